This design comes from an exercise in tuning for small area on the open sky130 flow, not from production work. RTL that was checked went through simulation tests only; none was proved equivalent to the original. Order is by start time. A run may have started before the one above it ended, and the first run may already hold edits. Not every run is shown, and edits may drop behaviour that the tests do not exercise. Function not checked in run 2: the RTL went through the layout flow alone. Power and IR drop assume default switching activity.

### design.v
package rv32_isa_pkg;
    typedef enum logic [4:0] {
        OP_ADD    = 5'b00000,
        OP_SLL    = 5'b00001,
        OP_SLT    = 5'b00010,
        OP_SLTU   = 5'b00011,
        OP_XOR    = 5'b00100,
        OP_SRL    = 5'b00101,
        OP_OR     = 5'b00110,
        OP_AND    = 5'b00111,
        OP_SUB    = 5'b01000,
        OP_SRA    = 5'b01101,
        OP_MUL    = 5'b10000,
        OP_MULH   = 5'b10001,
        OP_MULHSU = 5'b10010,
        OP_MULHU  = 5'b10011,
        OP_DIV    = 5'b10100,
        OP_DIVU   = 5'b10101,
        OP_REM    = 5'b10110,
        OP_REMU   = 5'b10111
    } exec_op_e;
    function automatic logic is_muldiv(input exec_op_e op);
        is_muldiv = op[4];
    endfunction
endpackage
package rv32_flow_pkg;
    typedef logic [4-1:0] tag_t;
    typedef logic [$clog2(4 + 2)-1:0] credit_t;
    typedef enum logic [1:0] {
        MD_IDLE = 2'b00,
        MD_MUL  = 2'b01,
        MD_DIV  = 2'b10,
        MD_DONE = 2'b11   
    } md_state_e;
endpackage
`timescale 1ns/1ns
module rv32_exec_cluster (
    input  logic                   clk_i,
    input  logic                   rst_n_i,
    input  logic                   issue_valid_i,
    input  rv32_isa_pkg::exec_op_e issue_op_i,
    input  logic [32-1:0]       issue_a_i,
    input  logic [32-1:0]       issue_b_i,
    input  rv32_flow_pkg::tag_t    issue_tag_i,
    output logic                   issue_credit_o,
    input  logic                   res_credit_i,
    output logic                   res_valid_o,
    output rv32_flow_pkg::tag_t    res_tag_o,
    output logic [32-1:0]       res_data_o
);
    localparam logic [1:0] PH_PRE  = 2'd0;
    localparam logic [1:0] PH_MAIN = 2'd1;
    localparam logic [1:0] PH_POST = 2'd2;
    localparam logic [1:0] PH_DONE = 2'd3;
    logic [31:0] q_a   [3];
    logic [31:0] q_b   [3];
    logic [4:0]  q_op  [3];
    logic [3:0]  q_tag [3];
    logic [1:0]  q_wp, q_rp, q_n;
    logic [31:0] h_a, h_b;
    logic [4:0]  h_op;
    logic [3:0]  h_tag;
    logic        wv;
    logic [1:0]  ph;
    logic [5:0]  cnt;
    logic [4:0]  op;
    logic [3:0]  tag;
    logic [31:0] A, B;
    logic [32:0] ACC;
    logic        c, fneg;
    logic [2:0]  cr;
    logic done, pop, load;
    assign done = wv && (ph == PH_DONE);
    assign pop  = done && (cr != 3'd0);
    assign load = (q_n != 2'd0) && (!wv || pop);
    assign h_a   = q_a[q_rp];
    assign h_b   = q_b[q_rp];
    assign h_op  = q_op[q_rp];
    assign h_tag = q_tag[q_rp];
    always_ff @(posedge clk_i) begin
        if (issue_valid_i) begin
            q_a[q_wp]   <= issue_a_i;
            q_b[q_wp]   <= issue_b_i;
            q_op[q_wp]  <= issue_op_i;
            q_tag[q_wp] <= issue_tag_i;
        end
    end
    always_ff @(posedge clk_i) begin
        if (!rst_n_i) begin
            q_wp <= 2'd0;
            q_rp <= 2'd0;
            q_n  <= 2'd0;
            cr   <= 3'd0;
        end else begin
            if (issue_valid_i) q_wp <= (q_wp == 2'd2) ? 2'd0 : q_wp + 2'd1;
            if (load)          q_rp <= (q_rp == 2'd2) ? 2'd0 : q_rp + 2'd1;
            q_n <= q_n + 2'(issue_valid_i) - 2'(load);
            cr  <= cr + 3'(res_credit_i) - 3'(pop);
        end
    end
    logic is_md, is_mul, is_div, is_shift, is_slt, is_log, sgn_div, is_rem;
    logic mul_sa, mul_sb, mulh_any;
    assign is_md    = op[4];
    assign is_mul   = op[4] && !op[2];
    assign is_div   = op[4] && op[2];
    assign is_shift = !op[4] && (op[1:0] == 2'b01);
    assign is_slt   = !op[4] && (op[2:1] == 2'b01);
    assign is_log   = !op[4] && op[2] && (op[1:0] != 2'b01);   
    assign sgn_div  = !op[0];
    assign is_rem   = op[4] && op[2] && op[1];
    assign mul_sa   = (op[1:0] == 2'b01) || (op[1:0] == 2'b10);
    assign mul_sb   = (op[1:0] == 2'b01);
    assign mulh_any = (op[1:0] != 2'b00);
    logic last31, last32, sh_end;
    assign last31 = (cnt[4:0] == 5'd31);
    assign last32 = cnt[5];
    assign sh_end = (cnt[4:0] == B[4:0]);
    logic m_mul, m_div, m_chain, m_rot, m_shift, m_sltfix, m_neg;
    assign m_mul    = (ph == PH_MAIN) && is_mul;
    assign m_div    = (ph == PH_MAIN) && is_div;
    assign m_chain  = (ph == PH_POST) && is_md && (is_mul || is_rem);
    assign m_shift  = (ph == PH_MAIN) && is_shift && !sh_end;
    assign m_sltfix = (ph == PH_POST) && !is_md;
    assign m_rot    = (ph == PH_PRE) || ((ph == PH_POST) && is_div && !is_rem) ||
                      ((ph == PH_MAIN) && !is_md && !is_shift);
    assign m_neg    = (ph == PH_PRE) || ((ph == PH_POST) && is_div && fneg);
    logic        inv, bext, cond, ext;
    logic [33:0] S;
    logic [32:0] sel;
    logic        ge;
    assign bext = m_div ? (sgn_div && B[31]) : (mul_sb && B[31]);
    assign inv  = m_div ? !(sgn_div && B[31]) : (last31 && mul_sa);
    assign S    = {1'b0, ACC} + {1'b0, {bext, B} ^ {33{inv}}} + 34'(inv);
    assign ge   = S[33];
    assign cond = m_mul ? A[0] : (m_div ? ge : 1'b0);
    assign sel  = cond ? S[32:0] : ACC;
    assign ext  = m_mul && mul_sb && sel[32];
    logic Bj, P, Q, ci, s, co, first, cinit, negp, lt, tin;
    assign Bj    = B[cnt[4:0]];
    assign first = (m_chain && is_rem) ? (cnt == 6'd1) : (cnt == 6'd0);
    assign P     = (m_chain || m_mul) ? sel[0] : A[0];
    assign Q     = ((ph == PH_MAIN) && !is_md) ? (Bj ^ (op[3] || is_slt)) : 1'b0;
    assign cinit = m_neg || ((ph == PH_MAIN) && !is_md && (op[3] || is_slt)) ||
                   (m_chain && is_rem && fneg);
    assign ci    = first ? cinit : c;
    assign negp  = m_neg || (m_chain && is_rem && fneg);
    assign s     = (P ^ negp) ^ Q ^ ci;
    assign co    = ((P ^ negp) & Q) | ((P ^ negp) & ci) | (Q & ci);
    assign lt    = (!op[0] && (A[0] ^ B[31])) ^ !co;
    always_comb begin
        if (is_shift)                    tin = A[31] && op[3];
        else if (is_slt)                 tin = 1'b0;
        else if (is_log && op[1:0] == 2'b10) tin = A[0] | Bj;
        else if (is_log && op[1:0] == 2'b11) tin = A[0] & Bj;
        else if (is_log)                 tin = A[0] ^ Bj;
        else                             tin = s;
    end
    always_ff @(posedge clk_i) begin
        if (load) begin
            A   <= h_a;
            B   <= h_b;
            ACC <= '0;
            op  <= h_op;
            tag <= h_tag;
        end else begin
            if (m_div)
                ACC <= {sel[31:0], A[31]};
            else
                ACC <= {ext, sel[32:1]};
            if (m_div)
                A <= {A[30:0], ge};
            else if (m_shift && !op[2])
                A <= {A[30:0], 1'b0};
            else if (m_sltfix)
                A <= {A[30:0], c};
            else if (m_mul || m_chain || m_rot || m_shift)
                A <= {tin, A[31:1]};
        end
    end
    always_ff @(posedge clk_i) begin
        if (load) begin
            c    <= 1'b0;
            fneg <= h_op[4] && h_op[2] && !h_op[0] &&
                    (h_op[1] ? h_a[31] : (h_a[31] ^ h_b[31]));
        end else begin
            if ((ph == PH_MAIN) && is_slt && last31)
                c <= lt;
            else
                c <= co;
            if (m_div && cnt == 6'd0 && ge && !is_rem)
                fneg <= 1'b0;
        end
    end
    always_ff @(posedge clk_i) begin
        if (!rst_n_i) begin
            wv  <= 1'b0;
            ph  <= PH_DONE;
            cnt <= '0;
        end else if (load) begin
            wv  <= 1'b1;
            cnt <= '0;
            ph  <= (h_op[4] && h_op[2] && !h_op[0] && h_a[31]) ? PH_PRE : PH_MAIN;
        end else if (pop) begin
            wv <= 1'b0;
        end else if (wv) begin
            cnt <= cnt + 6'd1;
            case (ph)
                PH_PRE: if (last31) begin
                    ph  <= PH_MAIN;
                    cnt <= '0;
                end
                PH_MAIN: begin
                    if (is_div) begin
                        if (last32) begin
                            ph  <= (is_rem || fneg) ? PH_POST : PH_DONE;
                            cnt <= '0;
                        end
                    end else if (is_shift) begin
                        if (sh_end) ph <= PH_DONE;
                    end else if (last31) begin
                        ph  <= ((is_mul && mulh_any) || is_slt) ? PH_POST : PH_DONE;
                        cnt <= '0;
                    end
                end
                PH_POST: begin
                    if (is_slt || (is_rem ? last32 : last31)) ph <= PH_DONE;
                end
                default: ;
            endcase
        end
    end
    assign res_valid_o    = pop;
    assign issue_credit_o = pop;
    assign res_tag_o      = tag;
    assign res_data_o     = A;
endmodule
### run.sh
#!/bin/bash
# synth_recipe.tcl (not shown) runs the flow's synth.tcl, then flattens the netlist and writes it again
# the make line also repeats each setting of config.mk as NAME=value (left out here)
make -C /OpenROAD-flow-scripts/flow DESIGN_CONFIG=/design/flow/config.mk WORK_HOME=/design/flow/orfs CLKGATE_MAP_FILE= SYNTH_SCRIPT=/design/flow/synth_recipe.tcl finish
### config.mk
export PLATFORM = sky130hd
export DESIGN_NAME = rv32_exec_cluster
export DESIGN_NICKNAME = rv32_exec_cluster
export VERILOG_FILES = /design/flow/design.v
export SDC_FILE = /design/flow/constraint.sdc
export NUM_CORES = 4
export LEC_CHECK = 0
export CAP_MARGIN = 20
export CORE_MARGIN = 2
export CORE_UTILIZATION = 40
export SLEW_MARGIN = 20
### constraint.sdc
create_clock -name core_clock -period 10.0 [get_ports {clk_i}]
set_input_delay 2.0000 -clock core_clock [delete_from_list [all_inputs] [get_ports {clk_i}]]
set_output_delay 2.0000 -clock core_clock [all_outputs]
set_load 0.01 [all_outputs]
==> metrics.cfg, run 1 <==
[status]
status=finished clean

[clock_tree]
clk_sink_count=347
cts-buffers-inserted=39
cts.hold.buffers_added=0
cts_max_level=2
bufs_on_longest_clock_path=3
post-cts-setup-buffer-count=0
clk_transition_reported_paths_ns=0.06
cts_tree=done
cts_root_buf=clkbuf_16
cts_repair_resize_count=0
worstSkewPairLatency_ns=0.56

[timing]
rsz_0062_raised_after_global_routing=false
min_period_over_period_pct=64.78
clock-skew-final_ns=0.01963
finalSetupViolations=0
timing_hold_violations_final=0
relSlewSlack_pct=32.39
finalWorstPathRequiredPeriod_ns=6.478
slew_viol_final=0
fmax_mhz=154.4
holdWs_ns=0.5189
worst_slew_pin_slew_ns=1.014
finalSetupTns_ns=0

[critical_path]
critical_path_arrival_ns=6.75
crit_path_max_fanout=30
worstSetupPathType=reg -> reg
type_of_origin_of_the_critical_path=register
required_time_at_the_endpoint_of_the_critical_path_ns=10.27
crit_path_end_kind=register

[yosys]
ys_top_cells_by_area=edfxtp_1 53%, mux2i_1 7.5%, dfxtp_1 6.5%, ha_1 3.8%, nand2_1 2.7%
cell_area_after_synthesis_um2=16610
synth.cells.most_frequent=293 x edfxtp_1, 124 x mux2i_1, 118 x nand2_1
yosysSeqAreaShare_pct=59.49
postSynthNetCount=1464
synth_most_common_cell=edfxtp_1
yosysTopAreaCellShare_pct=52.98
post_synth_edffs=293
postSynth.topFlopCell=edfxtp_1
synth.distinct_cells=72
ys_warn_count=1
synthDominantAreaCellType=edfxtp_1
syn_avg_cell_area_um2=12.46
netlist_instances=1333
async_reset_ff_share_pct=0
ys_seq_elements=347

[power_and_ir_drop]
power.switching_mw=2.243
leakagePower_nw=6.923
totalPowerFinal_mw=5.991
combPwrFrac_pct=40.2
internal-power_mw=3.748
vdd_drop_max_v=0.0001488
power.sequential.fraction_pct=38.0
pwr-share-clk_pct=21.8
power_switching_share_pct=37.44
cellPowerDensity_nw_per_um2=309.3

[final_layout]
antenna_cells=0
final_layout_size_suffix_gt1_share_pct=6.851
syn2layout_area_growth_pct=16.64
nNetsFinal=1552
sequential_cell_area_um2=9887
footprint_of_the_multi_input_gates_um2=6344
fillerInstances=3698
layout.core_utilization_pct=47.33

[floorplanning]
die_area_um2=43160
die_w_um=207.8
initial_core_utilization_pct=40.58
total_number_of_placement_rows=74
ios=115
die_height_um=207.8
placeableCoreArea_um2=40920

[job]
timing.max_cap.violations=0

[routing]
first_pass_iters=7
drc_errors=0
number_of_drc_markers_in_iteration_0=706
detailed_route_wire_length_per_cell_um=18.77
ant_nets=0
num_vias=10693
avgViaCountPerCell=5.409
routed_wl_mm=37.12

[place]
globalplace.congestion=0.8500
final_hpwl_from_detailed_placement_mm=24.34
port_buffers=114

[grt]
grt_pass1_wl_mm=58.35
globalRoute.busiestLayer=met2
globalRouteMet1Util_pct=23.71
global_route.usage.total_pct=17.08
grt.met3_usage_pct=2.995
antenna_found_initial=1
use_met2_pct=27.16
first_global_vias=10441
grt_overflow=0
grt_start_max_net_pins=91

[hold_path]
hold_path_class=reg -> reg

==> critical path, cell delays in order (launching register included) <==
cell and delay [ns]:
edfxtp_1 0.72, nand2_1 0.22, nor2_2 0.64, a21oi_1 0.16
a31oi_4 0.18, buf_4 0.44, xor2_1 0.14, ha_1 0.39
a2111oi_0 0.40, o21ai_1 0.19, a2bb2oi_2 0.21, o31ai_1 0.12
or3_4 0.38, nand2_1 0.58, nor3_1 0.11, a211oi_1 0.28
xnor2_1 0.13, fa_1 0.48, o21ai_0 0.08, o211ai_1 0.11
o21ai_0 0.11, o21ai_0 0.09
==> cell families after synthesis <==
logic type,synth area share (%)
flops,59.49
compound gates,12.37
simple gates,8.100
mux,9.328
buf+inv,2.652
xor+xnor,3.850
fa+ha+maj,4.204
==> sequential cells by signal (all words and copies together) (netlist names), 2 cells and up, named ones only <==
signal / cells
q_a: 96
ACC: 33
q_n: 2
B: 32
cr: 3
q_wp: 2
ph: 2
q_rp: 2
cnt: 6
q_op: 15
tag: 4
A: 32
op: 5
q_b: 96
q_tag: 12
==> final cells by class <==
class	count	share of cell area [%]
flip-flops and latches	347	51.04
multi-input cells	882	32.75
repair buffers	126	6.356
clock buffers	53	5.529
well taps	532	3.436
inverters	25	0.4845
clock inverters	12	0.4005
==> stage by stage <==
stage	std cells	area, um2	worst slack (ns)
2_1_floorplan	1333	16610	2.071
3_3_place_gp	1912	18220	3.611
3_5_place_dp	1912	18220	3.532
4_1_cts	1977	19370	3.500
5_1_grt	1977	19370	2.922
6_report	1977	19370	3.522
==> per-layer routing <==
| metal | wire length (um) | up-vias |
|---|---|---|
| li1 | - | 5199 |
| met1 | 17170 | 5202 |
| met2 | 17330 | 240 |
| met3 | 1826 | 50 |
| met4 | 783 | 2 |
| met5 | 11 | - |
==> path summary, 6_finish.rpt <==
kind / endpoint / slack (ns) / cells past startpoint / startpoint
hold reg to reg: B[19] / 0.52 / 2 / q_b[2][19]
setup reg to reg: A[31] / 3.52 / 21 / op[2]
hold / removal: B[19] / 0.52 / 2 / q_b[2][19]
setup / recovery: A[31] / 3.52 / 21 / op[2]
==> cell usage in the layout (no fill, tap or decap), types with 10 or more instances in the layout <==
master           instances
edfxtp_1               293
mux2i_1                124
nand2_1                118
clkdlybuf4s50_1        114
a21oi_1                 86
nor2_1                  80
o21ai_0                 79
a211oi_1                56
dfxtp_1                 52
ha_1                    51
xor2_1                  42
clkbuf_16               41
xnor2_1                 31
inv_1                   24
and3_1                  18
a21o_1                  15
nand3_1                 12
and2_1                  12
clkbuf_1                12
buf_4                   12
nor3_1                  11
o211ai_1                10
mux4_2                  10
==> power by group through the flow <==
stage	clock [mW]	combinational (mW)	sequential, mW
CTS	1.34	2.42	2.28
finish	1.31	2.41	2.27
floorplan	0	1.78	2.16
global route	1.39	2.67	2.31
detailed placement	0	2.40	2.30
global placement	0	2.38	2.31
==> inputs of run 2 (changes only) <==
--- a/design.v
+++ b/design.v
@@ -58,3 +58,4 @@
     logic [3:0]  q_tag [3];
-    logic [1:0]  q_wp, q_rp, q_n;
+    logic [2:0]  q_wp, q_rp;   
+    logic [1:0]  q_n;
     logic [31:0] h_a, h_b;
@@ -75,12 +76,19 @@
     assign load = (q_n != 2'd0) && (!wv || pop);
-    assign h_a   = q_a[q_rp];
-    assign h_b   = q_b[q_rp];
-    assign h_op  = q_op[q_rp];
-    assign h_tag = q_tag[q_rp];
-    always_ff @(posedge clk_i) begin
-        if (issue_valid_i) begin
-            q_a[q_wp]   <= issue_a_i;
-            q_b[q_wp]   <= issue_b_i;
-            q_op[q_wp]  <= issue_op_i;
-            q_tag[q_wp] <= issue_tag_i;
+    always_comb begin
+        h_a = '0; h_b = '0; h_op = '0; h_tag = '0;
+        for (int i = 0; i < 3; i++) begin
+            h_a   = h_a   | (q_a[i]   & {32{q_rp[i]}});
+            h_b   = h_b   | (q_b[i]   & {32{q_rp[i]}});
+            h_op  = h_op  | (q_op[i]  & {5{q_rp[i]}});
+            h_tag = h_tag | (q_tag[i] & {4{q_rp[i]}});
+        end
+    end
+    always_ff @(posedge clk_i) begin
+        for (int i = 0; i < 3; i++) begin
+            if (issue_valid_i && q_wp[i]) begin
+                q_a[i]   <= issue_a_i;
+                q_b[i]   <= issue_b_i;
+                q_op[i]  <= issue_op_i;
+                q_tag[i] <= issue_tag_i;
+            end
         end
@@ -89,4 +97,4 @@
         if (!rst_n_i) begin
-            q_wp <= 2'd0;
-            q_rp <= 2'd0;
+            q_wp <= 3'b001;
+            q_rp <= 3'b001;
             q_n  <= 2'd0;
@@ -94,4 +102,4 @@
         end else begin
-            if (issue_valid_i) q_wp <= (q_wp == 2'd2) ? 2'd0 : q_wp + 2'd1;
-            if (load)          q_rp <= (q_rp == 2'd2) ? 2'd0 : q_rp + 2'd1;
+            if (issue_valid_i) q_wp <= {q_wp[1:0], q_wp[2]};
+            if (load)          q_rp <= {q_rp[1:0], q_rp[2]};
             q_n <= q_n + 2'(issue_valid_i) - 2'(load);
@@ -126,13 +134,38 @@
     assign m_neg    = (ph == PH_PRE) || ((ph == PH_POST) && is_div && fneg);
-    logic        inv, bext, cond, ext;
+    logic        inv, bext, ext;
     logic [33:0] S;
-    logic [32:0] sel;
     logic        ge;
     assign bext = m_div ? (sgn_div && B[31]) : (mul_sb && B[31]);
-    assign inv  = m_div ? !(sgn_div && B[31]) : (last31 && mul_sa);
-    assign S    = {1'b0, ACC} + {1'b0, {bext, B} ^ {33{inv}}} + 34'(inv);
+    logic [32:0] ax;
+    logic [17:0] cl;
+    logic [16:0] ch0, ch1;
+    logic [15:0] sh0, sh1;
+    assign ax    = {bext, B} ^ {33{inv}};
+    assign cl[0] = inv;
+    assign ch0[0] = 1'b0;
+    assign ch1[0] = 1'b1;
+    for (genvar i = 0; i < 17; i++) begin : g_lo
+        assign S[i]    = ACC[i] ^ ax[i] ^ cl[i];
+        assign cl[i+1] = (ACC[i] & ax[i]) | (ACC[i] & cl[i]) | (ax[i] & cl[i]);
+    end
+    for (genvar i = 0; i < 16; i++) begin : g_hi
+        assign sh0[i]    = ACC[17+i] ^ ax[17+i] ^ ch0[i];
+        assign ch0[i+1]  = (ACC[17+i] & ax[17+i]) | (ACC[17+i] & ch0[i]) | (ax[17+i] & ch0[i]);
+        assign sh1[i]    = ACC[17+i] ^ ax[17+i] ^ ch1[i];
+        assign ch1[i+1]  = (ACC[17+i] & ax[17+i]) | (ACC[17+i] & ch1[i]) | (ax[17+i] & ch1[i]);
+    end
+    assign S[32:17] = cl[17] ? sh1 : sh0;
+    assign S[33]    = cl[17] ? ch1[16] : ch0[16];
     assign ge   = S[33];
-    assign cond = m_mul ? A[0] : (m_div ? ge : 1'b0);
-    assign sel  = cond ? S[32:0] : ACC;
-    assign ext  = m_mul && mul_sb && sel[32];
+    logic [31:0] divn;
+    logic [32:0] muln;
+    assign divn = ge ? S[31:0] : ACC[31:0];
+    assign muln = (m_mul && A[0]) ? S[32:0] : ACC;
+    assign ext  = m_mul && mul_sb && muln[32];
+    always_ff @(posedge clk_i) begin
+        if (load)
+            inv <= h_op[4] && h_op[2] && !(!h_op[0] && h_b[31]);
+        else if (m_mul)
+            inv <= (cnt[4:0] == 5'd31) && mul_sa;
+    end
     logic Bj, P, Q, ci, s, co, first, cinit, negp, lt, tin;
@@ -140,3 +173,3 @@
     assign first = (m_chain && is_rem) ? (cnt == 6'd1) : (cnt == 6'd0);
-    assign P     = (m_chain || m_mul) ? sel[0] : A[0];
+    assign P     = m_mul ? (A[0] ? S[0] : ACC[0]) : (m_chain ? ACC[0] : A[0]);
     assign Q     = ((ph == PH_MAIN) && !is_md) ? (Bj ^ (op[3] || is_slt)) : 1'b0;
@@ -166,5 +199,5 @@
             if (m_div)
-                ACC <= {sel[31:0], A[31]};
+                ACC <= {divn, A[31]};
             else
-                ACC <= {ext, sel[32:1]};
+                ACC <= {ext, muln[32:1]};
             if (m_div)
@@ -200,3 +233,3 @@
             wv  <= 1'b1;
-            cnt <= '0;
+            cnt <= {5'd0, h_op[4] && !h_op[2]};   
             ph  <= (h_op[4] && h_op[2] && !h_op[0] && h_a[31]) ? PH_PRE : PH_MAIN;
@@ -219,3 +252,3 @@
                         if (sh_end) ph <= PH_DONE;
-                    end else if (last31) begin
+                    end else if (is_mul ? last32 : last31) begin
                         ph  <= ((is_mul && mulh_any) || is_slt) ? PH_POST : PH_DONE;
--- a/config.mk
+++ b/config.mk
@@ -10,2 +10,3 @@
 export CORE_UTILIZATION = 40
+export CTS_BUF_LIST = sky130_fd_sc_hd__clkbuf_4
 export SLEW_MARGIN = 20
==> metrics.cfg, run 2 <==
[status]
status=finished clean

[routing]
routed_wl_mm=36.08
detailed_route_wire_length_per_cell_um=18.67
first_pass_iters=5
number_of_drc_markers_in_iteration_0=1058
num_vias=10468
ant_nets=0
avgViaCountPerCell=5.415
drc_errors=0

[clock_tree]
worstSkewPairLatency_ns=0.73
cts.hold.buffers_added=0
cts_max_level=3
cts-buffers-inserted=91
cts_tree=done
clk_transition_reported_paths_ns=0.07
bufs_on_longest_clock_path=3
clk_sink_count=348
cts_root_buf=clkbuf_4

[final_layout]
reg_top3=q_a (96), q_b (96), ACC (33)
mostFrequentLayoutCells=294 x edfxtp_1, 130 x clkbuf_4, 114 x clkdlybuf4s50_1
layout.core_utilization_pct=47.95
mostFrequentLayoutCell=edfxtp_1
fillerInstances=3482
final_layout_size_suffix_gt1_share_pct=15.86
nNetsFinal=1484
syn2layout_area_growth_pct=18.03

[yosys]
postSynth.topFlopCell=edfxtp_1
ys_top_cells_by_area=edfxtp_1 56%, dfxtp_1 6.9%, a222oi_1 4.4%, o21ai_0 3.0%, ha_1 2.9%
cell_area_after_synthesis_um2=15770
async_reset_ff_share_pct=0
ys_warn_count=5
synth.distinct_cells=68
ys_seq_elements=348
postSynthNetCount=1327
yosysSeqAreaShare_pct=62.82
netlist_instances=1196
yosysTopAreaCellShare_pct=55.97
synth.cells.most_frequent=294 x edfxtp_1, 107 x nand2_1, 96 x o21ai_0
synth_most_common_cell=edfxtp_1
post_synth_edffs=294
synthDominantAreaCellType=edfxtp_1
syn_avg_cell_area_um2=13.19

[floorplanning]
die_area_um2=41040
die_w_um=202.6
initial_core_utilization_pct=40.63
total_number_of_placement_rows=72
die_height_um=202.6
ios=115
placeableCoreArea_um2=38830

[critical_path]
type_of_origin_of_the_critical_path=register
crit_path_max_fanout=13
critical_path_arrival_ns=9.99
worstReg2RegEnd=A[0]
crit_path_end_kind=register
required_time_at_the_endpoint_of_the_critical_path_ns=10.44
timing.reg2reg.worst_path_depth=28
worstSetupPathType=reg -> reg
crit_path_frequent_cell=fa_1
crit-reg2reg-launch=inv
slowest_stage=edfxtp_1
critPathMaxStageDelay_ns=0.48
worst-r2r-setup-slack_ns=0.45

[timing]
finalWorstPathRequiredPeriod_ns=9.555
relSlewSlack_pct=33.56
clock-skew-final_ns=0.05355
worst_slew_pin_slew_ns=0.9942
fmax_mhz=104.7
rsz_0062_raised_after_global_routing=false
holdWs_ns=0.4764
min_period_over_period_pct=95.55
finalSetupViolations=0
timing_hold_violations_final=0
slew_viol_final=0
finalSetupTns_ns=0

[hold_path]
hold-path-endpoint=q_wp[0]
hold_path_class=reg -> reg
min-delay-start=q_wp[0]
hold_depth=2

[place]
final_hpwl_from_detailed_placement_mm=22.15
port_buffers=114
globalplace.congestion=0.8105

[power_and_ir_drop]
cellPowerDensity_nw_per_um2=303.8
leakagePower_nw=6.498
totalPowerFinal_mw=5.656
vdd_drop_max_v=0.0001485

[grt]
grt_start_max_net_pins=71
antenna_found_initial=4
grt_pass1_wl_mm=57.18
grt_overflow=0
global_route.usage.total_pct=17.54
first_global_vias=10605

[job]
timing.max_cap.violations=0

## run 2: repair_timing
action                                  CTS  global route
setup buffers                             0             2
gates resized for setup                   0             8
endpoints found under the setup margin    0            23
## run 2: stage by stage
step / setup slack (ns) / std cells / cell area [um2]
after global placement: 0.2724 / 1775 / 17450
final: 0.4455 / 1933 / 18620
after CTS: 0.1994 / 1927 / 18540
after floorplan: 0.03219 / 1196 / 15790
after global routing: 0.01824 / 1932 / 18620
after detailed placement: 0.2092 / 1775 / 17450
## run 2: final cells by class
cell class / count / area (um2) / area share [%]
Clock inverter: 22 / 113.9 / 0.6116
Clock buffer: 130 / 975.9 / 5.242
Tap cell: 518 / 648.1 / 3.481
Inverter: 80 / 300.3 / 1.613
Sequential cell: 348 / 9913 / 53.25
Multi-Input combinational cell: 696 / 5321 / 28.58
Timing Repair Buffer: 136 / 1338 / 7.184
Antenna cell: 3 / 7.507 / 0.04032
## run 2: report_power, final
part	leakage, nW	internal, mW	switching (mW)
registers	3.19	1.96	0.275
clock network	0.654	0.618	0.548
logic	2.65	0.997	1.26
## run 2: kinds of logic after synthesis
group | after synthesis | synth area share [%]
compound gates | 299 | 13.60
xor+xnor | 61 | 3.435
fa+ha+maj | 54 | 5.140
buf+inv | 152 | 3.815
flops | 348 | 62.82
mux | 56 | 4.601
simple gates | 226 | 6.584
## run 2: how the worst max path moves through the flow
stage | from | end | slack [ns] | depth (start not counted)
2_1_floorplan | inv | A[0] | 0.03 | 33
3_3_place_gp | inv | A[0] | 0.27 | 29
3_5_place_dp | inv | A[0] | 0.21 | 29
4_1_cts | inv | A[0] | 0.20 | 29
5_1_grt | inv | A[0] | 0.02 | 28
6_report | inv | A[0] | 0.45 | 28
## run 2: worst max-delay path, delay by kind of cell, from the launching register on
kind / cells / cell delay (ns)
AO/OA/AOI/OAI: 7 / 1.58
XOR/XNOR: 1 / 0.21
adder cells (fa/ha/maj): 16 / 6.29
buffers and inverters: 2 / 0.24
flip-flops: 1 / 0.48
AND/OR/NAND/NOR: 2 / 0.44
## run 2: routing by layer
metal	share of wire (%)	GRT usage [%]
met5	0.075	0
met2	47	27.85
met3	6.3	4.109
met4	1.1	5.527
met1	46	23.92
==> inputs of run 3 (changes only) <==
==> design.v: back to that of run 1 <==
==> metrics.cfg, run 3 <==
[hold_path]
hold_path_class=reg -> reg

[place]
final_hpwl_from_detailed_placement_mm=24.34
port_buffers=114
place_area_um2=18220
preCtsSetupSlack_ns=3.532
globalplace.congestion=0.8500

[grt]
first_global_vias=10874
grt_overflow=0
grt_start_max_net_pins=91
antenna_found_initial=2
grt_pass1_wl_mm=59.00
global_route.usage.total_pct=17.22

[yosys]
synth_simple_gate_area_share_pct=8.100
synth_compound_area_share_pct=12.37
yosysTopAreaCellShare_pct=52.98
postSynthNetCount=1464
ys_seq_elements=347
synth_most_common_cell=edfxtp_1
synthMuxAreaShare_pct=9.328
netlist_instances=1333
synth-adder-area-share_pct=4.204
combinational_family_with_the_most_area_after_synthesis=compound AO/OA/AOI/OAI gates
ys_warn_count=1
post_synth_edffs=293
synth_xor_area_share_pct=3.850
postSynth.topFlopCell=edfxtp_1
cell_area_after_synthesis_um2=16610
synthDominantAreaCellType=edfxtp_1
ys_top_cells_by_area=edfxtp_1 53%, mux2i_1 7.5%, dfxtp_1 6.5%, ha_1 3.8%, nand2_1 2.7%
syn_avg_cell_area_um2=12.46
yosysSeqAreaShare_pct=59.49
async_reset_ff_share_pct=0
synth.distinct_cells=72
synth.cells.most_frequent=293 x edfxtp_1, 124 x mux2i_1, 118 x nand2_1

[floorplanning]
initial_core_utilization_pct=40.58
die_w_um=207.8
placeableCoreArea_um2=40920
die_height_um=207.8
die_area_um2=43160
ios=115
total_number_of_placement_rows=74

[final_layout]
reg_top3=q_a (96), q_b (96), ACC (33)
nNetsFinal=1604
final_layout_size_suffix_gt1_share_pct=12.80
mostFrequentLayoutCell=edfxtp_1
finish.instance_area_um2=19390
sequential_cell_area_um2=9887
footprint_of_the_multi_input_gates_um2=6344
syn2layout_area_growth_pct=16.76
fillerInstances=3747
mostFrequentLayoutCells=293 x edfxtp_1, 141 x clkbuf_4, 124 x mux2i_1

[timing]
slew_viol_final=0
clock-skew-final_ns=0.04661
relSlewSlack_pct=32.52
finalSetupViolations=0
fmax_mhz=153.2
min_period_over_period_pct=65.28
finalSetupTns_ns=0
finalWorstPathRequiredPeriod_ns=6.528
worst_slack_ns=3.472
worst_slew_pin_slew_ns=1.012
timing_hold_violations_final=0
rsz_0062_raised_after_global_routing=false

[routing]
ant_nets=0
detailed_route_wire_length_per_cell_um=18.13
number_of_drc_markers_in_iteration_0=633
num_vias=10952
drc_errors=0
first_pass_iters=5
routed_wl_mm=37.56
avgViaCountPerCell=5.286

[clock_tree]
clk_transition_reported_paths_ns=0.07
cts_tree=done
worstSkewPairLatency_ns=0.76
cts_max_level=3
cts-buffers-inserted=91
cts.hold.buffers_added=0
cts_root_buf=clkbuf_4
cts_repair_resize_count=0
bufs_on_longest_clock_path=3
post-cts-setup-buffer-count=0
clk_sink_count=347

[critical_path]
type_of_origin_of_the_critical_path=register
critPathMaxStageDelay_ns=0.72
timing.critical_path.buf_inv=1
required_time_at_the_endpoint_of_the_critical_path_ns=10.48
crit_path_end_kind=register
worstSetupPathType=reg -> reg
critical_path_arrival_ns=7.01
timing.critical_path.max_delay_family=simple AND/OR/NAND/NOR gates
crit_path_max_fanout=30
slowest_stage=edfxtp_1
path_cells=nand2_1, nor2_2, a21oi_1, a31oi_4, buf_4, xor2_1, ha_1, a2111oi_0, o21ai_1, a2bb2oi_2, o31ai_1, or3_4, nand2_1, nor3_1, a211oi_1, xnor2_1, fa_1, o21ai_0, o211ai_1, o21ai_0, o21ai_0
crit_path_frequent_cell=o21ai_0

[power_and_ir_drop]
cellPowerDensity_nw_per_um2=304.8
leakagePower_nw=7.067
vdd_drop_max_v=0.0001345

[job]
timing.max_cap.violations=0

[status]
status=finished clean

run 3: cell count changes after synthesis, sizes merged, moves of 16 or more:
cell / previous run / this run
mux2i: 14 / 124
o21ai: 100 / 81
a222oi: 70 / 0
a21oi: 38 / 86
a211oi: 13 / 56
xor2: 26 / 42
nor2: 40 / 83
mux2: 32 / 7
inv: 79 / 24
run 3: per-stage QoR:
| step | instances | total power [mW] | hold WS [ns] | utilization, % |
|---|---|---|---|---|
| floorplan | 1333 | 3.947 | 0.4957 | - |
| global placement | 1912 | 4.686 | 0.5070 | 44.52 |
| detailed placement | 1912 | 4.707 | 0.5111 | 44.52 |
| CTS | 2071 | 5.965 | 0.5012 | 47.37 |
| global route | 2072 | 6.326 | 0.5326 | 47.38 |
| finish | 2072 | 5.910 | 0.5073 | 47.38 |
run 3: kinds of logic after synthesis:
kind of cell | count (synthesis)
flops | 347
compound gates | 319
simple gates | 295
mux | 141
buf+inv | 104
xor+xnor | 73
fa+ha+maj | 54
run 3: worst register-to-register path: stages (launching register included):
cell and delay [ns]:
edfxtp_1 0.72, nand2_1 0.23, nor2_2 0.68, a21oi_1 0.17, a31oi_4 0.18, buf_4 0.44
xor2_1 0.15, ha_1 0.39, a2111oi_0 0.40, o21ai_1 0.19, a2bb2oi_2 0.21, o31ai_1 0.12
or3_4 0.38, nand2_1 0.58, nor3_1 0.11, a211oi_1 0.29, xnor2_1 0.13, fa_1 0.48
o21ai_0 0.08, o211ai_1 0.11, o21ai_0 0.11, o21ai_0 0.09
run 3: per-layer routing:
metal	part of all wire [%]	track usage, %	vias up
li1	-	-	5356
met1	46	23.43	5276
met2	46	27.20	269
met3	5.5	4.221	49
met4	1.6	5.478	2
met5	0.035	0	-
run 3: layout make-up:
type                            instances  share of cell area (%)
Antenna cell                            1                 0.01291
Clock buffer                          141                   5.459
Inverter                               25                  0.4840
Sequential cell                       347                   50.99
Timing Repair Buffer                  126                   6.350
Clock inverter                         18                  0.5485
Tap cell                              532                   3.433
Multi-Input combinational cell        882                   32.72
run 3: final timing paths:
path	from	endpoint	slack, ns	cells past startpoint
max	op[2]	A[31]	3.47	21
min	q_b[2][24]	B[24]	0.51	2
max reg2reg	op[2]	A[31]	3.47	21
min reg2reg	q_b[2][24]	B[24]	0.51	2
run 3: report_power, final:
group / total, mW / leakage, nW / switching [mW] / internal [mW]
combinational: 2.41 / 3.20 / 1.38 / 1.03
sequential: 2.27 / 3.17 / 0.308 / 1.97
clock: 1.23 / 0.695 / 0.565 / 0.663
total: 5.91 / 7.07 / 2.25 / 3.66
==> inputs of run 4 (changes only) <==
--- a/design.v
+++ b/design.v
@@ -58,6 +58,6 @@
     logic [3:0]  q_tag [3];
-    logic [1:0]  q_wp, q_rp, q_n;
+    logic [2:0]  q_wp, q_rp;   
+    logic [1:0]  q_n;
     logic [31:0] h_a, h_b;
     logic [4:0]  h_op;
-    logic [3:0]  h_tag;
     logic        wv;
@@ -75,12 +75,20 @@
     assign load = (q_n != 2'd0) && (!wv || pop);
-    assign h_a   = q_a[q_rp];
-    assign h_b   = q_b[q_rp];
-    assign h_op  = q_op[q_rp];
-    assign h_tag = q_tag[q_rp];
-    always_ff @(posedge clk_i) begin
-        if (issue_valid_i) begin
-            q_a[q_wp]   <= issue_a_i;
-            q_b[q_wp]   <= issue_b_i;
-            q_op[q_wp]  <= issue_op_i;
-            q_tag[q_wp] <= issue_tag_i;
+    always_comb begin
+        h_op = '0;
+        h_a = '0;
+        h_b = '0;
+        for (int i = 0; i < 3; i++) begin
+            h_op  = h_op  | (q_op[i]  & {5{q_rp[i]}});
+            h_a[31] = h_a[31] | (q_a[i][31] & q_rp[i]);
+            h_b[31] = h_b[31] | (q_b[i][31] & q_rp[i]);
+        end
+    end
+    always_ff @(posedge clk_i) begin
+        for (int i = 0; i < 3; i++) begin
+            if (issue_valid_i && q_wp[i]) begin
+                q_a[i]   <= issue_a_i;
+                q_b[i]   <= issue_b_i;
+                q_op[i]  <= issue_op_i;
+                q_tag[i] <= issue_tag_i;
+            end
         end
@@ -89,4 +97,4 @@
         if (!rst_n_i) begin
-            q_wp <= 2'd0;
-            q_rp <= 2'd0;
+            q_wp <= 3'b001;
+            q_rp <= 3'b001;
             q_n  <= 2'd0;
@@ -94,4 +102,4 @@
         end else begin
-            if (issue_valid_i) q_wp <= (q_wp == 2'd2) ? 2'd0 : q_wp + 2'd1;
-            if (load)          q_rp <= (q_rp == 2'd2) ? 2'd0 : q_rp + 2'd1;
+            if (issue_valid_i) q_wp <= {q_wp[1:0], q_wp[2]};
+            if (load)          q_rp <= {q_rp[1:0], q_rp[2]};
             q_n <= q_n + 2'(issue_valid_i) - 2'(load);
@@ -117,4 +125,5 @@
     assign sh_end = (cnt[4:0] == B[4:0]);
-    logic m_mul, m_div, m_chain, m_rot, m_shift, m_sltfix, m_neg;
+    logic m_mul, m_div, m_chain, m_rot, m_shift, m_sltfix, m_neg, m_alu;
     assign m_mul    = (ph == PH_MAIN) && is_mul;
+    assign m_alu    = (ph == PH_MAIN) && !is_md && !is_shift;
     assign m_div    = (ph == PH_MAIN) && is_div;
@@ -126,17 +135,37 @@
     assign m_neg    = (ph == PH_PRE) || ((ph == PH_POST) && is_div && fneg);
-    logic        inv, bext, cond, ext;
+    logic        inv, bext;
     logic [33:0] S;
-    logic [32:0] sel;
     logic        ge;
     assign bext = m_div ? (sgn_div && B[31]) : (mul_sb && B[31]);
-    assign inv  = m_div ? !(sgn_div && B[31]) : (last31 && mul_sa);
-    assign S    = {1'b0, ACC} + {1'b0, {bext, B} ^ {33{inv}}} + 34'(inv);
+    logic [32:0] ax;
+    logic [17:0] cl;
+    logic [16:0] ch0, ch1;
+    logic [15:0] sh0, sh1;
+    assign ax    = {bext, B} ^ {33{inv}};
+    assign cl[0] = inv;
+    assign ch0[0] = 1'b0;
+    assign ch1[0] = 1'b1;
+    for (genvar i = 0; i < 17; i++) begin : g_lo
+        assign S[i]    = ACC[i] ^ ax[i] ^ cl[i];
+        assign cl[i+1] = (ACC[i] & ax[i]) | (ACC[i] & cl[i]) | (ax[i] & cl[i]);
+    end
+    for (genvar i = 0; i < 16; i++) begin : g_hi
+        assign sh0[i]    = ACC[17+i] ^ ax[17+i] ^ ch0[i];
+        assign ch0[i+1]  = (ACC[17+i] & ax[17+i]) | (ACC[17+i] & ch0[i]) | (ax[17+i] & ch0[i]);
+        assign sh1[i]    = ACC[17+i] ^ ax[17+i] ^ ch1[i];
+        assign ch1[i+1]  = (ACC[17+i] & ax[17+i]) | (ACC[17+i] & ch1[i]) | (ax[17+i] & ch1[i]);
+    end
+    assign S[32:17] = cl[17] ? sh1 : sh0;
+    assign S[33]    = cl[17] ? ch1[16] : ch0[16];
     assign ge   = S[33];
-    assign cond = m_mul ? A[0] : (m_div ? ge : 1'b0);
-    assign sel  = cond ? S[32:0] : ACC;
-    assign ext  = m_mul && mul_sb && sel[32];
+    always_ff @(posedge clk_i) begin
+        if (load)
+            inv <= h_op[4] && h_op[2] && !(!h_op[0] && h_b[31]);
+        else if (m_mul)
+            inv <= (cnt[4:0] == 5'd31) && mul_sa;
+    end
     logic Bj, P, Q, ci, s, co, first, cinit, negp, lt, tin;
-    assign Bj    = B[cnt[4:0]];
+    assign Bj    = B[0];   
     assign first = (m_chain && is_rem) ? (cnt == 6'd1) : (cnt == 6'd0);
-    assign P     = (m_chain || m_mul) ? sel[0] : A[0];
+    assign P     = m_mul ? (A[0] ? S[0] : ACC[0]) : (m_chain ? ACC[0] : A[0]);
     assign Q     = ((ph == PH_MAIN) && !is_md) ? (Bj ^ (op[3] || is_slt)) : 1'b0;
@@ -148,3 +177,3 @@
     assign co    = ((P ^ negp) & Q) | ((P ^ negp) & ci) | (Q & ci);
-    assign lt    = (!op[0] && (A[0] ^ B[31])) ^ !co;
+    assign lt    = (!op[0] && (A[0] ^ Bj)) ^ !co;
     always_comb begin
@@ -157,23 +186,49 @@
     end
-    always_ff @(posedge clk_i) begin
-        if (load) begin
-            A   <= h_a;
-            B   <= h_b;
-            ACC <= '0;
-            op  <= h_op;
-            tag <= h_tag;
-        end else begin
-            if (m_div)
-                ACC <= {sel[31:0], A[31]};
-            else
-                ACC <= {ext, sel[32:1]};
-            if (m_div)
-                A <= {A[30:0], ge};
-            else if (m_shift && !op[2])
-                A <= {A[30:0], 1'b0};
-            else if (m_sltfix)
-                A <= {A[30:0], c};
-            else if (m_mul || m_chain || m_rot || m_shift)
-                A <= {tin, A[31:1]};
-        end
+    logic        a_l, a_r, bin;
+    logic        d_s, d_a, u_s, u_a;
+    logic [2:0]  ld;
+    logic [5:0]  sel_a;
+    logic [3:0]  sel_b, sel_c;
+    logic [4:0]  sel_br;
+    logic [31:0] a_nx, b_nx;
+    logic [32:0] acc_nx;
+    logic [3:0]  tag_nx;
+    logic [4:0]  op_nx;
+    assign ld    = q_rp & {3{load}};
+    assign a_l   = m_div || (m_shift && !op[2]) || m_sltfix;
+    assign a_r   = !a_l && (m_mul || m_chain || m_rot || m_shift);
+    assign bin   = (m_div && ge) || (m_sltfix && c);
+    assign sel_a = {ld, !load && a_l, !load && a_r, !load && !a_l && !a_r};
+    assign sel_b = {ld, !load};
+    assign sel_br = {ld, !load && !m_alu, !load && m_alu};
+    assign d_s   = !load && m_div && ge;
+    assign d_a   = !load && m_div && !ge;
+    assign u_s   = !load && m_mul && A[0];
+    assign u_a   = !load && !m_div && !(m_mul && A[0]);
+    assign sel_c = {d_s, d_a, u_s, u_a};
+    for (genvar k = 0; k < 32; k++) begin : g_ab
+        rv32_ao6 u_a (.d({q_a[2][k], q_a[1][k], q_a[0][k],
+                          (k == 0) ? bin : A[(k + 31) % 32],
+                          (k == 31) ? tin : A[(k + 1) % 32], A[k]}),
+                      .s(sel_a), .y(a_nx[k]));
+        rv32_ao5 u_b (.d({q_b[2][k], q_b[1][k], q_b[0][k], B[k], B[(k + 1) % 32]}), .s(sel_br), .y(b_nx[k]));
+    end
+    for (genvar k = 0; k < 4; k++) begin : g_tag
+        rv32_ao4 u_t (.d({q_tag[2][k], q_tag[1][k], q_tag[0][k], tag[k]}), .s(sel_b), .y(tag_nx[k]));
+    end
+    for (genvar k = 0; k < 5; k++) begin : g_op
+        rv32_ao4 u_o (.d({q_op[2][k], q_op[1][k], q_op[0][k], op[k]}), .s(sel_b), .y(op_nx[k]));
+    end
+    rv32_ao4 u_c0 (.d({A[31], A[31], S[1], ACC[1]}), .s(sel_c), .y(acc_nx[0]));
+    for (genvar k = 1; k < 32; k++) begin : g_c
+        rv32_ao4 u_c (.d({S[k-1], ACC[k-1], S[k+1], ACC[k+1]}), .s(sel_c), .y(acc_nx[k]));
+    end
+    rv32_ao4 u_c32 (.d({S[31], ACC[31], mul_sb && S[32], m_mul && mul_sb && ACC[32]}),
+                    .s(sel_c), .y(acc_nx[32]));
+    always_ff @(posedge clk_i) begin
+        A   <= a_nx;
+        B   <= b_nx;
+        op  <= op_nx;
+        tag <= tag_nx;
+        ACC <= acc_nx;
     end
@@ -200,3 +255,3 @@
             wv  <= 1'b1;
-            cnt <= '0;
+            cnt <= {5'd0, h_op[4] && !h_op[2]};   
             ph  <= (h_op[4] && h_op[2] && !h_op[0] && h_a[31]) ? PH_PRE : PH_MAIN;
@@ -219,3 +274,3 @@
                         if (sh_end) ph <= PH_DONE;
-                    end else if (last31) begin
+                    end else if (is_mul ? last32 : last31) begin
                         ph  <= ((is_mul && mulh_any) || is_slt) ? PH_POST : PH_DONE;
@@ -236 +291,52 @@
 endmodule
+module rv32_aoi3 (
+    input  logic [2:0] d,
+    input  logic [2:0] s,
+    output logic       y
+);
+    assign y = !(|(d & s));
+endmodule
+module rv32_ao6 (
+    input  logic [5:0] d,
+    input  logic [5:0] s,
+    output logic       y
+);
+    logic n0, n1;
+    rv32_aoi3  u_lo (.d(d[2:0]), .s(s[2:0]), .y(n0));
+    rv32_aoi3  u_hi (.d(d[5:3]), .s(s[5:3]), .y(n1));
+    rv32_nand2 u_y  (.a(n0), .b(n1), .y(y));
+endmodule
+module rv32_ao4 (
+    input  logic [3:0] d,
+    input  logic [3:0] s,
+    output logic       y
+);
+    logic n0, n1;
+    rv32_aoi3  u_lo (.d(d[2:0]), .s(s[2:0]), .y(n0));
+    rv32_nand2 u_n1 (.a(d[3]), .b(s[3]), .y(n1));
+    rv32_nand2 u_y  (.a(n0), .b(n1), .y(y));
+endmodule
+module rv32_ao5 (
+    input  logic [4:0] d,
+    input  logic [4:0] s,
+    output logic       y
+);
+    logic n0, n1;
+    rv32_aoi3  u_lo (.d(d[2:0]), .s(s[2:0]), .y(n0));
+    rv32_aoi2  u_hi (.d(d[4:3]), .s(s[4:3]), .y(n1));
+    rv32_nand2 u_y  (.a(n0), .b(n1), .y(y));
+endmodule
+module rv32_aoi2 (
+    input  logic [1:0] d,
+    input  logic [1:0] s,
+    output logic       y
+);
+    assign y = !(|(d & s));
+endmodule
+module rv32_nand2 (
+    input  logic a,
+    input  logic b,
+    output logic y
+);
+    assign y = !(a && b);
+endmodule
--- a/config.mk
+++ b/config.mk
@@ -10,3 +10,6 @@
 export CORE_UTILIZATION = 40
-export CTS_BUF_LIST = sky130_fd_sc_hd__clkbuf_4
+export CTS_BUF_LIST = sky130_fd_sc_hd__clkbuf_8
+export CTS_CLUSTER_DIAMETER = 50
+export CTS_CLUSTER_SIZE = 16
 export SLEW_MARGIN = 20
+export SYNTH_HIERARCHICAL = 1
==> metrics.cfg, run 4 <==
[routing]
detailed_route_wire_length_per_cell_um=20.04
ant_nets=0
num_vias=9968
avgViaCountPerCell=5.683
drc_errors=0
number_of_drc_markers_in_iteration_0=1311
routed_wl_mm=35.15
first_pass_iters=8

[timing]
relSlewSlack_pct=41.98
finalWorstPathRequiredPeriod_ns=9.083
clock-skew-final_ns=0.02601
min_period_over_period_pct=90.83
worst_slack_ns=0.9171
fmax_mhz=110.1
slew_viol_final=0
timing_hold_violations_final=0
finalSetupViolations=0
rsz_0062_raised_after_global_routing=false
worst_slew_pin_slew_ns=0.8703
finalSetupTns_ns=0

[power_and_ir_drop]
cellPowerDensity_nw_per_um2=282.0
power_switching_share_pct=39.06
power.switching_mw=1.900
leakagePower_nw=6.287
pwr-share-clk_pct=18.1
vdd_drop_max_v=0.0001553
combPwrFrac_pct=40.0
totalPowerFinal_mw=4.863
internal-power_mw=2.964
power.sequential.fraction_pct=41.9

[grt]
global_route.usage.total_pct=18.27
antenna_found_initial=0
first_global_vias=9995
grt_overflow=0
grt_start_max_net_pins=59
grt_pass1_wl_mm=55.48

[critical_path]
timing.reg2reg.worst_path_depth=28
required_time_at_the_endpoint_of_the_critical_path_ns=10.43
critical_path_arrival_ns=9.51
timing.critical_path.from=inv
timing.critical_path.to=A[0]
worst-r2r-setup-slack_ns=0.92
crit-reg2reg-launch=inv
critPathMaxStageDelay_ns=0.52
worstSetupPathType=reg -> reg
slowest_stage=o32ai_1
worstReg2RegEnd=A[0]
crit_path_end_kind=register
crit_path_max_fanout=5
crit_path_frequent_cell=fa_1
type_of_origin_of_the_critical_path=register

[yosys]
synthDominantAreaCellType=edfxtp_1
async_reset_ff_share_pct=0
synth_most_common_cell=edfxtp_1
post_synth_edffs=221
synth.cells.most_frequent=221 x edfxtp_1, 176 x nand2_1, 144 x a222oi_1
ys_warn_count=11
cell_area_after_synthesis_um2=14730
synth.distinct_cells=64
syn_avg_cell_area_um2=13.29
yosysSeqAreaShare_pct=62.33
ys_seq_elements=348
yosysTopAreaCellShare_pct=45.06
ys_top_cells_by_area=edfxtp_1 45%, dfxtp_1 17%, a222oi_1 9.8%, nand2_1 4.5%, ha_1 3.1%
netlist_instances=1108
postSynthNetCount=1239
postSynth.topFlopCell=edfxtp_1

[clock_tree]
post-cts-setup-buffer-count=0
cts_max_level=2
cts_repair_resize_count=0
worstSkewPairLatency_ns=0.57
clk_transition_reported_paths_ns=0.10
cts_tree=done
cts-buffers-inserted=34
cts.hold.buffers_added=0
cts_root_buf=clkbuf_8
clk_sink_count=348
bufs_on_longest_clock_path=3

[final_layout]
syn2layout_area_growth_pct=17.11
mostFrequentLayoutCell=edfxtp_1
antenna_cells=0
final_layout_size_suffix_gt1_share_pct=9.953
nNetsFinal=1392
mostFrequentLayoutCells=221 x edfxtp_1, 176 x nand2_1, 144 x a222oi_1
finalNonFillerCells=1754
fillerInstances=3262
layout.core_utilization_pct=47.34
reg_top3=q_a (96), q_b (96), ACC (33)

[place]
placed_cells=1693
final_hpwl_from_detailed_placement_mm=22.14
preCtsSetupSlack_ns=0.9840
globalplace.congestion=0.8310
port_buffers=114

[job]
timing.max_cap.violations=0

[status]
status=finished clean

[floorplanning]
die_height_um=195.9
initial_core_utilization_pct=40.42
placeableCoreArea_um2=36430
die_area_um2=38370
ios=115
die_w_um=195.9
total_number_of_placement_rows=70

[hold_path]
min-delay-start=q_tag[2][0]
hold_path_class=reg -> reg

## run 4: cell types whose count changed after synthesis, moves of 18 or more
| cell | change |
|---|---|
| dfxtp_1 | +73 |
| inv_1 | +38 |
| a222oi_1 | +144 |
| clkbuf_1 | -48 |
| a22oi_2 | +32 |
| edfxtp_1 | -72 |
| nand2_1 | +58 |
| mux2i_1 | -121 |
| a211oi_1 | -49 |
| xor2_1 | -18 |
| a21oi_1 | -65 |
| o21ai_0 | -68 |
| nor2_1 | -48 |
## run 4: kinds of logic after synthesis
family	count (synthesis)	synth area share [%]
AOI/OAI and AO/OA	278	17.44
xor gates and xnor gates	60	3.619
adders and majority gates	54	5.506
DFF	348	62.33
buffers and inverters	77	2.132
muxes	3	0.2039
and+or+nand+nor	288	8.768
## run 4: cell type report
class                   count  area (um2)  share of cell area [%]
well taps                 468       585.6                   3.395
repair buffers            131        1269                   7.356
multi-input cells         683        5296                   30.71
flip-flops and latches    348        9179                   53.22
clock buffers              37       509.2                   2.953
clock inverters            24       171.4                  0.9939
inverters                  63       236.5                   1.371
## run 4: how the worst min path moves through the flow
stage	to	slack [ns]	cells past startpoint
after floorplan	op[3]	0.41	2
after global placement	tag[3]	0.42	2
after detailed placement	tag[3]	0.42	2
after CTS	tag[0]	0.42	2
after global routing	tag[0]	0.44	2
final	tag[0]	0.42	2
## run 4: power by group through the flow
| stage | clock network [mW] | logic [mW] | registers, mW |
|---|---|---|---|
| after detailed placement | 0 | 1.95 | 2.07 |
| after global routing | 0.957 | 2.17 | 2.07 |
| after global placement | 0 | 1.92 | 2.07 |
| after floorplan | 0 | 1.34 | 2.00 |
| final | 0.882 | 1.94 | 2.04 |
| after CTS | 0.908 | 1.96 | 2.04 |
## run 4: per-layer routing
metal,track usage (%),vias up,share of wire [%]
met2,31.07,295,48
li1,-,4709,-
met4,5.163,0,1.9
met1,23.68,4916,44
met5,0,-,0
met3,3.799,48,6.1
## run 4: metrics by stage
stage | cell area (um2) | hold slack (ns)
finish | 17250 | 0.4160
global route | 17250 | 0.4390
CTS | 17250 | 0.4234
floorplan | 14730 | 0.4119
detailed placement | 16560 | 0.4180
global placement | 16560 | 0.4153
## run 4: worst max-delay path, delay by kind of cell, from the launching register on
kind	cells	cell delay, ns
fa+ha+maj	16	5.91
simple gates	3	0.68
buf+inv	2	0.18
flops	1	0.42
compound gates	7	1.73
## run 4: modules after synthesis (local to each module, per instance), a selection
module             cell area [um2]  cells inside  copies in the design
rv32_aoi2                    12.51             1                    32
rv32_aoi3                    10.01             1                   138
rv32_exec_cluster            12390           790                     1
rv32_nand2                   3.754             1                   148
==> inputs of run 5 (changes only) <==
--- a/config.mk
+++ b/config.mk
@@ -10,5 +10,5 @@
 export CORE_UTILIZATION = 40
-export CTS_BUF_LIST = sky130_fd_sc_hd__clkbuf_8
+export CTS_BUF_LIST = sky130_fd_sc_hd__clkbuf_16
 export CTS_CLUSTER_DIAMETER = 50
-export CTS_CLUSTER_SIZE = 16
+export CTS_CLUSTER_SIZE = 20
 export SLEW_MARGIN = 20
==> metrics.cfg, run 5 <==
[status]
status=finished clean

[timing]
timing_hold_violations_final=0
finalWorstPathRequiredPeriod_ns=9.082
clock-skew-final_ns=0.01852
slew_viol_final=0
finalSetupTns_ns=0
relSlewSlack_pct=40.98
fmax_mhz=110.1
worst_slack_ns=0.9180
holdWs_ns=0.4387
finalSetupViolations=0
rsz_0062_raised_after_global_routing=false
min_period_over_period_pct=90.82
worst_slew_pin_slew_ns=0.8854

[floorplanning]
ios=115
total_number_of_placement_rows=70
die_height_um=195.9
die_area_um2=38370
initial_core_utilization_pct=40.42
placeableCoreArea_um2=36430
die_w_um=195.9

[yosys]
synthDominantAreaCellType=edfxtp_1
yosysTopAreaCellShare_pct=45.06
ys_warn_count=11
synth_most_common_cell=edfxtp_1
ys_seq_elements=348
ys_top_cells_by_area=edfxtp_1 45%, dfxtp_1 17%, a222oi_1 9.8%, nand2_1 4.5%, ha_1 3.1%
syn_avg_cell_area_um2=13.29
async_reset_ff_share_pct=0
yosysSeqAreaShare_pct=62.33
synth.cells.most_frequent=221 x edfxtp_1, 176 x nand2_1, 144 x a222oi_1
postSynth.topFlopCell=edfxtp_1
cell_area_after_synthesis_um2=14730
synth.distinct_cells=64
post_synth_edffs=221
netlist_instances=1108
postSynthNetCount=1239

[power_and_ir_drop]
leakagePower_nw=6.479
power_switching_share_pct=37.30
cellPowerDensity_nw_per_um2=299.0
combPwrFrac_pct=36.8
pwr-share-clk_pct=24.7
power.switching_mw=1.976
internal-power_mw=3.321
vdd_drop_max_v=0.0001738
power.sequential.fraction_pct=38.5

[final_layout]
reg_top3=q_a (96), q_b (96), ACC (33)
nNetsFinal=1392
final_layout_size_suffix_gt1_share_pct=10.58
mostFrequentLayoutCell=edfxtp_1
finalNonFillerCells=1754
mostFrequentLayoutCells=221 x edfxtp_1, 176 x nand2_1, 144 x a222oi_1
syn2layout_area_growth_pct=20.29
finish.instance_area_um2=17710
antenna_cells=0

[clock_tree]
cts-buffers-inserted=34
clk_transition_reported_paths_ns=0.08
cts_max_level=2
post-cts-setup-buffer-count=0
cts_root_buf=clkbuf_16
worstSkewPairLatency_ns=0.52
clk_sink_count=348
cts_tree=done
bufs_on_longest_clock_path=3
cts_repair_resize_count=0
cts.hold.buffers_added=0

[critical_path]
slowest_stage=o32ai_1
critPathMaxStageDelay_ns=0.49
worstSetupPathType=reg -> reg
type_of_origin_of_the_critical_path=register
critical_path_arrival_ns=9.47
timing.critical_path.max_delay_family=adder cells
crit_path_max_fanout=5
timing.critical_path.buf_inv=2
crit_path_frequent_cell=fa_1
crit_path_end_kind=register
required_time_at_the_endpoint_of_the_critical_path_ns=10.38

[place]
globalplace.congestion=0.8310
preCtsSetupSlack_ns=0.9840
place_area_um2=16560
placed_cells=1693
port_buffers=114
final_hpwl_from_detailed_placement_mm=22.14

[grt]
grt_pass1_wl_mm=55.59
grt_start_max_net_pins=59
first_global_vias=10033
global_route.usage.total_pct=18.26
grt_overflow=0
antenna_found_initial=0

[routing]
routed_wl_mm=35.31
first_pass_iters=10
drc_errors=0
num_vias=10053
number_of_drc_markers_in_iteration_0=1194
detailed_route_wire_length_per_cell_um=20.13
avgViaCountPerCell=5.731
ant_nets=0

[job]
timing.max_cap.violations=0

[hold_path]
hold_path_class=reg -> reg

## run 5: cells by family after synthesis
logic type,after synthesis,synth area share [%]
muxes,3,0.2039
and+or+nand+nor,288,8.768
adders and majority gates,54,5.506
xor gates and xnor gates,60,3.619
DFF,348,62.33
buffers and inverters,77,2.132
AOI/OAI and AO/OA,278,17.44
## run 5: worst register-to-register path: cells and delay by family (launching register included)
| kind | cells | cell delay [ns] |
|---|---|---|
| AOI/OAI and AO/OA | 7 | 1.70 |
| and+or+nand+nor | 3 | 0.68 |
| adders and majority gates | 16 | 5.96 |
| DFF | 1 | 0.41 |
| buffers and inverters | 2 | 0.18 |
## run 5: layer usage
| metal | global-route usage (%) | up-vias | part of all wire (%) |
|---|---|---|---|
| met1 | 23.76 | 5015 | 44 |
| li1 | - | 4713 | - |
| met5 | 0 | - | 0 |
| met4 | 4.966 | 0 | 2.0 |
| met3 | 3.730 | 44 | 6.0 |
| met2 | 31.08 | 281 | 48 |
## run 5: metrics by stage
step,util (%),power (mW)
after floorplan,-,3.339
after global placement,45.46,3.983
after detailed placement,45.46,4.016
after CTS,48.62,5.333
after global routing,48.62,5.630
final,48.62,5.297
## run 5: power groups by stage
stage	Clock, mW	Combinational [mW]	Sequential [mW]
2_1_floorplan	0	1.34	2.00
3_5_place_dp	0	1.95	2.07
4_1_cts	1.34	1.96	2.04
5_1_grt	1.38	2.17	2.07
6_report	1.31	1.95	2.04
3_3_place_gp	0	1.92	2.07
## run 5: cell type report
cell class	instances	area (um2)
Fill cell	3204	18720
Sequential cell	348	9179
Clock buffer	35	875.8
Tap cell	468	585.6
Timing Repair Buffer	131	1269
Clock inverter	26	272.8
Inverter	63	236.5
Multi-Input combinational cell	683	5296
## run 5: path summary, 6_finish.rpt
path | start | endpoint | slack, ns | cells past startpoint
worst min register to register | q_tag[2][2] | tag[2] | 0.44 | 2
worst max-delay path | inv | A[0] | 0.92 | 28
worst max register to register | inv | A[0] | 0.92 | 28
worst min-delay path | q_tag[2][2] | tag[2] | 0.44 | 2
## run 5: modules after synthesis, one instance, submodules excluded, a selection
| module | cells inside | times used | area, um2 | flops+latches |
|---|---|---|---|---|
| rv32_aoi2 | 1 | 32 | 12.51 | 0 |
| rv32_exec_cluster | 790 | 1 | 12390 | 348 |
| rv32_aoi3 | 1 | 138 | 10.01 | 0 |
| rv32_nand2 | 1 | 148 | 3.754 | 0 |
==> inputs of run 6 (changes only) <==
==> flow/run.sh (new file) <==
#!/bin/bash
# Layout: the standard flow (standard.sh) unchanged, with two placement
# and clock-tree options passed through the environment to the ORFS scripts:
#  - each port gets the platform's smallest buffer (buf_1) instead of the
#    default choice, clkdlybuf4s50_1;
#  - the clock tree is built from clkbuf_16 with sink clusters of at most
#    20 flip-flops, without dummy loads.
# The make output goes to flow_make.log; ORFS keeps each step's log under orfs/logs.
set -euo pipefail
export BUFFER_PORTS_ARGS="-buffer_cell sky130_fd_sc_hd__buf_1"
export CTS_ARGS="-sink_clustering_enable -repair_clock_nets -buf_list sky130_fd_sc_hd__clkbuf_8 -sink_clustering_size 16 -sink_clustering_max_diameter 50 -dont_use_dummy_load"
bash standard.sh > flow_make.log 2>&1
==> standard.sh (new file) <==
#!/bin/bash
# synth_recipe.tcl (not shown) runs the flow's synth.tcl, then flattens the netlist and writes it again
# the make line also repeats each setting of config.mk as NAME=value (left out here)
make -C /OpenROAD-flow-scripts/flow DESIGN_CONFIG=/design/flow/config.mk WORK_HOME=/design/flow/orfs CLKGATE_MAP_FILE= SYNTH_SCRIPT=/design/flow/synth_recipe.tcl "${@:-finish}"
--- a/config.mk
+++ b/config.mk
@@ -10,5 +10,2 @@
 export CORE_UTILIZATION = 40
-export CTS_BUF_LIST = sky130_fd_sc_hd__clkbuf_16
-export CTS_CLUSTER_DIAMETER = 50
-export CTS_CLUSTER_SIZE = 20
 export SLEW_MARGIN = 20
removed: run.sh
==> metrics.cfg, run 6 <==
[yosys]
syn_avg_cell_area_um2=13.29
synthDominantAreaCellType=edfxtp_1
yosysSeqAreaShare_pct=62.33
netlist_instances=1108
postSynth.topFlopCell=edfxtp_1
yosysTopAreaCellShare_pct=45.06
synth_most_common_cell=edfxtp_1
synth.cells.most_frequent=221 x edfxtp_1, 176 x nand2_1, 144 x a222oi_1
synth.distinct_cells=64
cell_area_after_synthesis_um2=14730
post_synth_edffs=221
ys_top_cells_by_area=edfxtp_1 45%, dfxtp_1 17%, a222oi_1 9.8%, nand2_1 4.5%, ha_1 3.1%
ys_warn_count=11
postSynthNetCount=1239
async_reset_ff_share_pct=0
ys_seq_elements=348

[clock_tree]
clk_transition_reported_paths_ns=0.09
cts.hold.buffers_added=0
bufs_on_longest_clock_path=3
cts_repair_resize_count=0
clk_sink_count=348
cts_root_buf=clkbuf_8
cts_tree=done
cts-buffers-inserted=34
worstSkewPairLatency_ns=0.57
cts_max_level=2
post-cts-setup-buffer-count=0

[routing]
detailed_route_wire_length_per_cell_um=20.16
number_of_drc_markers_in_iteration_0=1228
first_pass_iters=10
routed_wl_mm=34.82
avgViaCountPerCell=5.811
drc_errors=0
num_vias=10036
ant_nets=0

[critical_path]
type_of_origin_of_the_critical_path=register
crit_path_max_fanout=19
crit_path_frequent_cell=fa_1
critPathMaxStageDelay_ns=0.43
critical_path_arrival_ns=9.44
crit_path_end_kind=register
worstSetupPathType=reg -> reg
slowest_stage=fa_1
required_time_at_the_endpoint_of_the_critical_path_ns=10.36

[floorplanning]
total_number_of_placement_rows=70
die_w_um=195.9
placeableCoreArea_um2=36430
initial_core_utilization_pct=40.42
ios=115
die_height_um=195.9
die_area_um2=38370

[grt]
global_route.usage.total_pct=18.13
first_global_vias=10103
grt_pass1_wl_mm=55.71
antenna_found_initial=0
grt_start_max_net_pins=62
grt_overflow=0

[job]
timing.max_cap.violations=0

[timing]
finalSetupViolations=0
timing_hold_violations_final=0
fmax_mhz=110.2
worst_slew_pin_slew_ns=0.9225
min_period_over_period_pct=90.71
clock-skew-final_ns=0.09223
finalSetupTns_ns=0
finalWorstPathRequiredPeriod_ns=9.071
relSlewSlack_pct=38.16
holdWs_ns=0.3996
slew_viol_final=0
rsz_0062_raised_after_global_routing=false

[final_layout]
mostFrequentLayoutCell=edfxtp_1
nNetsFinal=1392
reg_top3=q_a (96), q_b (96), ACC (33)
syn2layout_area_growth_pct=10.82
antenna_cells=0
final_layout_size_suffix_gt1_share_pct=8.896
mostFrequentLayoutCells=221 x edfxtp_1, 176 x nand2_1, 144 x a222oi_1
finalNonFillerCells=1727

[place]
port_buffers=114
globalplace.congestion=0.8499
final_hpwl_from_detailed_placement_mm=22.03
placed_cells=1693

[power_and_ir_drop]
cellPowerDensity_nw_per_um2=283.9
vdd_drop_max_v=0.0001795
totalPowerFinal_mw=4.634
leakagePower_nw=5.856

[hold_path]
hold_path_class=reg -> reg

[status]
status=finished clean

## run 6: cell counts after synthesis
No cell type changed its count.
## run 6: final timing paths
| check | cells after the start | from | to | slack (ns) |
|---|---|---|---|---|
| max | 28 | inv | A[0] | 0.93 |
| min | 2 | q_a[1][25] | A[25] | 0.40 |
| min reg2reg | 2 | q_a[1][25] | A[25] | 0.40 |
| max reg2reg | 28 | inv | A[0] | 0.93 |
## run 6: stage by stage
step           setup slack (ns)  instance area (um2)  utilization [%]
2_1_floorplan            0.1315                14730                -
3_3_place_gp              1.035                15850            43.51
3_5_place_dp             0.8942                15850            43.51
4_1_cts                  0.8795                16320            44.79
5_1_grt                  0.4425                16320            44.79
6_report                 0.9287                16320            44.79
## run 6: modules after synthesis (local to each module, per instance), a selection
module,cells,times used,cell area (um2)
rv32_exec_cluster,790,1,12390
rv32_aoi2,1,32,12.51
rv32_aoi3,1,138,10.01
rv32_nand2,1,148,3.754
## run 6: critical path: cells and delay by family (launching register included)
kind / cells / cell delay, ns
buffers and inverters: 2 / 0.37
AOI/OAI and AO/OA: 6 / 1.39
xor gates and xnor gates: 1 / 0.22
DFF: 1 / 0.36
adders and majority gates: 16 / 5.93
and+or+nand+nor: 3 / 0.67
## run 6: cell type report
type / count / area (um2)
clock buffers: 34 / 467.9
flip-flops and latches: 348 / 9179
multi-input cells: 683 / 5296
repair buffers: 131 / 555.5
inverters: 63 / 236.5
fillers: 3365 / 20110
well taps: 468 / 585.6
## run 6: cells by family (layout without fill, tap and decap cells)
kind of cell / Yosys count / after routing / synth area share, %
multiplexers: 3 / 3 / 0.2039
adder cells (fa/ha/maj): 54 / 54 / 5.506
XOR/XNOR: 60 / 60 / 3.619
AND/OR/NAND/NOR: 288 / 288 / 8.768
buffers and inverters: 77 / 228 / 2.132
flip-flops: 348 / 348 / 62.33
AO/OA/AOI/OAI: 278 / 278 / 17.44
## run 6: metal layers
| metal | track usage [%] | wire length (um) | part of all wire (%) | vias up |
|---|---|---|---|---|
| li1 | - | - | - | 4682 |
| met1 | 23.53 | 14760 | 42 | 4955 |
| met2 | 30.63 | 16760 | 48 | 336 |
| met3 | 3.971 | 2467 | 7.1 | 63 |
| met4 | 5.135 | 835 | 2.4 | 0 |
| met5 | 0 | 0 | 0 | - |
## run 6: power by group
group	switching [mW]	internal, mW
clock network	0.438	0.304
registers	0.273	1.77
logic	1.12	0.732
total	1.83	2.81
==> inputs of run 7 (changes only) <==
--- a/flow/run.sh
+++ b/flow/run.sh
@@ -10,3 +10,3 @@
 export BUFFER_PORTS_ARGS="-buffer_cell sky130_fd_sc_hd__buf_1"
-export CTS_ARGS="-sink_clustering_enable -repair_clock_nets -buf_list sky130_fd_sc_hd__clkbuf_8 -sink_clustering_size 16 -sink_clustering_max_diameter 50 -dont_use_dummy_load"
+export CTS_ARGS="-sink_clustering_enable -repair_clock_nets -buf_list sky130_fd_sc_hd__clkbuf_16 -sink_clustering_size 20 -sink_clustering_max_diameter 50 -dont_use_dummy_load"
 bash standard.sh > flow_make.log 2>&1
==> metrics.cfg, run 7 <==
[yosys]
async_reset_ff_share_pct=0
synth.cells.most_frequent=221 x edfxtp_1, 176 x nand2_1, 144 x a222oi_1
ys_seq_elements=348
synth.distinct_cells=64
synthMuxAreaShare_pct=0.2039
synthDominantAreaCellType=edfxtp_1
synth_xor_area_share_pct=3.619
ys_warn_count=11
yosysSeqAreaShare_pct=62.33
ys_top_cells_by_area=edfxtp_1 45%, dfxtp_1 17%, a222oi_1 9.8%, nand2_1 4.5%, ha_1 3.1%
synth_simple_gate_area_share_pct=8.768
combinational_family_with_the_most_area_after_synthesis=compound AO/OA/AOI/OAI gates
synth-adder-area-share_pct=5.506
post_synth_edffs=221
syn_avg_cell_area_um2=13.29
synth_compound_area_share_pct=17.44
postSynthNetCount=1239
synth_most_common_cell=edfxtp_1
postSynth.topFlopCell=edfxtp_1
yosysTopAreaCellShare_pct=45.06
cell_area_after_synthesis_um2=14730
netlist_instances=1108

[final_layout]
syn2layout_area_growth_pct=13.42
finish.instance_area_um2=16700
sequential_cell_area_um2=9179
nNetsFinal=1392
reg_top3=q_a (96), q_b (96), ACC (33)
mostFrequentLayoutCells=221 x edfxtp_1, 176 x nand2_1, 144 x a222oi_1
finalNonFillerCells=1727
final_layout_size_suffix_gt1_share_pct=8.896
fillerInstances=3312
footprint_of_the_multi_input_gates_um2=5296
mostFrequentLayoutCell=edfxtp_1
antenna_cells=0
layout.core_utilization_pct=45.84

[timing]
relSlewSlack_pct=36.57
worst_slew_pin_slew_ns=0.9464
finalSetupViolations=0
slew_viol_final=0
finalSetupTns_ns=0
fmax_mhz=110.2
timing_hold_violations_final=0
rsz_0062_raised_after_global_routing=false
clock-skew-final_ns=0.05217
min_period_over_period_pct=90.79
finalWorstPathRequiredPeriod_ns=9.079

[routing]
ant_nets=0
detailed_route_wire_length_per_cell_um=20.26
first_pass_iters=13
num_vias=10087
routed_wl_mm=34.99
number_of_drc_markers_in_iteration_0=1246
avgViaCountPerCell=5.841
drc_errors=0

[power_and_ir_drop]
internal-power_mw=3.101
power.sequential.fraction_pct=41.1
cellPowerDensity_nw_per_um2=297.6
power_switching_share_pct=37.62
power.switching_mw=1.870
pwr-share-clk_pct=21.6
leakagePower_nw=6.031
vdd_drop_max_v=0.0002036
combPwrFrac_pct=37.3

[status]
status=finished clean

[clock_tree]
cts_root_buf=clkbuf_16
cts_repair_resize_count=0
cts_max_level=2
cts-buffers-inserted=34
cts.hold.buffers_added=0
cts_tree=done
clk_transition_reported_paths_ns=0.07
bufs_on_longest_clock_path=3
worstSkewPairLatency_ns=0.51
clk_sink_count=348
post-cts-setup-buffer-count=0

[hold_path]
min-delay-start=q_tag[2][0]
hold_depth=2
hold-path-endpoint=tag[0]
hold_path_class=reg -> reg

[job]
timing.max_cap.violations=0

[floorplanning]
ios=115
total_number_of_placement_rows=70
initial_core_utilization_pct=40.42
die_area_um2=38370
die_height_um=195.9
die_w_um=195.9
placeableCoreArea_um2=36430

[critical_path]
required_time_at_the_endpoint_of_the_critical_path_ns=10.34
timing.reg2reg.worst_path_depth=28
crit_path_max_fanout=19
critical_path_arrival_ns=9.42
critPathMaxStageDelay_ns=0.43
crit_path_end_kind=register
worstSetupPathType=reg -> reg
crit-reg2reg-launch=inv
type_of_origin_of_the_critical_path=register
slowest_stage=fa_1
worst-r2r-setup-slack_ns=0.92
crit_path_frequent_cell=fa_1
worstReg2RegEnd=A[0]

[place]
port_buffers=114
globalplace.congestion=0.8499
placed_cells=1693
final_hpwl_from_detailed_placement_mm=22.03
place_area_um2=15850

[grt]
first_global_vias=10105
grt_pass1_wl_mm=55.69
grt_overflow=0
antenna_found_initial=0
global_route.usage.total_pct=18.14
grt_start_max_net_pins=62

==> run 7: cell counts after synthesis <==
Identical to the previous run, type by type.
==> run 7: kinds of logic after synthesis <==
kind of cell / Yosys count
muxes: 3
adders and majority gates: 54
xor gates and xnor gates: 60
AOI/OAI and AO/OA: 278
DFF: 348
buffers and inverters: 77
and+or+nand+nor: 288
==> run 7: per-module statistics from Yosys (local to each module, per instance), excerpt <==
module / cells / flops+latches
rv32_aoi3: 1 / 0
rv32_exec_cluster: 790 / 348
rv32_aoi2: 1 / 0
rv32_nand2: 1 / 0
==> run 7: worst max-delay path: cells and delay by family, from the launching register on <==
family | cells | cell delay (ns)
xor+xnor | 1 | 0.23
compound gates | 6 | 1.39
fa+ha+maj | 16 | 5.95
flops | 1 | 0.36
simple gates | 3 | 0.66
buf+inv | 2 | 0.37
==> run 7: worst max-delay path by stage <==
stage          from  endpoint  slack (ns)  cells after the start
4_1_cts         inv      A[0]        0.87                     28
3_3_place_gp    inv      A[0]        1.03                     28
6_report        inv      A[0]        0.92                     28
3_5_place_dp    inv      A[0]        0.89                     28
5_1_grt         inv    ACC[2]        0.44                     29
2_1_floorplan   inv    ACC[0]        0.13                     31
==> run 7: layout make-up <==
type / count / area share, %
inverters: 63 / 1.416
multi-input cells: 683 / 31.71
well taps: 468 / 3.506
clock buffers: 34 / 5.094
repair buffers: 131 / 3.326
flip-flops and latches: 348 / 54.95
==> run 7: power by group through the flow <==
stage	Clock [mW]	Sequential, mW	Combinational (mW)
finish	1.07	2.04	1.85
global route	1.15	2.08	2.08
CTS	1.10	2.04	1.86
detailed placement	0	2.07	1.85
global placement	0	2.06	1.82
floorplan	0	2.00	1.34
==> run 7: metrics by stage <==
step	power, mW	worst slack, ns	hold WS [ns]
after floorplan	3.339	0.1315	0.4119
after global placement	3.881	1.035	0.4174
after detailed placement	3.918	0.8942	0.4294
after CTS	5.005	0.8738	0.4304
after global routing	5.308	0.4438	0.4429
final	4.971	0.9215	0.4232
==> run 7: routing by layer <==
metal	GRT usage, %	vias up	routed length, um
li1	-	4698	-
met1	23.75	5022	14930
met2	30.67	316	16880
met3	3.765	51	2414
met4	4.938	0	763
met5	0	-	0
==> inputs of run 8 (changes only) <==
--- a/design.v
+++ b/design.v
@@ -69,3 +69,3 @@
     logic [32:0] ACC;
-    logic        c, fneg;
+    logic        c, fneg, nb, cb;
     logic [2:0]  cr;
@@ -134,7 +134,7 @@
                       ((ph == PH_MAIN) && !is_md && !is_shift);
-    assign m_neg    = (ph == PH_PRE) || ((ph == PH_POST) && is_div && fneg);
-    logic        inv, bext;
+    assign m_neg    = ((ph == PH_PRE) || ((ph == PH_POST) && is_div && !is_rem)) && fneg;
+    logic        bext;
     logic [33:0] S;
     logic        ge;
-    assign bext = m_div ? (sgn_div && B[31]) : (mul_sb && B[31]);
+    assign bext = m_div ? cb : (mul_sb && B[31]);
     logic [32:0] ax;
@@ -143,4 +143,4 @@
     logic [15:0] sh0, sh1;
-    assign ax    = {bext, B} ^ {33{inv}};
-    assign cl[0] = inv;
+    assign ax    = {bext, B};
+    assign cl[0] = 1'b0;
     assign ch0[0] = 1'b0;
@@ -159,9 +159,3 @@
     assign S[33]    = cl[17] ? ch1[16] : ch0[16];
-    assign ge   = S[33];
-    always_ff @(posedge clk_i) begin
-        if (load)
-            inv <= h_op[4] && h_op[2] && !(!h_op[0] && h_b[31]);
-        else if (m_mul)
-            inv <= (cnt[4:0] == 5'd31) && mul_sa;
-    end
+    assign ge   = S[33] || !cb;
     logic Bj, P, Q, ci, s, co, first, cinit, negp, lt, tin;
@@ -172,5 +166,5 @@
     assign cinit = m_neg || ((ph == PH_MAIN) && !is_md && (op[3] || is_slt)) ||
-                   (m_chain && is_rem && fneg);
+                   (m_chain && fneg && (is_rem || !c));
     assign ci    = first ? cinit : c;
-    assign negp  = m_neg || (m_chain && is_rem && fneg);
+    assign negp  = m_neg || (m_chain && fneg);
     assign s     = (P ^ negp) ^ Q ^ ci;
@@ -179,3 +173,4 @@
     always_comb begin
-        if (is_shift)                    tin = A[31] && op[3];
+        if (m_mul)                       tin = P;
+        else if (is_shift)               tin = A[31] && op[3];
         else if (is_slt)                 tin = 1'b0;
@@ -191,3 +186,6 @@
     logic [3:0]  sel_b, sel_c;
-    logic [4:0]  sel_br;
+    logic [5:0]  sel_br;
+    logic        b_rot, b_top;
+    assign b_rot = m_alu || (ph == PH_PRE);
+    assign b_top = B[0] ^ (nb && cb && (ph == PH_PRE));
     logic [31:0] a_nx, b_nx;
@@ -202,3 +200,4 @@
     assign sel_b = {ld, !load};
-    assign sel_br = {ld, !load && !m_alu, !load && m_alu};
+    assign sel_br = {ld, !load && !b_rot && (ph == PH_MAIN), !load && !b_rot && (ph != PH_MAIN),
+                     !load && b_rot};
     assign d_s   = !load && m_div && ge;
@@ -213,3 +212,4 @@
                       .s(sel_a), .y(a_nx[k]));
-        rv32_ao5 u_b (.d({q_b[2][k], q_b[1][k], q_b[0][k], B[k], B[(k + 1) % 32]}), .s(sel_br), .y(b_nx[k]));
+        rv32_ao6 u_b (.d({q_b[2][k], q_b[1][k], q_b[0][k], B[k], B[k], (k == 31) ? b_top : B[k + 1]}),
+                      .s(sel_br), .y(b_nx[k]));
     end
@@ -234,2 +234,5 @@
     end
+    logic h_sa;
+    assign h_sa = h_op[4] && (h_op[2] ? !h_op[0] : ((h_op[1:0] == 2'b01) || (h_op[1:0] == 2'b10)))
+                  && h_a[31];
     always_ff @(posedge clk_i) begin
@@ -237,4 +240,5 @@
             c    <= 1'b0;
-            fneg <= h_op[4] && h_op[2] && !h_op[0] &&
-                    (h_op[1] ? h_a[31] : (h_a[31] ^ h_b[31]));
+            fneg <= h_sa;
+            nb   <= h_op[4] && h_op[2] && !(!h_op[0] && h_b[31]);
+            cb   <= !(h_op[4] && h_op[2] && !(!h_op[0] && h_b[31]));
         end else begin
@@ -242,6 +246,10 @@
                 c <= lt;
+            else if (m_mul)
+                c <= (c && cnt != 6'd1) || P;   
             else
                 c <= co;
-            if (m_div && cnt == 6'd0 && ge && !is_rem)
-                fneg <= 1'b0;
+            if ((ph == PH_PRE) && nb)
+                cb <= cb || B[0];
+            if (m_div && cnt == 6'd0 && !is_rem)
+                fneg <= (fneg ^ !nb) && !ge;
         end
@@ -255,4 +263,4 @@
             wv  <= 1'b1;
-            cnt <= {5'd0, h_op[4] && !h_op[2]};   
-            ph  <= (h_op[4] && h_op[2] && !h_op[0] && h_a[31]) ? PH_PRE : PH_MAIN;
+            cnt <= {5'd0, h_op[4] && !h_op[2] && !h_sa};   
+            ph  <= ((h_op[4] && h_op[2]) || h_sa) ? PH_PRE : PH_MAIN;
         end else if (pop) begin
@@ -264,3 +272,3 @@
                     ph  <= PH_MAIN;
-                    cnt <= '0;
+                    cnt <= {5'd0, is_mul};
                 end
@@ -318,19 +326,2 @@
 endmodule
-module rv32_ao5 (
-    input  logic [4:0] d,
-    input  logic [4:0] s,
-    output logic       y
-);
-    logic n0, n1;
-    rv32_aoi3  u_lo (.d(d[2:0]), .s(s[2:0]), .y(n0));
-    rv32_aoi2  u_hi (.d(d[4:3]), .s(s[4:3]), .y(n1));
-    rv32_nand2 u_y  (.a(n0), .b(n1), .y(y));
-endmodule
-module rv32_aoi2 (
-    input  logic [1:0] d,
-    input  logic [1:0] s,
-    output logic       y
-);
-    assign y = !(|(d & s));
-endmodule
 module rv32_nand2 (
==> flow/run.sh (replaced) <==
#!/bin/bash
# Layout: the standard flow (standard.sh) unchanged, with two placement
# and clock-tree options passed through the environment to the ORFS scripts:
#  - each port gets the platform's smallest buffer (buf_1) instead of the
#    default choice, clkdlybuf4s50_1;
#  - the clock tree is built from clkbuf_8 with sink clusters of at most
#    16 flip-flops within 50 um, without dummy loads.
# The make output goes to flow_make.log; ORFS keeps each step's log under orfs/logs.
set -euo pipefail
export BUFFER_PORTS_ARGS="-buffer_cell sky130_fd_sc_hd__buf_1"
export CTS_ARGS="-sink_clustering_enable -repair_clock_nets -buf_list sky130_fd_sc_hd__clkbuf_8 -sink_clustering_size 16 -sink_clustering_max_diameter 50 -dont_use_dummy_load"
bash standard.sh > flow_make.log 2>&1
==> metrics.cfg, run 8 <==
[yosys]
synth.cells.most_frequent=222 x edfxtp_1, 176 x a222oi_1, 171 x nand2_1
async_reset_ff_share_pct=0
ys_warn_count=11
cell_area_after_synthesis_um2=14140
ys_seq_elements=349
syn_avg_cell_area_um2=13.87
synthDominantAreaCellType=edfxtp_1
postSynthNetCount=1148
synth.distinct_cells=66
post_synth_edffs=222
postSynth.topFlopCell=edfxtp_1
yosysTopAreaCellShare_pct=47.13
ys_top_cells_by_area=edfxtp_1 47%, dfxtp_1 18%, a222oi_1 12%, nand2_1 4.5%, ha_1 2.9%
yosysSeqAreaShare_pct=65.11
synth_most_common_cell=edfxtp_1
netlist_instances=1020

[floorplanning]
placeableCoreArea_um2=34710
die_height_um=192.0
initial_core_utilization_pct=40.74
ios=115
die_area_um2=36880
total_number_of_placement_rows=68
die_w_um=192.0

[timing]
relSlewSlack_pct=22.91
fmax_mhz=108.7
worst_slew_pin_slew_ns=1.156
clock-skew-final_ns=0.06908
rsz_0062_raised_after_global_routing=false
finalSetupViolations=0
timing_hold_violations_final=0
finalSetupTns_ns=0
slew_viol_final=0
min_period_over_period_pct=92.03
finalWorstPathRequiredPeriod_ns=9.203

[critical_path]
crit_path_frequent_cell=fa_1
type_of_origin_of_the_critical_path=register
required_time_at_the_endpoint_of_the_critical_path_ns=10.38
crit_path_end_kind=register
slowest_stage=o2111a_2
critPathMaxStageDelay_ns=0.50
crit_path_max_fanout=33
critical_path_arrival_ns=9.58
worstSetupPathType=reg -> reg
worst-r2r-setup-slack_ns=0.80

[place]
globalplace.congestion=0.8602
place_area_um2=15210
final_hpwl_from_detailed_placement_mm=20.05
port_buffers=114

[grt]
grt_pass1_wl_mm=51.77
global_route.usage.total_pct=17.68
antenna_found_initial=1
grt_overflow=0
first_global_vias=9572
grt_start_max_net_pins=61

[routing]
number_of_drc_markers_in_iteration_0=1305
num_vias=9612
routed_wl_mm=32.33
ant_nets=0
avgViaCountPerCell=5.915
drc_errors=0
first_pass_iters=12
detailed_route_wire_length_per_cell_um=19.89

[clock_tree]
cts_repair_resize_count=0
clk_sink_count=349
clk_transition_reported_paths_ns=0.08
cts_max_level=2
bufs_on_longest_clock_path=3
cts_root_buf=clkbuf_8
cts.hold.buffers_added=0
cts_tree=done
worstSkewPairLatency_ns=0.55
cts-buffers-inserted=34
post-cts-setup-buffer-count=0

[final_layout]
footprint_of_the_multi_input_gates_um2=4817
final_layout_size_suffix_gt1_share_pct=6.929
sequential_cell_area_um2=9209
finish.instance_area_um2=15680
nNetsFinal=1299
reg_top3=q_a (96), q_b (96), ACC (33)
mostFrequentLayoutCells=222 x edfxtp_1, 176 x a222oi_1, 171 x nand2_1
mostFrequentLayoutCell=edfxtp_1
fillerInstances=3228
syn2layout_area_growth_pct=10.87

[job]
timing.max_cap.violations=0

[hold_path]
hold_path_class=reg -> reg

[status]
status=finished clean

[power_and_ir_drop]
vdd_drop_max_v=0.0001457
cellPowerDensity_nw_per_um2=279.9
leakagePower_nw=5.680

## run 8: through the flow
| step | hold WS [ns] | utilization, % | power (mW) | cells | setup slack [ns] |
|---|---|---|---|---|---|
| floorplan | 0.4119 | - | 3.170 | 1020 | 1.059 |
| global placement | 0.4191 | 43.80 | 3.655 | 1590 | 0.6544 |
| detailed placement | 0.4254 | 43.81 | 3.680 | 1590 | 0.6383 |
| CTS | 0.4277 | 45.16 | 4.419 | 1624 | 0.5878 |
| global route | 0.4344 | 45.17 | 4.707 | 1624 | 0.3368 |
| finish | 0.4231 | 45.17 | 4.390 | 1625 | 0.7967 |
## run 8: final timing paths
kind,cells after the start,to,start
worst max-delay path,25,ACC[21],B[0]
worst min-delay path,2,B[6],q_b[1][6]
worst max register to register,25,ACC[21],B[0]
worst min register to register,2,B[6],q_b[1][6]
## run 8: worst max-delay path: cells and delay by family, from the launching register on
kind	cells	cell delay [ns]
simple gates	2	0.28
fa+ha+maj	17	6.54
flops	1	0.40
compound gates	6	1.83
## run 8: metal layers
metal  vias to the layer above  track usage (%)  part of all wire (%)
li1                       4500                -                     -
met1                      4770            23.54                    44
met2                       295            28.95                    47
met3                        47            4.075                   7.1
met4                         0            4.991                   2.2
met5                         -                0                     0
## run 8: final cells by class
type	count	area share, %
sequential	349	58.72
multi-input combinational	636	30.72
tap	455	3.630
timing repair buffer	128	3.399
clock buffer	34	2.984
inverter	22	0.5266
antenna	1	0.01596
## run 8: power by group
group | switching [mW] | total, mW | internal (mW)
combinational | 0.931 | 1.57 | 0.639
sequential | 0.292 | 2.08 | 1.79
clock | 0.432 | 0.736 | 0.304
## run 8: logic make-up (layout without fill, tap and decap cells)
family	count (synthesis)	count (layout)	synth area share (%)
DFF	349	349	65.11
AOI/OAI and AO/OA	274	274	17.40
and+or+nand+nor	274	274	8.484
adders and majority gates	51	51	5.467
buffers and inverters	35	184	1.177
xor gates and xnor gates	31	31	1.920
muxes	6	6	0.4423
other	0	1	0
## run 8: modules after synthesis (local to each module, per instance), a selection
module             flops+latches  times used
rv32_aoi3                      0         170
rv32_nand2                     0         148
rv32_exec_cluster            349           1
==> inputs of run 9 (changes only) <==
--- a/flow/run.sh
+++ b/flow/run.sh
@@ -10,3 +10,3 @@
 export BUFFER_PORTS_ARGS="-buffer_cell sky130_fd_sc_hd__buf_1"
-export CTS_ARGS="-sink_clustering_enable -repair_clock_nets -buf_list sky130_fd_sc_hd__clkbuf_8 -sink_clustering_size 16 -sink_clustering_max_diameter 50 -dont_use_dummy_load"
+export CTS_ARGS="-sink_clustering_enable -repair_clock_nets -buf_list sky130_fd_sc_hd__clkbuf_8 -sink_clustering_size 20 -sink_clustering_max_diameter 50 -dont_use_dummy_load"
 bash standard.sh > flow_make.log 2>&1
--- a/config.mk
+++ b/config.mk
@@ -9,3 +9,3 @@
 export CORE_MARGIN = 2
-export CORE_UTILIZATION = 40
+export CORE_UTILIZATION = 60
 export SLEW_MARGIN = 20
==> metrics.cfg, run 9 <==
[status]
status=finished clean

[final_layout]
mostFrequentLayoutCells=222 x edfxtp_1, 176 x a222oi_1, 171 x nand2_1
final_layout_size_suffix_gt1_share_pct=6.849
mostFrequentLayoutCell=edfxtp_1
reg_top3=q_a (96), q_b (96), ACC (33)
fillerInstances=1803
nNetsFinal=1298
syn2layout_area_growth_pct=9.501
sequential_cell_area_um2=9209
footprint_of_the_multi_input_gates_um2=4812

[critical_path]
required_time_at_the_endpoint_of_the_critical_path_ns=10.42
critPathMaxStageDelay_ns=0.50
type_of_origin_of_the_critical_path=register
crit_path_max_fanout=33
timing.reg2reg.worst_path_depth=25
crit_path_frequent_cell=fa_1
crit_path_end_kind=register
slowest_stage=o2111a_2
total_number_of_cells_along_the_worst_setup_path=25
timing.critical_path.buf_inv=0
worst-r2r-setup-slack_ns=0.81
critical_path_arrival_ns=9.62
timing.critical_path.max_delay_family=adder cells
worstSetupPathType=reg -> reg

[yosys]
netlist_instances=1020
ys_seq_elements=349
synth_xor_area_share_pct=1.920
combinational_family_with_the_most_area_after_synthesis=compound AO/OA/AOI/OAI gates
syn_avg_cell_area_um2=13.87
synth_simple_gate_area_share_pct=8.484
async_reset_ff_share_pct=0
postSynth.topFlopCell=edfxtp_1
yosysTopAreaCellShare_pct=47.13
synth-adder-area-share_pct=5.467
ys_warn_count=11
synth.cells.most_frequent=222 x edfxtp_1, 176 x a222oi_1, 171 x nand2_1
ys_top_cells_by_area=edfxtp_1 47%, dfxtp_1 18%, a222oi_1 12%, nand2_1 4.5%, ha_1 2.9%
synthMuxAreaShare_pct=0.4423
synth_compound_area_share_pct=17.40
cell_area_after_synthesis_um2=14140
postSynthNetCount=1148
synthDominantAreaCellType=edfxtp_1
post_synth_edffs=222
yosysSeqAreaShare_pct=65.11
synth.distinct_cells=66
synth_most_common_cell=edfxtp_1

[power_and_ir_drop]
leakagePower_nw=5.671
vdd_drop_max_v=0.0001718
cellPowerDensity_nw_per_um2=279.1

[timing]
timing_hold_violations_final=0
fmax_mhz=108.8
min_period_over_period_pct=91.95
slew_viol_final=0
finalSetupTns_ns=0
holdWs_ns=0.4078
finalWorstPathRequiredPeriod_ns=9.195
rsz_0062_raised_after_global_routing=false
relSlewSlack_pct=45.85
finalSetupViolations=0
worst_slew_pin_slew_ns=0.8122
clock-skew-final_ns=0.1004

[floorplanning]
initial_core_utilization_pct=60.62
die_w_um=157.5
ios=115
total_number_of_placement_rows=56
die_area_um2=24820
placeableCoreArea_um2=23330
die_height_um=157.5

[clock_tree]
worstSkewPairLatency_ns=0.63
cts-buffers-inserted=31
clk_transition_reported_paths_ns=0.11
bufs_on_longest_clock_path=3
cts_tree=done
clk_sink_count=349
cts_root_buf=clkbuf_8
cts_max_level=1
cts.hold.buffers_added=0
post-cts-setup-buffer-count=0
cts_repair_resize_count=0

[routing]
routed_wl_mm=29.91
avgViaCountPerCell=6.440
num_vias=9583
ant_nets=0
first_pass_iters=13
number_of_drc_markers_in_iteration_0=1381
detailed_route_wire_length_per_cell_um=20.10
drc_errors=0

[grt]
global_route.usage.total_pct=23.94
grt_overflow=0
antenna_found_initial=1
grt_start_max_net_pins=62
first_global_vias=9021
grt_pass1_wl_mm=46.73

[hold_path]
hold_depth=2
hold_path_class=reg -> reg

[job]
timing.max_cap.violations=0

[place]
globalplace.congestion=0.8836
final_hpwl_from_detailed_placement_mm=18.42
port_buffers=114

[run 9: cell counts after synthesis]
No cell type changed its count.
[run 9: Yosys stat by module (local to each module, per instance), a selection]
module | cells | flip-flops and latches | times used | cell area [um2]
rv32_aoi3 | 1 | 0 | 170 | 10.01
rv32_exec_cluster | 702 | 349 | 1 | 11890
rv32_nand2 | 1 | 0 | 148 | 3.754
[run 9: power breakdown]
| part | switching [mW] | leakage (nW) | internal [mW] | total [mW] |
|---|---|---|---|---|
| sequential | 0.289 | 3.10 | 1.79 | 2.08 |
| combinational | 0.913 | 2.34 | 0.647 | 1.56 |
| clock | 0.407 | 0.223 | 0.274 | 0.681 |
| total | 1.61 | 5.67 | 2.71 | 4.32 |
[run 9: cells by family (layout without fill, tap and decap cells)]
family,Yosys count,after routing
mux,6,6
simple gates,274,274
flops,349,349
other cells,0,1
compound gates,274,274
xor+xnor,31,31
buf+inv,35,183
fa+ha+maj,51,51
[run 9: layout make-up]
| class | count | area share (%) |
|---|---|---|
| diodes | 1 | 0.01616 |
| clock buffers | 31 | 2.755 |
| inverters | 22 | 0.5332 |
| multi-input cells | 636 | 31.07 |
| flip-flops and latches | 349 | 59.46 |
| well taps | 319 | 2.577 |
| repair buffers | 130 | 3.587 |
[run 9: tightest hold or removal path: cells and delay by family, from the launching register on]
family             cells  cell delay (ns)
DFF                    1             0.31
and+or+nand+nor        1             0.06
AOI/OAI and AO/OA      1             0.07
[run 9: metal layers]
| metal | GRT usage (%) | share of wire (%) | up-vias |
|---|---|---|---|
| met4 | 5.065 | 1.7 | 0 |
| met5 | 0 | 0 | - |
| li1 | - | - | 4514 |
| met1 | 33.37 | 43 | 4662 |
| met3 | 5.231 | 8.0 | 44 |
| met2 | 39.07 | 47 | 363 |
[run 9: metrics by stage]
stage	total power [mW]	area, um2	util, %	worst slack [ns]	std cells
2_1_floorplan	3.170	14140	-	1.059	1020
3_3_place_gp	3.629	15040	64.47	0.7048	1455
3_5_place_dp	3.646	15040	64.47	0.6449	1455
4_1_cts	4.330	15470	66.30	0.5534	1486
5_1_grt	4.621	15480	66.37	0.3638	1487
6_report	4.323	15490	66.38	0.8050	1488
[run 9: final timing paths]
| check | endpoint | startpoint |
|---|---|---|
| min | A[5] | q_a[1][5] |
| max | ACC[18] | B[0] |
| min reg2reg | A[5] | q_a[1][5] |
| max reg2reg | ACC[18] | B[0] |
==> inputs of run 10 (changes only) <==
--- a/flow/run.sh
+++ b/flow/run.sh
@@ -10,3 +10,3 @@
 export BUFFER_PORTS_ARGS="-buffer_cell sky130_fd_sc_hd__buf_1"
-export CTS_ARGS="-sink_clustering_enable -repair_clock_nets -buf_list sky130_fd_sc_hd__clkbuf_8 -sink_clustering_size 20 -sink_clustering_max_diameter 50 -dont_use_dummy_load"
+export CTS_ARGS="-sink_clustering_enable -repair_clock_nets -buf_list sky130_fd_sc_hd__clkbuf_8 -sink_clustering_size 16 -sink_clustering_max_diameter 50 -dont_use_dummy_load"
 bash standard.sh > flow_make.log 2>&1
--- a/config.mk
+++ b/config.mk
@@ -9,3 +9,4 @@
 export CORE_MARGIN = 2
-export CORE_UTILIZATION = 60
+export CORE_UTILIZATION = 40
+export GPL_TIMING_DRIVEN = 0
 export SLEW_MARGIN = 20
==> metrics.cfg, run 10 <==
[floorplanning]
die_height_um=192.0
total_number_of_placement_rows=68
die_w_um=192.0
placeableCoreArea_um2=34710
initial_core_utilization_pct=40.74
die_area_um2=36880
ios=115

[final_layout]
finish.instance_area_um2=15900
layout.core_utilization_pct=45.79
finalNonFillerCells=1635
mostFrequentLayoutCell=edfxtp_1
mostFrequentLayoutCells=222 x edfxtp_1, 176 x a222oi_1, 171 x nand2_1
final_layout_size_suffix_gt1_share_pct=7.385
nNetsFinal=1308
syn2layout_area_growth_pct=12.38
reg_top3=q_a (96), q_b (96), ACC (33)

[routing]
ant_nets=0
drc_errors=0
routed_wl_mm=32.27
avgViaCountPerCell=5.942
detailed_route_wire_length_per_cell_um=19.74
first_pass_iters=13
num_vias=9715
number_of_drc_markers_in_iteration_0=1235

[timing]
clock-skew-final_ns=0.04564
worst_slew_pin_slew_ns=0.8373
rsz_0062_raised_after_global_routing=false
finalWorstPathRequiredPeriod_ns=9.369
finalSetupTns_ns=0
relSlewSlack_pct=43.87
timing_hold_violations_final=0
slew_viol_final=0
finalSetupViolations=0
fmax_mhz=106.7
min_period_over_period_pct=93.69

[yosys]
syn_avg_cell_area_um2=13.87
yosysTopAreaCellShare_pct=47.13
post_synth_edffs=222
synth.distinct_cells=66
async_reset_ff_share_pct=0
synthDominantAreaCellType=edfxtp_1
postSynth.topFlopCell=edfxtp_1
synth_most_common_cell=edfxtp_1
ys_seq_elements=349
ys_top_cells_by_area=edfxtp_1 47%, dfxtp_1 18%, a222oi_1 12%, nand2_1 4.5%, ha_1 2.9%
ys_warn_count=11
netlist_instances=1020
synth.cells.most_frequent=222 x edfxtp_1, 176 x a222oi_1, 171 x nand2_1
postSynthNetCount=1148
cell_area_after_synthesis_um2=14140
yosysSeqAreaShare_pct=65.11

[critical_path]
crit_path_max_fanout=18
required_time_at_the_endpoint_of_the_critical_path_ns=10.52
slowest_stage=a211oi_4
worstSetupPathType=reg -> reg
crit_path_frequent_cell=fa_1
crit_path_end_kind=register
critical_path_arrival_ns=9.89
type_of_origin_of_the_critical_path=register
critPathMaxStageDelay_ns=0.73

[clock_tree]
clk_sink_count=349
bufs_on_longest_clock_path=3
clk_transition_reported_paths_ns=0.09
cts_tree=done
cts_root_buf=clkbuf_8
post-cts-setup-buffer-count=0
worstSkewPairLatency_ns=0.61
cts_max_level=1
cts_repair_resize_count=0
cts-buffers-inserted=31
cts.hold.buffers_added=0

[power_and_ir_drop]
vdd_drop_max_v=0.0001497
leakagePower_nw=5.757
cellPowerDensity_nw_per_um2=278.0
totalPowerFinal_mw=4.419

[place]
globalplace.congestion=0.8751
place_area_um2=15460
placed_cells=1602
port_buffers=114
final_hpwl_from_detailed_placement_mm=20.89

[grt]
antenna_found_initial=3
grt_pass1_wl_mm=51.60
first_global_vias=9325
grt_overflow=0
global_route.usage.total_pct=17.57
grt_start_max_net_pins=56

[hold_path]
hold_path_class=reg -> reg

[status]
status=finished clean

[job]
timing.max_cap.violations=0

run 10: path summary, 6_finish.rpt:
kind / startpoint / to / slack, ns / depth (start not counted)
hold reg to reg: q_op[2][3] / op[3] / 0.42 / 2
setup reg to reg: B[0] / ACC[18] / 0.63 / 26
hold / removal: q_op[2][3] / op[3] / 0.42 / 2
setup / recovery: B[0] / ACC[18] / 0.63 / 26
run 10: layer usage:
| metal | track usage, % | wire length [um] | vias up | part of all wire [%] |
|---|---|---|---|---|
| met2 | 30.12 | 15500 | 332 | 48 |
| met1 | 22.66 | 13650 | 4809 | 42 |
| met5 | 0 | 14 | - | 0.043 |
| met4 | 4.022 | 560 | 2 | 1.7 |
| li1 | - | - | 4528 | - |
| met3 | 4.038 | 2536 | 44 | 7.9 |
run 10: per-module statistics from Yosys (local to each module, per instance), a selection:
module,cell area [um2],times used
rv32_nand2,3.754,148
rv32_aoi3,10.01,170
rv32_exec_cluster,11890,1
run 10: where the power goes:
group	switching [mW]	leakage, nW	internal (mW)
Combinational	0.963	2.43	0.686
Clock	0.429	0.223	0.274
Sequential	0.274	3.10	1.79
run 10: final cells by class:
type | instances | area (um2)
well taps | 455 | 569.3
repair buffers | 127 | 674.4
diodes | 2 | 5.005
fillers | 3221 | 18820
clock buffers | 31 | 426.7
inverters | 22 | 82.58
multi-input cells | 636 | 4845
plain buffers | 13 | 83.83
flip-flops and latches | 349 | 9209
run 10: metrics by stage:
step                      worst slack (ns)  hold slack (ns)
after floorplan                      1.059           0.4119
after global placement             -0.1005           0.4172
after detailed placement            0.5105           0.4202
after CTS                           0.4591           0.4255
after global routing                0.1402           0.4538
final                               0.6312           0.4234
run 10: worst max-delay path: cells and delay by family, from the launching register on:
kind	cells	cell delay (ns)
AO/OA/AOI/OAI	5	1.70
adder cells (fa/ha/maj)	17	6.59
buffers and inverters	1	0.26
flip-flops	1	0.43
AND/OR/NAND/NOR	3	0.30
run 10: cells by family (layout without fill, tap and decap cells):
group,count (synthesis),in the layout,share of synthesized area (%)
xor+xnor,31,31,1.920
simple gates,274,274,8.484
compound gates,274,274,17.40
flops,349,349,65.11
buf+inv,35,193,1.177
other cells,0,2,0
fa+ha+maj,51,51,5.467
mux,6,6,0.4423
==> inputs of run 11 (changes only) <==
--- a/flow/run.sh
+++ b/flow/run.sh
@@ -10,3 +10,3 @@
 export BUFFER_PORTS_ARGS="-buffer_cell sky130_fd_sc_hd__buf_1"
-export CTS_ARGS="-sink_clustering_enable -repair_clock_nets -buf_list sky130_fd_sc_hd__clkbuf_8 -sink_clustering_size 16 -sink_clustering_max_diameter 50 -dont_use_dummy_load"
+export CTS_ARGS="-sink_clustering_enable -repair_clock_nets -buf_list sky130_fd_sc_hd__clkbuf_16 -sink_clustering_size 30 -sink_clustering_max_diameter 80 -dont_use_dummy_load"
 bash standard.sh > flow_make.log 2>&1
--- a/config.mk
+++ b/config.mk
@@ -9,4 +9,3 @@
 export CORE_MARGIN = 2
-export CORE_UTILIZATION = 40
-export GPL_TIMING_DRIVEN = 0
+export CORE_UTILIZATION = 60
 export SLEW_MARGIN = 20
==> metrics.cfg, run 11 <==
[yosys]
postSynthNetCount=1148
synth.distinct_cells=66
yosysTopAreaCellShare_pct=47.13
cell_area_after_synthesis_um2=14140
synthDominantAreaCellType=edfxtp_1
synth_most_common_cell=edfxtp_1
ys_top_cells_by_area=edfxtp_1 47%, dfxtp_1 18%, a222oi_1 12%, nand2_1 4.5%, ha_1 2.9%
post_synth_edffs=222
postSynth.topFlopCell=edfxtp_1
ys_warn_count=11
yosysSeqAreaShare_pct=65.11
syn_avg_cell_area_um2=13.87
ys_seq_elements=349
synth.cells.most_frequent=222 x edfxtp_1, 176 x a222oi_1, 171 x nand2_1
async_reset_ff_share_pct=0
netlist_instances=1020

[place]
port_buffers=114
globalplace.congestion=0.8836
final_hpwl_from_detailed_placement_mm=18.42
placed_cells=1455

[power_and_ir_drop]
power.switching_mw=1.598
internal-power_mw=2.720
combPwrFrac_pct=35.8
power_switching_share_pct=37.01
vdd_drop_max_v=0.0002139
power.sequential.fraction_pct=48.2
cellPowerDensity_nw_per_um2=279.6
pwr-share-clk_pct=16.0
leakagePower_nw=5.637

[final_layout]
mostFrequentLayoutCell=edfxtp_1
syn2layout_area_growth_pct=9.209
layout.core_utilization_pct=66.20
finalNonFillerCells=1472
reg_top3=q_a (96), q_b (96), ACC (33)
final_layout_size_suffix_gt1_share_pct=5.556
nNetsFinal=1282
fillerInstances=1786
mostFrequentLayoutCells=222 x edfxtp_1, 176 x a222oi_1, 171 x nand2_1

[floorplanning]
die_height_um=157.5
die_area_um2=24820
placeableCoreArea_um2=23330
total_number_of_placement_rows=56
initial_core_utilization_pct=60.62
ios=115
die_w_um=157.5

[timing]
timing_hold_violations_final=0
fmax_mhz=105.9
slew_viol_final=0
relSlewSlack_pct=24.44
holdWs_ns=0.4438
finalSetupViolations=0
min_period_over_period_pct=94.42
clock-skew-final_ns=0.07012
worst_slew_pin_slew_ns=1.133
finalSetupTns_ns=0
rsz_0062_raised_after_global_routing=false
finalWorstPathRequiredPeriod_ns=9.442

[routing]
num_vias=9459
first_pass_iters=14
detailed_route_wire_length_per_cell_um=20.14
routed_wl_mm=29.65
drc_errors=0
number_of_drc_markers_in_iteration_0=1430
ant_nets=0
avgViaCountPerCell=6.426

[hold_path]
min-delay-start=q_tag[2][1]
hold_path_class=reg -> reg

[clock_tree]
cts_repair_resize_count=0
cts_tree=done
cts_root_buf=clkbuf_16
cts.hold.buffers_added=0
cts_max_level=1
clk_sink_count=349
clk_transition_reported_paths_ns=0.10
bufs_on_longest_clock_path=3
cts-buffers-inserted=16
worstSkewPairLatency_ns=0.53
post-cts-setup-buffer-count=0

[critical_path]
crit_path_end_kind=register
crit_path_max_fanout=33
critical_path_arrival_ns=9.80
crit-reg2reg-launch=B[0]
timing.critical_path.from=B[0]
worstSetupPathType=reg -> reg
type_of_origin_of_the_critical_path=register
required_time_at_the_endpoint_of_the_critical_path_ns=10.36

[job]
timing.max_cap.violations=0

[grt]
global_route.usage.total_pct=23.84
antenna_found_initial=1
grt_pass1_wl_mm=46.55
grt_start_max_net_pins=62
first_global_vias=8915
grt_overflow=0

[status]
status=finished clean

-- run 11: metrics by stage --
step | instance area [um2] | power (mW) | setup slack, ns
2_1_floorplan | 14140 | 3.170 | 1.059
3_3_place_gp | 15040 | 3.629 | 0.7048
3_5_place_dp | 15040 | 3.646 | 0.6449
4_1_cts | 15440 | 4.332 | 0.5783
5_1_grt | 15440 | 4.612 | 0.1118
6_report | 15450 | 4.318 | 0.5579
-- run 11: final cells by class --
cell class                 count  area [um2]  area share, %
timing repair buffer         129       540.5          3.499
tap                          319       399.1          2.584
multi-input combinational    636        4812          31.15
antenna                        1       2.502        0.01620
inverter                      22       82.58         0.5346
clock buffer                  16       400.4          2.592
sequential                   349        9209          59.62
-- run 11: final timing paths --
path / endpoint / slack (ns) / cells past startpoint
min: tag[1] / 0.44 / 2
max reg2reg: ACC[21] / 0.56 / 25
max: ACC[21] / 0.56 / 25
min reg2reg: tag[1] / 0.44 / 2
-- run 11: power by group through the flow --
| stage | Combinational [mW] | Clock (mW) | Sequential (mW) |
|---|---|---|---|
| 6_report | 1.55 | 0.690 | 2.08 |
| 5_1_grt | 1.73 | 0.756 | 2.12 |
| 4_1_cts | 1.54 | 0.710 | 2.08 |
| 3_5_place_dp | 1.54 | 0 | 2.11 |
| 3_3_place_gp | 1.52 | 0 | 2.11 |
| 2_1_floorplan | 1.12 | 0 | 2.05 |
-- run 11: critical path, cell delays in order (launching register included) --
cell and delay [ns]:
dfxtp_1 0.40, ha_1 0.22, fa_1 0.38, fa_1 0.39, fa_1 0.39, fa_1 0.39, fa_1 0.39, fa_1 0.39
fa_1 0.39, fa_1 0.39, fa_1 0.39, fa_1 0.39, fa_1 0.39, fa_1 0.39, fa_1 0.40, fa_1 0.41
fa_1 0.40, fa_1 0.43, nand2b_1 0.18, a21oi_1 0.31, o21bai_2 0.16, a21o_4 0.23, o21a_4 0.24, o2111a_1 0.66
a222oi_1 0.49, nand2_1 0.08
-- run 11: layer usage --
| metal | part of all wire [%] | track usage, % | vias to the layer above |
|---|---|---|---|
| met5 | 0 | 0 | - |
| met3 | 7.5 | 4.543 | 34 |
| met2 | 47 | 38.89 | 333 |
| li1 | - | - | 4478 |
| met1 | 44 | 33.42 | 4614 |
| met4 | 1.8 | 5.714 | 0 |
-- run 11: cell families (layout without fill, tap and decap cells) --
kind of cell / Yosys count / count (layout) / share of synthesized area, %
AOI/OAI and AO/OA: 274 / 274 / 17.40
xor gates and xnor gates: 31 / 31 / 1.920
adders and majority gates: 51 / 51 / 5.467
buffers and inverters: 35 / 167 / 1.177
DFF: 349 / 349 / 65.11
muxes: 6 / 6 / 0.4423
other: 0 / 1 / 0
and+or+nand+nor: 274 / 274 / 8.484
-- run 11: modules after synthesis, one instance, submodules excluded, excerpt --
module / cells inside / copies in the design / flops+latches
rv32_aoi3: 1 / 170 / 0
rv32_exec_cluster: 702 / 1 / 349
rv32_nand2: 1 / 148 / 0
==> inputs of run 12 (changes only) <==
--- a/config.mk
+++ b/config.mk
@@ -9,3 +9,3 @@
 export CORE_MARGIN = 2
-export CORE_UTILIZATION = 60
+export CORE_UTILIZATION = 50
 export SLEW_MARGIN = 20
==> metrics.cfg, run 12 <==
[status]
status=finished clean

[routing]
first_pass_iters=13
num_vias=9557
ant_nets=0
number_of_drc_markers_in_iteration_0=1397
routed_wl_mm=31.27
detailed_route_wire_length_per_cell_um=20.42
avgViaCountPerCell=6.242
drc_errors=0

[floorplanning]
die_area_um2=29650
die_w_um=172.2
placeableCoreArea_um2=27780
initial_core_utilization_pct=50.91
ios=115
die_height_um=172.2
total_number_of_placement_rows=61

[timing]
finalSetupViolations=0
finalSetupTns_ns=0
timing_hold_violations_final=0
rsz_0062_raised_after_global_routing=false
worst_slew_pin_slew_ns=0.8486
slew_viol_final=0
fmax_mhz=108.4
finalWorstPathRequiredPeriod_ns=9.223
min_period_over_period_pct=92.23
clock-skew-final_ns=0.06775
relSlewSlack_pct=43.43

[final_layout]
final_layout_size_suffix_gt1_share_pct=5.724
reg_top3=q_a (96), q_b (96), ACC (33)
mostFrequentLayoutCell=edfxtp_1
antenna_cells=0
mostFrequentLayoutCells=222 x edfxtp_1, 176 x a222oi_1, 171 x nand2_1
nNetsFinal=1283
syn2layout_area_growth_pct=9.899

[critical_path]
worstReg2RegEnd=ACC[4]
crit-reg2reg-launch=B[0]
critPathMaxStageDelay_ns=0.50
timing.critical_path.from=B[0]
crit_path_frequent_cell=fa_1
worst-r2r-setup-slack_ns=0.78
required_time_at_the_endpoint_of_the_critical_path_ns=10.40
timing.critical_path.buf_inv=0
crit_path_max_fanout=33
slowest_stage=o2111a_2
crit_path_end_kind=register
timing.reg2reg.worst_path_depth=25
critical_path_arrival_ns=9.62
worstSetupPathType=reg -> reg
timing.critical_path.max_delay_family=adder cells
type_of_origin_of_the_critical_path=register
total_number_of_cells_along_the_worst_setup_path=25
timing.critical_path.to=ACC[4]

[yosys]
synth_most_common_cell=edfxtp_1
post_synth_edffs=222
postSynthNetCount=1148
syn_avg_cell_area_um2=13.87
postSynth.topFlopCell=edfxtp_1
cell_area_after_synthesis_um2=14140
async_reset_ff_share_pct=0
synth.distinct_cells=66
yosysSeqAreaShare_pct=65.11
netlist_instances=1020
ys_top_cells_by_area=edfxtp_1 47%, dfxtp_1 18%, a222oi_1 12%, nand2_1 4.5%, ha_1 2.9%
yosysTopAreaCellShare_pct=47.13
synthDominantAreaCellType=edfxtp_1
ys_warn_count=11
ys_seq_elements=349
synth.cells.most_frequent=222 x edfxtp_1, 176 x a222oi_1, 171 x nand2_1

[clock_tree]
cts_tree=done
worstSkewPairLatency_ns=0.53
clk_sink_count=349
bufs_on_longest_clock_path=3
post-cts-setup-buffer-count=0
cts_root_buf=clkbuf_16
cts_max_level=1
cts.hold.buffers_added=0
clk_transition_reported_paths_ns=0.11
cts_repair_resize_count=0
cts-buffers-inserted=17

[grt]
antenna_found_initial=2
grt_pass1_wl_mm=49.51
global_route.usage.total_pct=21.10
grt_start_max_net_pins=67
first_global_vias=9105
grt_overflow=0

[power_and_ir_drop]
power_switching_share_pct=37.20
pwr-share-clk_pct=16.5
power.switching_mw=1.622
vdd_drop_max_v=0.0002363
power.sequential.fraction_pct=47.7
cellPowerDensity_nw_per_um2=280.5
totalPowerFinal_mw=4.361
combPwrFrac_pct=35.8
leakagePower_nw=5.650
internal-power_mw=2.738

[place]
port_buffers=114
final_hpwl_from_detailed_placement_mm=19.49
globalplace.congestion=0.8499

[job]
timing.max_cap.violations=0

[hold_path]
hold_path_class=reg -> reg
hold_depth=2

==> run 12: worst min-delay path by stage <==
stage,end,startpoint
finish,A[4],q_a[1][4]
CTS,A[4],q_a[1][4]
detailed placement,op[3],q_op[2][3]
global route,A[4],q_a[1][4]
floorplan,op[3],q_op[2][3]
global placement,tag[2],q_tag[2][2]
==> run 12: per-module statistics from Yosys (local to each module, per instance), excerpt <==
module | times used | flops+latches | cells
rv32_exec_cluster | 1 | 349 | 702
rv32_aoi3 | 170 | 0 | 1
rv32_nand2 | 148 | 0 | 1
==> run 12: power groups by stage <==
stage	clock [mW]	sequential, mW	combinational, mW
6_report	0.718	2.08	1.56
5_1_grt	0.791	2.13	1.76
4_1_cts	0.747	2.08	1.56
3_5_place_dp	0	2.11	1.56
3_3_place_gp	0	2.11	1.55
2_1_floorplan	0	2.05	1.12
==> run 12: per-stage QoR <==
stage                     setup slack [ns]  instance area (um2)  hold WS (ns)  std cells  utilization, %
after CTS                           0.5592                15540        0.4258       1531           55.94
after floorplan                      1.059                14140        0.4119       1020               -
after detailed placement            0.6206                15120        0.4296       1514           54.41
after global routing                0.3525                15540        0.4481       1531           55.95
final                               0.7774                15540        0.4162       1531           55.95
after global placement              0.6670                15120        0.4197       1514           54.41
==> run 12: tightest hold or removal path: stages (launching register included) <==
cell and delay [ns]:
edfxtp_1 0.31, a222oi_1 0.08, nand2_1 0.06
==> run 12: kinds of logic (layout without fill, tap and decap cells) <==
group / after synthesis / after routing / share of synthesized area [%]
compound gates: 274 / 274 / 17.40
xor+xnor: 31 / 31 / 1.920
fa+ha+maj: 51 / 51 / 5.467
buf+inv: 35 / 168 / 1.177
flops: 349 / 349 / 65.11
mux: 6 / 6 / 0.4423
simple gates: 274 / 274 / 8.484
==> run 12: final cells by class <==
type,count,area [um2]
sequential,349,9209
timing repair buffer,129,540.5
clock buffer,17,425.4
tap,378,473.0
fill,2378,12240
multi-input combinational,636,4813
inverter,22,82.58
==> run 12: layer usage <==
| layer | routed length (um) | global-route usage (%) |
|---|---|---|
| met5 | 28 | 0 |
| met2 | 14900 | 34.29 |
| met1 | 13320 | 29.52 |
| met3 | 2598 | 4.738 |
| met4 | 426 | 3.946 |
==> inputs of run 13 (changes only) <==
--- a/flow/run.sh
+++ b/flow/run.sh
@@ -5,4 +5,4 @@
 #    default choice, clkdlybuf4s50_1;
-#  - the clock tree is built from clkbuf_8 with sink clusters of at most
-#    16 flip-flops within 50 um, without dummy loads.
+#  - the clock tree is built from clkbuf_16 with sink clusters of at most
+#    30 flip-flops within 80 um, without dummy loads.
 # The make output goes to flow_make.log; ORFS keeps each step's log under orfs/logs.
==> metrics.cfg, run 13 <==
[timing]
slew_viol_final=0
timing_hold_violations_final=0
fmax_mhz=108.4
worst_slew_pin_slew_ns=0.8486
min_period_over_period_pct=92.23
holdWs_ns=0.4162
relSlewSlack_pct=43.43
finalWorstPathRequiredPeriod_ns=9.223
finalSetupViolations=0
rsz_0062_raised_after_global_routing=false
finalSetupTns_ns=0
clock-skew-final_ns=0.06775

[critical_path]
crit_path_max_fanout=33
worst-r2r-setup-slack_ns=0.78
slowest_stage=o2111a_2
timing.critical_path.max_delay_family=adder cells
critical_path_arrival_ns=9.62
crit_path_frequent_cell=fa_1
crit_path_end_kind=register
type_of_origin_of_the_critical_path=register
worstSetupPathType=reg -> reg
required_time_at_the_endpoint_of_the_critical_path_ns=10.40
timing.critical_path.buf_inv=0
critPathMaxStageDelay_ns=0.50

[clock_tree]
cts-buffers-inserted=17
clk_transition_reported_paths_ns=0.11
cts_max_level=1
cts.hold.buffers_added=0
post-cts-setup-buffer-count=0
cts_root_buf=clkbuf_16
cts_repair_resize_count=0
cts_tree=done
clk_sink_count=349
worstSkewPairLatency_ns=0.53
bufs_on_longest_clock_path=3

[place]
port_buffers=114
globalplace.congestion=0.8499
final_hpwl_from_detailed_placement_mm=19.49

[floorplanning]
initial_core_utilization_pct=50.91
die_height_um=172.2
placeableCoreArea_um2=27780
die_area_um2=29650
total_number_of_placement_rows=61
die_w_um=172.2
ios=115

[grt]
grt_start_max_net_pins=67
grt_overflow=0
global_route.usage.total_pct=21.10
grt_pass1_wl_mm=49.51
first_global_vias=9105
antenna_found_initial=2

[job]
timing.max_cap.violations=0

[yosys]
ys_warn_count=11
syn_avg_cell_area_um2=13.87
post_synth_edffs=222
netlist_instances=1020
ys_top_cells_by_area=edfxtp_1 47%, dfxtp_1 18%, a222oi_1 12%, nand2_1 4.5%, ha_1 2.9%
synth.cells.most_frequent=222 x edfxtp_1, 176 x a222oi_1, 171 x nand2_1
yosysSeqAreaShare_pct=65.11
cell_area_after_synthesis_um2=14140
ys_seq_elements=349
synthDominantAreaCellType=edfxtp_1
async_reset_ff_share_pct=0
postSynthNetCount=1148
yosysTopAreaCellShare_pct=47.13
synth_most_common_cell=edfxtp_1
postSynth.topFlopCell=edfxtp_1
synth.distinct_cells=66

[routing]
ant_nets=0
avgViaCountPerCell=6.242
met3RoutedLength_mm=2.598
highest-signal-layer=met5
detailed_route_wire_length_per_cell_um=20.42
met1_length_mm=13.32
met2_wire_length_mm=14.90
first_pass_iters=13
drc_errors=0
num_vias=9557
routed_wl_mm=31.27
number_of_drc_markers_in_iteration_0=1397

[final_layout]
nNetsFinal=1283
mostFrequentLayoutCell=edfxtp_1
final_layout_size_suffix_gt1_share_pct=5.724
footprint_of_the_multi_input_gates_um2=4813
antenna_cells=0
fillerInstances=2378
syn2layout_area_growth_pct=9.899
sequential_cell_area_um2=9209
reg_top3=q_a (96), q_b (96), ACC (33)
mostFrequentLayoutCells=222 x edfxtp_1, 176 x a222oi_1, 171 x nand2_1

[power_and_ir_drop]
vdd_drop_max_v=0.0002363
cellPowerDensity_nw_per_um2=280.5
totalPowerFinal_mw=4.361
leakagePower_nw=5.650

[hold_path]
hold_path_class=reg -> reg

[status]
status=finished clean

## run 13: cell counts after synthesis
Identical to the previous run, type by type.
## run 13: final timing paths
check	endpoint	from	depth (start not counted)
min	A[4]	q_a[1][4]	2
max reg2reg	ACC[4]	B[0]	25
min reg2reg	A[4]	q_a[1][4]	2
max	ACC[4]	B[0]	25
## run 13: cell type report
cell class	count	area share, %
Timing Repair Buffer	129	3.477
Sequential cell	349	59.24
Inverter	22	0.5313
Multi-Input combinational cell	636	30.97
Tap cell	378	3.043
Clock buffer	17	2.737
## run 13: routing by layer
metal  global-route usage, %  up-vias
met5                       0        -
met4                   3.946        4
met3                   4.738       30
met2                   34.29      335
met1                   29.52     4704
li1                        -     4484
## run 13: worst min-delay path: stages, from the launching register on
cell,delay (ns)
edfxtp_1,0.31
a222oi_1,0.08
nand2_1,0.06
## run 13: Yosys stat by module, one instance, submodules excluded, excerpt
module	flip-flops and latches	cells
rv32_aoi3	0	1
rv32_exec_cluster	349	702
rv32_nand2	0	1
## run 13: stage by stage
step	instances	cell area, um2	setup slack [ns]	utilization (%)
detailed placement	1514	15120	0.6206	54.41
CTS	1531	15540	0.5592	55.94
global placement	1514	15120	0.6670	54.41
global route	1531	15540	0.3525	55.95
floorplan	1020	14140	1.059	-
finish	1531	15540	0.7774	55.95
## run 13: power breakdown
part           leakage (nW)  switching (mW)  internal, mW  total, mW
clock network         0.209           0.412         0.306      0.718
registers              3.10           0.291          1.79       2.08
logic                  2.34           0.920         0.641       1.56
## run 13: cell families (layout without fill, tap and decap cells)
group	after synthesis	in the layout	synth area share [%]
adders and majority gates	51	51	5.467
muxes	6	6	0.4423
buffers and inverters	35	168	1.177
AOI/OAI and AO/OA	274	274	17.40
and+or+nand+nor	274	274	8.484
xor gates and xnor gates	31	31	1.920
DFF	349	349	65.11

afterwards: timing with drivers on the ports:
The results above use ideal ports. As a check the final layouts listed here were re-extracted and re-timed, cells and wires unchanged. Step 1 (the two cells are an assumption about what drives the block):
set clk [get_ports {clk_i}]
set_driving_cell -lib_cell sky130_fd_sc_hd__clkbuf_16 $clk
set_driving_cell -lib_cell sky130_fd_sc_hd__buf_2 [delete_from_list [all_inputs] $clk]
Step 2, shift: input delay + t, output delay - t, t = (earliest + latest rising clock arrival at the registers) / 2. This alone moves slack from input paths to output paths. a / b / c = ideal / step 1 / step 2; a / b = the first two.
run | shift t [ns] | setup WS [ns] | worst slew at a driven data input, ns
run 1 | 0.606 | 3.522 / 3.522 / 3.522 | 0.08
run 2 | 0.748 | 0.445 / 0.445 / 0.445 | 0.07
run 3 | 0.781 | 3.472 / 3.472 / 3.472 | 0.08
run 4 | 0.603 | 0.917 / 0.917 / 0.917 | 0.07
run 5 | 0.564 | 0.918 / 0.918 / 0.918 | 0.07
run 6 | 0.569 | 0.929 / 0.929 / 0.929 | 0.09
run 7 | 0.535 | 0.921 / 0.921 / 0.921 | 0.08
run 8 | 0.571 | 0.797 / 0.797 / 0.797 | 0.06
run 9 | 0.624 | 0.805 / 0.805 / 0.805 | 0.08
run 10 | 0.632 | 0.631 / 0.631 / 0.631 | 0.08
run 11 | 0.542 | 0.558 / 0.558 / 0.558 | 0.08
run 12 | 0.548 | 0.777 / 0.777 / 0.777 | 0.07
run 13 | 0.548 | 0.777 / 0.777 / 0.777 | 0.07
After both steps setup and hold are still met in every run listed.
